From an optimization exercise on the open Yosys and OpenROAD flow, aimed at small area; shortcuts taken in it are not production practice.
Only simulation tests tie the RTL to the original design; equivalence was not proved.
The runs stand in the order in which they began. Some may have run side by side, so a run need not build on the results above it, and the first need not be the original design.
Not every run is shown, and edits may drop behaviour that the tests do not exercise.

==> flow/design.v <==
package heapsort_pkg;
   localparam int DATA_W = 32;
   typedef enum logic [1:0] {
      ST_IDLE = 2'd0,
      ST_SIFT = 2'd1,
      ST_SWAP = 2'd2
   } state_e;
   function automatic int heap_n(input int level);
      heap_n = (2 ** (level + 1)) - 1;
   endfunction
   function automatic int idx_w(input int level);
      idx_w = level + 1;
   endfunction
endpackage
import heapsort_pkg::*;
module heap_dpram #(
   parameter int AW = 3
)(
   input  logic              clk,
   input  logic [AW-1:0]     i_ra_addr,
   output logic [DATA_W-1:0] o_ra_data,
   input  logic [AW-1:0]     i_rb_addr,
   output logic [DATA_W-1:0] o_rb_data,
   input  logic              i_wa_en,
   input  logic [AW-1:0]     i_wa_addr,
   input  logic [DATA_W-1:0] i_wa_data,
   input  logic              i_wb_en,
   input  logic [AW-1:0]     i_wb_addr,
   input  logic [DATA_W-1:0] i_wb_data
);
   logic [DATA_W-1:0] r_mem [2**AW];
   always_ff @(posedge clk) begin
      if (i_wa_en) r_mem[i_wa_addr] <= i_wa_data;
      if (i_wb_en) r_mem[i_wb_addr] <= i_wb_data;
   end
   assign o_ra_data = r_mem[i_ra_addr];
   assign o_rb_data = r_mem[i_rb_addr];
endmodule
import heapsort_pkg::*;
module heapsort #(
   parameter int LEVEL = 4
)(
   input  logic              clk,
   input  logic              rst,
   input  logic              fs,
   input  logic              en_rec_in,
   input  logic [DATA_W-1:0] data_in,
   output logic [DATA_W-1:0] data_out
);
   localparam int N  = (2 ** (LEVEL + 1)) - 1;
   localparam int IW = LEVEL + 1;
   localparam int CW = IW + 1;
   localparam logic [IW-1:0] FULL = IW'(N);
   localparam logic [IW-1:0] ONE  = IW'(1);
   localparam logic [1:0] IDLE = ST_IDLE;
   localparam logic [1:0] SIFT = ST_SIFT;
   localparam logic [1:0] SWAP = ST_SWAP;
   logic [1:0]        r_state;
   logic              r_fs;
   logic              r_sel;
   logic [IW-1:0]     r_cnt [2];
   logic [DATA_W-1:0] r_dout;
   logic              r_ins_busy;
   logic [DATA_W-1:0] r_ins_val;
   logic [IW-1:0]     r_ins_hole;
   logic              r_pop_busy;
   logic [DATA_W-1:0] r_pop_val;
   logic [IW-1:0]     r_pop_hole;
   logic              w_evt;
   logic              w_fil;
   logic              w_drn;
   logic [IW-1:0]     w_ra_addr [2];
   logic [IW-1:0]     w_rb_addr [2];
   logic [DATA_W-1:0] w_ra_data [2];
   logic [DATA_W-1:0] w_rb_data [2];
   logic              w_wa_en   [2];
   logic [IW-1:0]     w_wa_addr [2];
   logic [DATA_W-1:0] w_wa_data [2];
   logic              w_wb_en   [2];
   logic [IW-1:0]     w_wb_addr [2];
   logic [DATA_W-1:0] w_wb_data [2];
   logic [IW-1:0]     w_ins_par;
   logic [DATA_W-1:0] w_par_val;
   logic              w_ins_done;
   logic              w_f_wa_en;
   logic [IW-1:0]     w_f_wa_addr;
   logic [DATA_W-1:0] w_f_wa_data;
   logic              w_f_wb_en;
   logic [IW-1:0]     w_f_wb_addr;
   logic [DATA_W-1:0] w_f_wb_data;
   logic [CW-1:0]     w_lc;
   logic [CW-1:0]     w_rc;
   logic [CW-1:0]     w_gc;
   logic [CW-1:0]     w_dcnt;
   logic              w_use_r;
   logic [IW-1:0]     w_ch_idx;
   logic [DATA_W-1:0] w_ch_val;
   logic              w_pop_done;
   logic [IW-1:0]     w_d_ra;
   logic [IW-1:0]     w_d_rb;
   logic              w_d_wa_en;
   logic [IW-1:0]     w_d_wa_addr;
   logic [DATA_W-1:0] w_d_wa_data;
   logic              w_d_wb_en;
   logic [IW-1:0]     w_d_wb_addr;
   logic [DATA_W-1:0] w_d_wb_data;
   assign w_fil    = r_sel;
   assign w_drn    = ~r_sel;
   assign w_evt    = fs & ~r_fs & en_rec_in;
   assign data_out = r_dout;
   assign w_ins_par = (r_ins_hole - ONE) >> 1;
   assign w_par_val = w_ra_data[w_fil];
   always_comb begin
      w_f_wa_en   = 1'b0;
      w_f_wa_addr = r_ins_hole;
      w_f_wa_data = r_ins_val;
      w_f_wb_en   = 1'b0;
      w_f_wb_addr = '0;
      w_f_wb_data = r_ins_val;
      w_ins_done  = 1'b0;
      if (r_state == SIFT && r_ins_busy) begin
         w_f_wa_en = 1'b1;
         if (r_ins_hole == '0) begin
            w_ins_done = 1'b1;
         end else if (r_ins_val < w_par_val) begin
            w_f_wa_data = w_par_val;
            if (w_ins_par == '0) begin
               w_f_wb_en  = 1'b1;
               w_ins_done = 1'b1;
            end
         end else begin
            w_ins_done = 1'b1;
         end
      end
   end
   assign w_lc   = {r_pop_hole, 1'b1};
   assign w_rc   = w_lc + CW'(1);
   assign w_dcnt = {1'b0, r_cnt[w_drn]};
   always_comb begin
      w_use_r     = (w_rc < w_dcnt) && (w_rb_data[w_drn] < w_ra_data[w_drn]);
      w_ch_idx    = w_use_r ? w_rc[IW-1:0] : w_lc[IW-1:0];
      w_ch_val    = w_use_r ? w_rb_data[w_drn] : w_ra_data[w_drn];
      w_gc        = {w_ch_idx, 1'b1};
      w_d_ra      = (r_state == IDLE) ? '0 : w_lc[IW-1:0];
      w_d_rb      = (r_state == IDLE) ? (r_cnt[w_drn] - ONE) : w_rc[IW-1:0];
      w_d_wa_en   = 1'b0;
      w_d_wa_addr = r_pop_hole;
      w_d_wa_data = r_pop_val;
      w_d_wb_en   = 1'b0;
      w_d_wb_addr = w_ch_idx;
      w_d_wb_data = r_pop_val;
      w_pop_done  = 1'b0;
      if (r_state == SIFT && r_pop_busy) begin
         w_d_wa_en = 1'b1;
         if (w_lc >= w_dcnt) begin
            w_pop_done = 1'b1;
         end else if (w_ch_val < r_pop_val) begin
            w_d_wa_data = w_ch_val;
            if (w_gc >= w_dcnt) begin
               w_d_wb_en  = 1'b1;
               w_pop_done = 1'b1;
            end
         end else begin
            w_pop_done = 1'b1;
         end
      end
   end
   for (genvar g = 0; g < 2; g++) begin : g_bank
      logic w_is_fill;
      assign w_is_fill    = (r_sel == 1'(g));
      assign w_ra_addr[g] = w_is_fill ? w_ins_par   : w_d_ra;
      assign w_rb_addr[g] = w_is_fill ? '0          : w_d_rb;
      assign w_wa_en[g]   = w_is_fill ? w_f_wa_en   : w_d_wa_en;
      assign w_wa_addr[g] = w_is_fill ? w_f_wa_addr : w_d_wa_addr;
      assign w_wa_data[g] = w_is_fill ? w_f_wa_data : w_d_wa_data;
      assign w_wb_en[g]   = w_is_fill ? w_f_wb_en   : w_d_wb_en;
      assign w_wb_addr[g] = w_is_fill ? w_f_wb_addr : w_d_wb_addr;
      assign w_wb_data[g] = w_is_fill ? w_f_wb_data : w_d_wb_data;
      heap_dpram #(.AW(IW)) u_bank (
         .clk       (clk),
         .i_ra_addr (w_ra_addr[g]),
         .o_ra_data (w_ra_data[g]),
         .i_rb_addr (w_rb_addr[g]),
         .o_rb_data (w_rb_data[g]),
         .i_wa_en   (w_wa_en[g]),
         .i_wa_addr (w_wa_addr[g]),
         .i_wa_data (w_wa_data[g]),
         .i_wb_en   (w_wb_en[g]),
         .i_wb_addr (w_wb_addr[g]),
         .i_wb_data (w_wb_data[g])
      );
   end
   always_ff @(posedge clk) begin
      if (!rst) begin
         r_fs       <= 1'b0;
         r_state    <= IDLE;
         r_sel      <= 1'b0;
         r_cnt[0]   <= '0;
         r_cnt[1]   <= '0;
         r_dout     <= '0;
         r_ins_busy <= 1'b0;
         r_pop_busy <= 1'b0;
      end else begin
         r_fs <= fs;
         case (r_state)
            IDLE: begin
               if (w_evt) begin
                  r_ins_busy    <= 1'b1;
                  r_ins_val     <= data_in;
                  r_ins_hole    <= r_cnt[w_fil];
                  r_cnt[w_fil]  <= r_cnt[w_fil] + ONE;
                  if (r_cnt[w_drn] != '0) begin
                     r_dout       <= w_ra_data[w_drn];
                     r_pop_val    <= w_rb_data[w_drn];
                     r_pop_hole   <= '0;
                     r_cnt[w_drn] <= r_cnt[w_drn] - ONE;
                     r_pop_busy   <= (r_cnt[w_drn] > ONE);
                  end
                  r_state <= SIFT;
               end
            end
            SIFT: begin
               if (w_ins_done)      r_ins_busy <= 1'b0;
               else if (r_ins_busy) r_ins_hole <= w_ins_par;
               if (w_pop_done)      r_pop_busy <= 1'b0;
               else if (r_pop_busy) r_pop_hole <= w_ch_idx;
               if ((w_ins_done || !r_ins_busy) && (w_pop_done || !r_pop_busy))
                  r_state <= SWAP;
            end
            SWAP: begin
               if (r_cnt[w_fil] == FULL) begin
                  r_sel        <= ~r_sel;
                  r_cnt[w_drn] <= '0;
               end
               r_state <= IDLE;
            end
            default: r_state <= IDLE;
         endcase
      end
   end
endmodule
==> flow/constraint.sdc <==
create_clock -name core_clock -period 14.0 [get_ports {clk}]
set_input_delay 2.8000 -clock core_clock [delete_from_list [all_inputs] [get_ports {clk}]]
set_output_delay 2.8000 -clock core_clock [all_outputs]
set_load 0.01 [all_outputs]
==> flow/config.mk <==
export PLATFORM = sky130hd
export DESIGN_NAME = heapsort
export DESIGN_NICKNAME = heapsort
export VERILOG_FILES = /design/flow/design.v
export SDC_FILE = /design/flow/constraint.sdc
export NUM_CORES = 4
export LEC_CHECK = 0
export CAP_MARGIN = 20
export CORE_MARGIN = 2
export CORE_UTILIZATION = 30
export PLACE_DENSITY = 0.45
export SLEW_MARGIN = 20
==> flow/run.sh <==
#!/bin/bash
# synth_recipe.tcl (not shown) runs the flow's synth.tcl, then flattens the netlist and writes it again
# the make line also repeats each setting of config.mk as NAME=value (left out here)
make -C /OpenROAD-flow-scripts/flow DESIGN_CONFIG=/design/flow/config.mk WORK_HOME=/design/flow/orfs CLKGATE_MAP_FILE= SYNTH_SCRIPT=/design/flow/synth_recipe.tcl finish
==> results.cfg, run 1 <==
[timing]
finalSetupViolations = 0
fin_crit_ns = 12.82
finClkSkew_ns = 0.0438
timing.slew.headroom_pct = 7.55
hold_viol = 0
worst_pin_slew_ns = 1.35
period_share_pct = 91.6
fmax_mhz = 78.0
rsz0062_at_grt = no
slew_violations = 0
setup_tns_ns = 0

[floorplan]
die_w_um = 680
io_pins = 68
core-area_um2 = 456000
start_util_pct = 30.1
die-area_um2 = 462000
std_cell_rows = 248
fp.dieH_um = 680

[global_routing]
grt_pass1_wl_um = 887000
grt_max_degree = 143
grt_pass1_vias = 104991
grt_antenna_before_repair = 59
gr-usage-all-layers_pct = 27.2
grt.overflow.total = 0

[logic_synthesis]
syn-instance-count = 12325
synth_area_leader_cell = edfxtp_1
netlist.area_leader.share_pct = 46.7
syn_area_um2 = 137000
synth_flop_cell = edfxtp_1
yosys-top-cells-area = edfxtp_1, mux2i_1, nand2_1
async_flop_share_pct = 0
ys_ff_latch = 2171
synth.avg_cell_area_um2 = 11.1
synth.distinct_cells = 105
ys.warnings.count = 20
ys_seq_area_share_pct = 47.3
synth-edff-count = 2132
syn-num-nets = 12473

[critical_path]
required_ns = 14.60
cpMaxStageDelayCell = a311oi_1
crit_path_start_kind = register
path_max_fanout = 59
crit_arrival_ns = 13.41
cpPeakStageDelay_ns = 0.99
critPathCaptureType = register
crit_top_cell = a311oi_1
crit_type = register to register

[final_layout]
stdcell_count = 18186
nets = 12092
areaGrowthSynthToFinish_pct = 14.6
layout-drive-gt1-share_pct = 13.6
stdcell_area_um2 = 157000
utilization_pct = 34.5

[run]
cap_violations = 0

[route]
num_vias = 108826
wl_per_cell_um = 35.8
firstDrtPassIters = 9
vias_per_cell = 5.98
ant_nets = 0
wirelength_um = 651000
drt-initial-drc-count = 14075
drc = 0

[hold_path]
hold_class = register to register

[clock_tree]
cts.repair.resized = 0
cts_buffers = 282
cts.hold.buffers_added = 0
cts-htree-levels = 5
cts_buffer_depth = 4
cts_tree = built
path_clk_slew_ns = 0.06
post_cts_buffers = 0
cts_sinks = 2171
clk_latency_ns = 0.95
clockRootBuffer = clkbuf_16

[outcome]
outcome = finished clean

[placed_design]
dp_hpwl_um = 418000
place_area_um2 = 148000
gp_congestion = 0.982
io_buffers = 67
placed_cells = 17657
## logic make-up after synthesis
logic type / Yosys count / synth area share (%)
buf+inv: 1451 / 4.49
fa+ha+maj: 112 / 1.02
simple gates: 4017 / 13.5
compound gates: 1019 / 5.19
mux: 3537 / 28.4
xor+xnor: 18 / 0.129
flops: 2171 / 47.3
## worst paths after layout
kind         slack (ns)       from                              to  cells after the start
max                1.18      r_sel  g_bank[0].u_bank.r_mem[30][10]                     35
min                0.48  r_dout[1]                       r_dout[1]                      2
max reg2reg        1.18      r_sel  g_bank[0].u_bank.r_mem[30][10]                     35
min reg2reg        0.48  r_dout[1]                       r_dout[1]                      2
## cells in the mapped netlist, types with 111 or more instances
master       n
mux2i_1   3223
nand2_1   2239
edfxtp_1  2132
nand3_1   1240
clkbuf_1   831
mux4_2     276
buf_2      256
a21oi_1    215
buf_1      171
a311oi_1   150
and3_1     136
o21ai_0    134
a31oi_1    125
ha_1       112
inv_1      111
## cell usage in the layout, fill, tap and decap left out, types with 51 or more instances in the layout
master	Yosys	final
mux2i_1	3223	3156
nand3_1	1240	1239
clkdlybuf4s50_1	0	66
nor2_1	90	83
buf_4	54	426
clkbuf_1	831	67
and3_1	136	136
nor3_1	82	78
a31oi_2	2	52
a311oi_1	150	139
a211oi_1	79	77
buf_12	0	173
a31oi_1	125	68
clkbuf_16	0	291
ha_1	112	112
a21oi_1	215	213
mux4_2	276	276
and2_1	53	51
edfxtp_1	2132	2132
clkinv_1	1	55
o21ai_0	134	132
inv_1	111	110
nand2_1	2239	2225
## worst max-delay path, delay by kind of cell (launching register included)
family	cells	cell delay (ns)
buffers and inverters	5	1.61
AOI/OAI and AO/OA	13	4.12
muxes	1	0.44
and+or+nand+nor	13	4.31
adders and majority gates	3	1.07
DFF	1	0.68
## state kept, by name (all words and copies together), names as in the netlist, 2 cells and up, named ones only
| register | count |
|---|---|
| g_bank.u_bank.r_mem | 2048 |
| r_cnt | 10 |
| r_dout | 32 |
| r_ins_hole | 5 |
| r_ins_val | 32 |
| r_pop_hole | 5 |
| r_pop_val | 32 |
| r_state | 2 |
## routing by layer
metal	wire [um]	global-route usage [%]
met1	266000	36.4
met2	289000	42.1
met3	62000	5.89
met4	33200	12.1
met5	235	0
## area by class of cell
cell class,count,area [um2]
diodes,25,62.6
clock buffers,358,7530
clock inverters,143,1250
fillers,44915,298000
inverters,115,447
multi-input cells,8703,68100
flip-flops and latches,2171,64800
well taps,6000,7510
repair buffers,671,7380
## through the flow
stage	hold slack (ns)	setup WS, ns
finish	0.480	1.18
global route	0.498	0.924
CTS	0.484	1.62
detailed placement	0.477	1.65
global placement	0.466	0.610
floorplan	0.466	-0.613
Power of run 1 is not shown: the default activity estimate is doubtful for this run.
==> run 2: changes to the inputs <==
==> flow/design.v (replaced) <==
package heapsort_pkg;
   localparam int DATA_W = 32;
   localparam int DIGITS  = 4;
   localparam int DIGIT_W = DATA_W / DIGITS;
endpackage
import heapsort_pkg::*;
module heap_dpram #(
   parameter int NW = 31
)(
   input  logic                  clk,
   input  logic [NW-1:0]         i_we,
   input  logic [DIGIT_W-1:0]    i_wdig,
   output logic [NW*DIGIT_W-1:0] o_rdig
);
   for (genvar g = 0; g < NW; g++) begin : g_word
      logic [DATA_W-1:0]  r_word;
      logic [DIGIT_W-1:0] w_wrap;
      assign w_wrap = i_we[g] ? i_wdig : r_word[DATA_W-1 -: DIGIT_W];
      assign o_rdig[g*DIGIT_W +: DIGIT_W] = w_wrap;
      always_ff @(posedge clk)
         r_word <= {r_word[DATA_W-DIGIT_W-1:0], w_wrap};
   end
endmodule
import heapsort_pkg::*;
module heapsort #(
   parameter int LEVEL = 4
)(
   input  logic              clk,
   input  logic              rst,
   input  logic              fs,
   input  logic              en_rec_in,
   input  logic [DATA_W-1:0] data_in,
   output logic [DATA_W-1:0] data_out
);
   localparam int N  = (2 ** (LEVEL + 1)) - 1;
   localparam int IW = LEVEL + 1;
   localparam int PW = 2;      
   localparam logic [IW-1:0] LAST  = IW'(N - 1);
   localparam logic [PW-1:0] PLAST = PW'(DIGITS - 1);
   logic              r_fs;
   logic [PW-1:0]     r_ph;       
   logic              r_sel;      
   logic              r_steady;   
   logic [IW-1:0]     r_cnt;      
   logic [IW-1:0]     r_idx;      
   logic              r_pend;     
   logic              r_win;      
   logic              r_fin;      
   logic              r_swp;      
   logic [N-1:0]      r_tag;
   logic [N-1:0]      r_alive;
   logic [DATA_W-1:0] r_smp;
   logic [DATA_W-1:0] r_next;
   logic [DATA_W-1:0] r_dout;
   logic                 w_evt;
   logic [N-1:0]         w_we;
   logic [DIGIT_W-1:0]   w_wdig;
   logic [N*DIGIT_W-1:0] w_rdig;
   logic [N-1:0]         w_alive;
   logic [DIGIT_W-1:0]   w_min;
   logic [IW-1:0]        w_first;
   assign w_evt    = fs & ~r_fs & en_rec_in;
   assign data_out = r_dout;
   always_comb begin
      w_we = '0;
      if (r_win) w_we[r_idx] = 1'b1;
   end
   assign w_wdig = r_smp[(DIGITS - 1 - r_ph) * DIGIT_W +: DIGIT_W];
   heap_dpram #(.NW(N)) u_store (
      .clk    (clk),
      .i_we   (w_we),
      .i_wdig (w_wdig),
      .o_rdig (w_rdig)
   );
   always_comb begin
      logic z;
      for (int w = 0; w < N; w++)
         w_alive[w] = (r_ph == '0) ? (w_we[w] ? r_swp : (r_tag[w] == r_sel)) : r_alive[w];
      for (int b = DIGIT_W - 1; b >= 0; b--) begin
         z = 1'b0;
         for (int w = 0; w < N; w++) z = z | (w_alive[w] & ~w_rdig[w*DIGIT_W + b]);
         w_min[b] = ~z;
         for (int w = 0; w < N; w++) w_alive[w] = w_alive[w] & ~(w_rdig[w*DIGIT_W + b] & z);
      end
   end
   always_comb begin
      w_first = '0;
      for (int w = N - 1; w >= 0; w--)
         if (r_alive[w]) w_first = IW'(w);
   end
   always_ff @(posedge clk) begin
      r_alive <= w_alive;
      if (w_evt) r_smp <= data_in;
      if (r_win) r_next <= {r_next[DATA_W-DIGIT_W-1:0], w_min};
      for (int w = 0; w < N; w++)
         if (w_we[w]) r_tag[w] <= r_swp ? r_sel : ~r_sel;
      if (!rst) begin
         r_fs     <= 1'b0;
         r_ph     <= '0;
         r_sel    <= 1'b0;
         r_steady <= 1'b0;
         r_cnt    <= '0;
         r_idx    <= '0;
         r_pend   <= 1'b0;
         r_win    <= 1'b0;
         r_fin    <= 1'b0;
         r_dout   <= '0;
      end else begin
         r_fs <= fs;
         r_ph <= r_ph + PW'(1);
         if (w_evt) begin
            if (r_steady) r_dout <= r_next;
            r_swp <= (r_cnt == LAST);
            if (r_cnt == LAST) begin
               r_cnt    <= '0;
               r_steady <= 1'b1;
               r_sel    <= ~r_sel;
            end else begin
               r_cnt <= r_cnt + IW'(1);
            end
         end
         if (r_ph == PLAST) begin
            r_win  <= r_pend | w_evt;
            r_pend <= 1'b0;
         end else if (w_evt) begin
            r_pend <= 1'b1;
         end
         r_fin <= r_win & (r_ph == PLAST);
         if (r_fin) r_idx <= r_steady ? w_first : r_cnt;
      end
   end
endmodule
==> run 2 against run 1 <==
  * Still clean on timing, DRC and antenna
  * Clock skew is 0.00085 ns lower
  * Non-clock buffer count is 422 lower
  * Via count is 75% lower
  * Register-to-register slack worse by 0.30 ns
  * Utilization is 2.0 points higher
  * Critical path depth is 1 lower
  * Flip-flop and latch count is 1002 lower
  * Hold slack worse by 0.18 ns
  * Clock-buffer cell count is 188 lower
  * First-iteration DRC count is 80% lower
  * Sequential share of layout area is 13 points higher
  * Fmax is 2.3% lower
  * Critical path type unchanged
  * Largest cell class is now sequential cells
  * Highest routed layer is now met4
==> results.cfg, run 2 <==
[logic_synthesis]
ys_ff_latch = 1169
ys_seq_area_share_pct = 65.1
synth_most_common_cell = dfxtp_1
synth.avg_cell_area_um2 = 11.1
syn-instance-count = 3357
async_flop_share_pct = 0
syn-num-nets = 3400
netlist.area_leader.share_pct = 57.4
synthTopCellsByCount = dfxtp_1, nand2_1, o21ai_0
synth_area_leader_cell = dfxtp_1
synth.distinct_cells = 100
syn_area_um2 = 37400
synth-edff-count = 96
synth_flop_cell = dfxtp_1
yosys-top-cells-area = dfxtp_1, edfxtp_1, nand2_1
ys.warnings.count = 2

[critical_path]
critPathCaptureType = register
cpMaxStageDelayCell = and4_1
crit_type = register to register
crit_path_start_kind = register
path_max_fanout = 35
reg2reg_depth = 34
cpPeakStageDelay_ns = 0.90
crit_arrival_ns = 13.76
r2r_slack_ns = 0.88
worstSetupStartpoint = r_idx[1]
required_ns = 14.64
rr_startpoint = r_idx[1]

[global_routing]
grt_antenna_before_repair = 8
grt_pass1_vias = 25961
gr-usage-all-layers_pct = 24.1
grt_max_degree = 50
grt_pass1_wl_um = 214000
grt.overflow.total = 0

[floorplan]
std_cell_rows = 129
die-area_um2 = 127000
start_util_pct = 30.2
die_w_um = 357
io_pins = 68
fp.dieH_um = 357
core-area_um2 = 124000

[timing]
fin_crit_ns = 13.12
finalSetupViolations = 0
period_share_pct = 93.7
setup_tns_ns = 0
slew_violations = 0
fmax_mhz = 76.2
hold_viol = 0
worst_pin_slew_ns = 1.31
finClkSkew_ns = 0.0429
timing.slew.headroom_pct = 11.5
rsz0062_at_grt = no

[final_layout]
layout-drive-gt1-share_pct = 13.3
stdcell_count = 5332
largest_reg_flops = 992
layout_common_cells = dfxtp_1, nand2_1, o21ai_0, buf_4, inv_1
areaGrowthSynthToFinish_pct = 20.5
top_register = u_store.g_word.r_word
nets = 3631
layout_commonest_cell = dfxtp_1
fill_cells = 12369

[clock_tree]
post_cts_buffers = 0
cts.repair.resized = 0
clockRootBuffer = clkbuf_16
path_clk_slew_ns = 0.07
cts_buffer_depth = 3
cts_sinks = 1169
cts_buffers = 117
cts_tree = built
cts-htree-levels = 3
clk_latency_ns = 0.75
cts.hold.buffers_added = 0

[route]
drt-initial-drc-count = 2882
drc = 0
ant_nets = 0
firstDrtPassIters = 5
wl_per_cell_um = 29.3
vias_per_cell = 5.15
num_vias = 27447
wirelength_um = 156000

[hold_path]
min_from = u_store.g_word[28].r_word[15]
hold_class = register to register
min_path_cells = 0

[placed_design]
gp_congestion = 1.01
io_buffers = 67
dp_hpwl_um = 120000
placed_cells = 5106

[run]
cap_violations = 0

[outcome]
outcome = finished clean
## run 2: cell types whose count changed after synthesis, moves of 223 or more
cell	delta
mux4_2	-274
mux2i_1	-3141
buf_2	-223
dfxtp_1	+1034
nand3_1	-1201
clkbuf_1	-740
edfxtp_1	-2036
nand2_1	-1903
## run 2: metal layers
metal  share of wire (%)  wire (um)  global-route usage (%)  vias up
li1                    -          -                       -    12483
met1                  45      71000                    33.0    13367
met2                  42      65500                    35.5     1255
met3                 7.1      11000                    4.91      342
met4                 5.7       8870                    13.1        0
met5                   0          0                       0        -
## run 2: cell families (layout without fill, tap and decap cells)
kind of cell             count (synthesis)  count (layout)  share of synthesized area, %
flip-flops                            1169            1169                          65.1
AO/OA/AOI/OAI                          896             896                          16.4
AND/OR/NAND/NOR                        814             814                          10.4
buffers and inverters                  308             640                          3.28
multiplexers                           124             124                          3.52
XOR/XNOR                                39              39                         0.954
adder cells (fa/ha/maj)                  7               7                         0.234
other                                    0               6                             0
## run 2: path summary, 6_finish.rpt
check,end
worst max-delay path,r_alive[29]
worst min-delay path,u_store.g_word[28].r_word[23]
worst max register to register,r_alive[29]
worst min register to register,u_store.g_word[28].r_word[23]
## run 2: layout make-up
cell class	count	area [um2]	share of cell area, %
Sequential cell	1169	24400	54.1
Timing Repair Buffer	249	2040	4.52
Inverter	171	644	1.43
Tap cell	1637	2050	4.55
Clock buffer	170	3490	7.75
Antenna cell	6	15.0	0.0333
Clock inverter	50	559	1.24
Multi-Input combinational cell	1880	11900	26.4
## run 2: critical path, delay by kind of cell, from the launching register on
family                   cells  cell delay (ns)
AO/OA/AOI/OAI               11             3.90
XOR/XNOR                     1             0.73
adder cells (fa/ha/maj)      1             0.49
buffers and inverters        7             2.17
flip-flops                   1             0.41
AND/OR/NAND/NOR             14             5.29
## run 2: stage by stage
stage / hold slack (ns) / worst slack (ns) / area [um2] / util, %
after detailed placement: 0.312 / 1.38 / 41000 / 33.1
after CTS: 0.290 / 1.33 / 45000 / 36.4
after global routing: 0.304 / 0.318 / 45000 / 36.4
after global placement: 0.310 / 1.28 / 41000 / 33.1
final: 0.300 / 0.881 / 45100 / 36.4
after floorplan: 0.310 / 5.54 / 37400 / -
Power of run 2 is not shown: the default activity estimate is doubtful for this run.
==> run 3: changes to the inputs <==
--- a/flow/design.v
+++ b/flow/design.v
@@ -39,43 +39,45 @@
    localparam logic [PW-1:0] PLAST = PW'(DIGITS - 1);
    logic              r_fs;
    logic [PW-1:0]     r_ph;       
-   logic              r_sel;      
+   logic              r_ph0;      
    logic              r_steady;   
    logic [IW-1:0]     r_cnt;      
    logic [IW-1:0]     r_idx;      
    logic              r_pend;     
    logic              r_win;      
    logic              r_fin;      
-   logic              r_swp;      
-   logic [N-1:0]      r_tag;
+   logic [N-1:0]      r_drn;      
    logic [N-1:0]      r_alive;
-   logic [DATA_W-1:0] r_smp;
-   logic [DATA_W-1:0] r_next;
+   logic [DATA_W-1:0] r_pn;
    logic [DATA_W-1:0] r_dout;
    logic                 w_evt;
+   logic                 w_full;
+   logic [N-1:0]         w_sel;
    logic [N-1:0]         w_we;
-   logic [DIGIT_W-1:0]   w_wdig;
    logic [N*DIGIT_W-1:0] w_rdig;
    logic [N-1:0]         w_alive;
    logic [DIGIT_W-1:0]   w_min;
    logic [IW-1:0]        w_first;
+   logic [IW-1:0]        w_nidx;
    assign w_evt    = fs & ~r_fs & en_rec_in;
+   assign w_full   = (r_cnt == LAST);
    assign data_out = r_dout;
+   assign w_nidx = !r_fin ? r_idx : r_steady ? w_first : r_cnt;
    always_comb begin
+      w_sel = '0;
+      w_sel[w_nidx] = 1'b1;
       w_we = '0;
       if (r_win) w_we[r_idx] = 1'b1;
    end
-   assign w_wdig = r_smp[(DIGITS - 1 - r_ph) * DIGIT_W +: DIGIT_W];
    heap_dpram #(.NW(N)) u_store (
       .clk    (clk),
       .i_we   (w_we),
-      .i_wdig (w_wdig),
+      .i_wdig (r_pn[DATA_W-1 -: DIGIT_W]),
       .o_rdig (w_rdig)
    );
    always_comb begin
       logic z;
-      for (int w = 0; w < N; w++)
-         w_alive[w] = (r_ph == '0) ? (w_we[w] ? r_swp : (r_tag[w] == r_sel)) : r_alive[w];
+      w_alive = r_ph0 ? r_drn : r_alive;
       for (int b = DIGIT_W - 1; b >= 0; b--) begin
          z = 1'b0;
          for (int w = 0; w < N; w++) z = z | (w_alive[w] & ~w_rdig[w*DIGIT_W + b]);
@@ -90,14 +92,14 @@
    end
    always_ff @(posedge clk) begin
       r_alive <= w_alive;
-      if (w_evt) r_smp <= data_in;
-      if (r_win) r_next <= {r_next[DATA_W-DIGIT_W-1:0], w_min};
-      for (int w = 0; w < N; w++)
-         if (w_we[w]) r_tag[w] <= r_swp ? r_sel : ~r_sel;
+      if (w_evt)      r_pn <= data_in;
+      else if (r_win) r_pn <= {r_pn[DATA_W-DIGIT_W-1:0], w_min};
+      if (w_evt & w_full) r_drn <= '1;
+      else if (w_evt)     r_drn <= r_drn & ~w_sel;
       if (!rst) begin
          r_fs     <= 1'b0;
          r_ph     <= '0;
-         r_sel    <= 1'b0;
+         r_ph0    <= 1'b1;
          r_steady <= 1'b0;
          r_cnt    <= '0;
          r_idx    <= '0;
@@ -108,13 +110,12 @@
       end else begin
          r_fs <= fs;
          r_ph <= r_ph + PW'(1);
+         r_ph0 <= (r_ph == PLAST);
          if (w_evt) begin
-            if (r_steady) r_dout <= r_next;
-            r_swp <= (r_cnt == LAST);
-            if (r_cnt == LAST) begin
+            if (r_steady) r_dout <= r_pn;
+            if (w_full) begin
                r_cnt    <= '0;
                r_steady <= 1'b1;
-               r_sel    <= ~r_sel;
             end else begin
                r_cnt <= r_cnt + IW'(1);
             end
@@ -126,7 +127,7 @@
             r_pend <= 1'b1;
          end
          r_fin <= r_win & (r_ph == PLAST);
-         if (r_fin) r_idx <= r_steady ? w_first : r_cnt;
+         r_idx <= w_nidx;
       end
    end
 endmodule
--- a/flow/config.mk
+++ b/flow/config.mk
@@ -5,8 +5,13 @@
 export SDC_FILE = /design/flow/constraint.sdc
 export NUM_CORES = 4
 export LEC_CHECK = 0
+export ABC_AREA = 1
 export CAP_MARGIN = 20
 export CORE_MARGIN = 2
-export CORE_UTILIZATION = 30
-export PLACE_DENSITY = 0.45
+export CORE_UTILIZATION = 50
+export CTS_BUF_LIST = sky130_fd_sc_hd__clkbuf_16
+export CTS_CLUSTER_DIAMETER = 70
+export CTS_CLUSTER_SIZE = 24
+export GPL_TIMING_DRIVEN = 0
+export PLACE_DENSITY = 0.65
 export SLEW_MARGIN = 20
==> run 3 against run 2 <==
  * Fmax up 2.6%
  * First-iteration DRC count fell by 32%
  * Synthesized cell count up 15%
  * Non-clock buffer count shrank 68
  * Routed wire length shrank 40%
  * Cell area is 15% lower
  * Utilization is 19 points higher
  * Setup slack improved by 0.33 ns
  * Via count down 12%
  * Highest routed layer unchanged
==> results.cfg, run 3 <==
[route]
firstDrtPassIters = 7
ant_nets = 0
drc = 0
wirelength_um = 93300
wl_per_cell_um = 18.9
drt-initial-drc-count = 1958
num_vias = 24282
vias_per_cell = 4.91

[timing]
setup_tns_ns = 0
fmax_mhz = 78.2
fin_crit_ns = 12.79
finClkSkew_ns = 0.0447
hold_viol = 0
slew_violations = 0
finalSetupViolations = 0
worst_pin_slew_ns = 1.25
rsz0062_at_grt = no
period_share_pct = 91.4
timing.slew.headroom_pct = 16.0

[clock_tree]
clk_latency_ns = 0.66
cts-htree-levels = 2
cts_buffers = 56
cts_sinks = 1136
clockRootBuffer = clkbuf_16
cts_buffer_depth = 3
post_cts_buffers = 0
cts.hold.buffers_added = 0
cts_tree = built
path_clk_slew_ns = 0.09
cts.repair.resized = 0

[logic_synthesis]
syn-num-nets = 3912
syn_area_um2 = 35000
synth_area_leader_cell = dfxtp_1
ys_seq_area_share_pct = 65.8
synth.distinct_cells = 41
async_flop_share_pct = 0
syn-instance-count = 3867
synth_flop_cell = dfxtp_1
synth_most_common_cell = dfxtp_1
synthTopCellsByCount = dfxtp_1, nand2_1, inv_1
ys_ff_latch = 1136
synth.avg_cell_area_um2 = 9.06
ys.warnings.count = 2
synth-edff-count = 32
yosys-top-cells-area = dfxtp_1, nand2_1, inv_1
netlist.area_leader.share_pct = 63.1

[critical_path]
crit_top_cell = nand2_1
r2r_slack_ns = 1.21
critPathTopFamily = simple AND/OR/NAND/NOR gates
crit_path_start_kind = register
path_max_fanout = 10
crit_buf_inv = 11
crit_arrival_ns = 13.20
cpPeakStageDelay_ns = 0.61
cpMaxStageDelayCell = nor2_1
critPathCaptureType = register
crit_type = register to register
required_ns = 14.41

[floorplan]
start_util_pct = 50.3
core-area_um2 = 69700
fp.dieH_um = 269
die_w_um = 269
std_cell_rows = 97
die-area_um2 = 72200
io_pins = 68

[global_routing]
grt.overflow.total = 0
gr-usage-all-layers_pct = 26.0
grt_antenna_before_repair = 0
grt_max_degree = 33
grt_pass1_vias = 22986
grt_pass1_wl_um = 138000

[final_layout]
reg_top3 = u_store.g_word.r_word x992, r_dout x32, r_pn x32
top_register = u_store.g_word.r_word
layout-drive-gt1-share_pct = 5.84
fill_cells = 6416
layout_common_cells = dfxtp_1, nand2_1, inv_1, o21ai_0, nand3_1
nets = 4037
areaGrowthSynthToFinish_pct = 9.77
largest_reg_flops = 992
layout_commonest_cell = dfxtp_1

[hold_path]
hold_class = register to register

[placed_design]
dp_hpwl_um = 71800
io_buffers = 67
gp_congestion = 0.975

[run]
cap_violations = 0

[outcome]
outcome = finished clean
-- run 3: kinds of logic after synthesis --
kind of cell,Yosys count,synth area share [%]
xor gates and xnor gates,3,0.0750
adders and majority gates,9,0.321
buffers and inverters,709,8.25
and+or+nand+nor,1610,19.7
AOI/OAI and AO/OA,400,5.89
DFF,1136,65.8
-- run 3: through the flow --
step           cells  hold WS (ns)  utilization (%)  cell area, um2  setup slack [ns]
6_report        4949         0.308             55.2           38500              1.21
5_1_grt         4947         0.323             55.2           38500             0.289
3_3_place_gp    4874         0.310             53.0           36900              1.65
2_1_floorplan   3867         0.310                -           35000              6.86
4_1_cts         4947         0.314             55.2           38500              1.55
3_5_place_dp    4874         0.312             53.0           36900              1.60
-- run 3: worst register-to-register path: cells and delay by family (launching register included) --
| kind | cells | cell delay [ns] |
|---|---|---|
| DFF | 1 | 0.40 |
| AOI/OAI and AO/OA | 1 | 0.26 |
| and+or+nand+nor | 61 | 8.98 |
| buffers and inverters | 11 | 2.65 |
| adders and majority gates | 1 | 0.28 |
-- run 3: layer usage --
metal	vias up	routed length, um	track usage [%]
li1	12104	-	-
met1	11311	42500	35.6
met2	681	41300	41.5
met3	186	5770	3.87
met4	0	3750	10.0
met5	-	0	0
-- run 3: final cells by class --
cell class	instances	area [um2]	area share (%)
well taps	940	1180	3.06
diodes	2	5.00	0.0130
plain buffers	114	658	1.71
clock inverters	17	170	0.442
multi-input cells	2022	9100	23.6
clock buffers	56	1400	3.64
repair buffers	67	671	1.74
inverters	595	2230	5.81
flip-flops and latches	1136	23100	59.9
-- run 3: final timing paths --
| path | from | to | cells after the start |
|---|---|---|---|
| worst max-delay path | r_idx[0] | r_pn[0] | 74 |
| worst min-delay path | u_store.g_word[20].r_word[0] | u_store.g_word[20].r_word[8] | 0 |
| worst max register to register | r_idx[0] | r_pn[0] | 74 |
| worst min register to register | u_store.g_word[20].r_word[0] | u_store.g_word[20].r_word[8] | 0 |
Power of run 3 is not shown: the default activity estimate is doubtful for this run.
==> run 4: changes to the inputs <==
--- a/flow/config.mk
+++ b/flow/config.mk
@@ -8,10 +8,10 @@
 export ABC_AREA = 1
 export CAP_MARGIN = 20
 export CORE_MARGIN = 2
-export CORE_UTILIZATION = 50
+export CORE_UTILIZATION = 70
 export CTS_BUF_LIST = sky130_fd_sc_hd__clkbuf_16
 export CTS_CLUSTER_DIAMETER = 70
 export CTS_CLUSTER_SIZE = 24
 export GPL_TIMING_DRIVEN = 0
-export PLACE_DENSITY = 0.65
+export PLACE_DENSITY = 0.85
 export SLEW_MARGIN = 20
==> run 4 against run 3 <==
  * Still clean on timing, DRC and antenna
  * Final cell count fell by 5.6%
  * Non-clock buffer count did not move
  * Register-to-register slack got worse by 0.12 ns
  * Critical path depth fell by 1
  * Cell area fell by 1.1%
  * Area after synthesis did not move
  * Largest cell class unchanged
  * Highest routed layer unchanged
==> results.cfg, run 4 <==
[critical_path]
rr_startpoint = r_idx[0]
critPathTopFamily = simple AND/OR/NAND/NOR gates
crit_arrival_ns = 13.29
crit_buf_inv = 11
path_max_fanout = 10
required_ns = 14.38
cpMaxStageDelayCell = nor2_1
reg2reg_depth = 73
crit_path_start_kind = register
r2r_slack_ns = 1.09
rr_endpoint = r_pn[0]
crit_top_cell = nand2_1
critPathCaptureType = register
crit_type = register to register
worstSetupStartpoint = r_idx[0]
crit_path_end = r_pn[0]
cpPeakStageDelay_ns = 0.74
cp.depth = 73

[logic_synthesis]
synth_comb_area_leader = simple AND/OR/NAND/NOR gates
synth.distinct_cells = 41
synth_compound_area_share_pct = 5.89
syn-num-nets = 3912
ys.warnings.count = 2
yosys-mux-area-fraction_pct = 0
syn-instance-count = 3867
synth-edff-count = 32
synth_most_common_cell = dfxtp_1
netlist.area_leader.share_pct = 63.1
synth.avg_cell_area_um2 = 9.06
synth_flop_cell = dfxtp_1
synthTopCellsByCount = dfxtp_1, nand2_1, inv_1
syn_area_um2 = 35000
yosys-top-cells-area = dfxtp_1, nand2_1, inv_1
synth_fa_ha_area_share_pct = 0.321
yosys.area_share.simple_pct = 19.7
async_flop_share_pct = 0
ys_ff_latch = 1136
synth_xor_area_share_pct = 0.0750
synth_area_leader_cell = dfxtp_1
ys_seq_area_share_pct = 65.8

[timing]
rsz0062_at_grt = no
period_share_pct = 92.2
fin_crit_ns = 12.91
slew_violations = 0
finClkSkew_ns = 0.0294
fin_ws_ns = 1.09
setup_tns_ns = 0
worst_pin_slew_ns = 0.976
hold_viol = 0
finalSetupViolations = 0
timing.slew.headroom_pct = 34.7
fmax_mhz = 77.5

[clock_tree]
cts_buffers = 54
cts_tree = built
cts.hold.buffers_added = 0
clockRootBuffer = clkbuf_16
path_clk_slew_ns = 0.10
post_cts_buffers = 0
clk_latency_ns = 0.65
cts_buffer_depth = 3
cts-htree-levels = 2
cts.repair.resized = 0
cts_sinks = 1136

[final_layout]
reg_top3 = u_store.g_word.r_word x992, r_dout x32, r_pn x32
layout_commonest_cell = dfxtp_1
nets = 4035
areaGrowthSynthToFinish_pct = 8.54
largest_reg_flops = 992
utilization_pct = 76.4
stdcell_count = 4673
layout-drive-gt1-share_pct = 5.65
top_register = u_store.g_word.r_word
fill_cells = 3371
layout_common_cells = dfxtp_1, nand2_1, inv_1, o21ai_0, nand3_1

[route]
firstDrtPassIters = 8
met2RoutedLength_um = 42900
routed-wl-met3_um = 7020
ant_nets = 0
top_layer = met4
vias_per_cell = 5.44
drt-initial-drc-count = 2607
drc = 0
wl_per_cell_um = 20.0
num_vias = 25417
wl_met1_um = 37900
wirelength_um = 93300

[floorplan]
die-area_um2 = 51900
fp.dieH_um = 228
core-area_um2 = 49800
start_util_pct = 70.4
io_pins = 68
die_w_um = 228
std_cell_rows = 82

[run]
cap_violations = 0

[global_routing]
grt_max_degree = 33
grt.overflow.total = 0
gr-usage-all-layers_pct = 35.6
grt_pass1_vias = 24976
grt_antenna_before_repair = 3
grt_pass1_wl_um = 140000

[hold_path]
hold_class = register to register

[placed_design]
io_buffers = 67
placed_cells = 4606
dp_hpwl_um = 69800
place_worst_setup_slack_ns = 1.96
gp_congestion = 1.08

[outcome]
outcome = finished clean
-- run 4: cell types whose count changed in the layout (fill, tap and decap cells not counted), sizes merged --
| cell | before | now |
|---|---|---|
| clkbuf | 105 | 104 |
| inv | 605 | 603 |
| clkinv | 6 | 1 |
-- run 4: kinds of logic (layout without fill, tap and decap cells) --
family,count (synthesis),count (layout)
AND/OR/NAND/NOR,1610,1610
XOR/XNOR,3,3
buffers and inverters,709,841
other,0,2
adder cells (fa/ha/maj),9,9
flip-flops,1136,1136
AO/OA/AOI/OAI,400,400
-- run 4: worst min path at each step --
| stage | from | endpoint | depth (start not counted) |
|---|---|---|---|
| after floorplan | u_store.g_word[0].r_word[2] | u_store.g_word[0].r_word[10] | 0 |
| after global placement | u_store.g_word[16].r_word[6] | u_store.g_word[16].r_word[14] | 0 |
| after detailed placement | u_store.g_word[0].r_word[20] | u_store.g_word[0].r_word[28] | 0 |
| after CTS | u_store.g_word[20].r_word[15] | u_store.g_word[20].r_word[23] | 0 |
| after global routing | u_store.g_word[20].r_word[15] | u_store.g_word[20].r_word[23] | 0 |
| final | u_store.g_word[27].r_word[1] | u_store.g_word[27].r_word[9] | 0 |
-- run 4: stage by stage --
stage / cell area (um2) / hold slack (ns)
after floorplan: 35000 / 0.310
after global placement: 36600 / 0.310
after detailed placement: 36600 / 0.312
after CTS: 38000 / 0.325
after global routing: 38000 / 0.324
final: 38000 / 0.317
-- run 4: cell type report --
class,instances,area (um2),area share (%)
buffer,114,658,1.73
inverter,595,2230,5.87
tap,672,841,2.21
clock buffer,55,1380,3.62
timing repair buffer,67,671,1.76
multi-input combinational,2022,9100,23.9
antenna,2,5.00,0.0132
sequential,1136,23100,60.6
clock inverter,10,96.3,0.253
-- run 4: per-layer routing --
| layer | global-route usage [%] | vias to the layer above |
|---|---|---|
| li1 | - | 12095 |
| met1 | 46.0 | 11883 |
| met2 | 58.0 | 1150 |
| met3 | 4.79 | 289 |
| met4 | 19.9 | 0 |
| met5 | 0 | - |
Power of run 4 is not shown: the default activity estimate is doubtful for this run.
==> run 5: changes to the inputs <==
==> flow/flow/run.sh (new file) <==
#!/bin/bash
# Standard ORFS layout (standard.sh, unchanged synthesis, floorplan,
# power grid and tap cells) with two placement/CTS options changed:
#  - ports are buffered with sky130_fd_sc_hd__buf_1 instead of the default cell;
#  - clock tree synthesis does not add dummy loads.
# The make output goes to make.log here; each ORFS step keeps its own log
# under orfs/logs/.
set -euo pipefail
export BUFFER_PORTS_ARGS="-buffer_cell sky130_fd_sc_hd__buf_1"
export CTS_ARGS="-sink_clustering_enable -repair_clock_nets -dont_use_dummy_load -buf_list sky130_fd_sc_hd__clkbuf_16 -sink_clustering_size 24 -sink_clustering_max_diameter 70"
bash standard.sh finish > make.log 2>&1
==> flow/standard.sh (new file) <==
#!/bin/bash
# synth_recipe.tcl (not shown) runs the flow's synth.tcl, then flattens the netlist and writes it again
# the make line also repeats each setting of config.mk as NAME=value (left out here)
make -C /OpenROAD-flow-scripts/flow DESIGN_CONFIG=/design/flow/config.mk WORK_HOME=/design/flow/orfs CLKGATE_MAP_FILE= SYNTH_SCRIPT=/design/flow/synth_recipe.tcl "${@:-finish}"
--- a/flow/config.mk
+++ b/flow/config.mk
@@ -8,10 +8,10 @@
 export ABC_AREA = 1
 export CAP_MARGIN = 20
 export CORE_MARGIN = 2
-export CORE_UTILIZATION = 70
+export CORE_UTILIZATION = 50
 export CTS_BUF_LIST = sky130_fd_sc_hd__clkbuf_16
 export CTS_CLUSTER_DIAMETER = 70
 export CTS_CLUSTER_SIZE = 24
 export GPL_TIMING_DRIVEN = 0
-export PLACE_DENSITY = 0.85
+export PLACE_DENSITY = 0.65
 export SLEW_MARGIN = 20
removed: flow/run.sh
==> run 5 against run 4 <==
  * Still clean on timing, DRC and antenna
  * Die area is 39% higher
  * Critical path type unchanged
  * Synthesized cell count stayed put
  * Clock-buffer cell count is 2 higher
  * Routed wire length is 1.8% lower
  * Global-route usage is 10 points lower
  * Fmax is 1.7% higher
  * Hold slack worse by 0.030 ns
==> results.cfg, run 5 <==
[final_layout]
largest_reg_flops = 992
top_register = u_store.g_word.r_word
layout_commonest_cell = dfxtp_1
layout-drive-gt1-share_pct = 5.59
reg_top3 = u_store.g_word.r_word x992, r_dout x32, r_pn x32
nets = 4038
stdcell_area_um2 = 37900
layout_common_cells = dfxtp_1, nand2_1, inv_1, o21ai_0, nand3_1
utilization_pct = 54.4
areaGrowthSynthToFinish_pct = 8.17

[critical_path]
crit_buf_inv = 11
path_max_fanout = 10
reg2reg_depth = 74
critPathCaptureType = register
required_ns = 14.41
crit_arrival_ns = 13.10
cpMaxStageDelayCell = nor2_1
cp.depth = 74
critPathTopFamily = simple AND/OR/NAND/NOR gates
crit_top_cell = nand2_1
crit_path_start_kind = register
cpPeakStageDelay_ns = 0.60
crit_type = register to register

[logic_synthesis]
syn_area_um2 = 35000
syn-instance-count = 3867
synth_compound_area_share_pct = 5.89
synth.distinct_cells = 41
ys_seq_area_share_pct = 65.8
yosys-top-cells-area = dfxtp_1, nand2_1, inv_1
async_flop_share_pct = 0
yosys.area_share.simple_pct = 19.7
synth.avg_cell_area_um2 = 9.06
syn-num-nets = 3912
ys_ff_latch = 1136
synth-edff-count = 32
synth_xor_area_share_pct = 0.0750
netlist.area_leader.share_pct = 63.1
synthTopCellsByCount = dfxtp_1, nand2_1, inv_1
synth_fa_ha_area_share_pct = 0.321
synth_flop_cell = dfxtp_1
synth_area_leader_cell = dfxtp_1
synth_comb_area_leader = simple AND/OR/NAND/NOR gates
ys.warnings.count = 2
synth_most_common_cell = dfxtp_1
yosys-mux-area-fraction_pct = 0

[timing]
fin_hold_ws_ns = 0.287
finClkSkew_ns = 0.0652
fin_crit_ns = 12.69
timing.slew.headroom_pct = 20.5
slew_violations = 0
fmax_mhz = 78.8
setup_tns_ns = 0
period_share_pct = 90.7
worst_pin_slew_ns = 1.18
finalSetupViolations = 0
hold_viol = 0
rsz0062_at_grt = no

[route]
num_vias = 24325
wl_per_cell_um = 18.6
firstDrtPassIters = 7
wirelength_um = 91700
drc = 0
drt-initial-drc-count = 1941
vias_per_cell = 4.93
ant_nets = 0

[global_routing]
grt.overflow.total = 0
grt_pass1_wl_um = 136000
grt_max_degree = 33
grt_antenna_before_repair = 0
grt_pass1_vias = 23253
gr-usage-all-layers_pct = 25.5

[clock_tree]
cts_tree = built
cts_buffers = 57
cts_sinks = 1136
cts.repair.resized = 0
cts_buffer_depth = 3
cts-htree-levels = 2
path_clk_slew_ns = 0.09
cts.hold.buffers_added = 0
clk_latency_ns = 0.65
post_cts_buffers = 0
clockRootBuffer = clkbuf_16

[placed_design]
dp_hpwl_um = 70700
gp_congestion = 1.05
place_area_um2 = 36500
io_buffers = 67

[floorplan]
fp.dieH_um = 269
die_w_um = 269
io_pins = 68
std_cell_rows = 97
core-area_um2 = 69700
die-area_um2 = 72200
start_util_pct = 50.3

[hold_path]
hold_class = register to register
min_path_cells = 0

[outcome]
outcome = finished clean

[run]
cap_violations = 0
-- run 5: cell counts after synthesis --
No cell type changed its count.
-- run 5: stage by stage --
step | instances | setup WS, ns
floorplan | 3867 | 6.86
global placement | 4874 | 1.97
detailed placement | 4874 | 1.88
CTS | 4931 | 1.88
global route | 4931 | 0.778
finish | 4934 | 1.31
-- run 5: cell families (layout without fill, tap and decap cells) --
| group | count (synthesis) | count (layout) |
|---|---|---|
| AND/OR/NAND/NOR | 1610 | 1610 |
| flip-flops | 1136 | 1136 |
| buffers and inverters | 709 | 833 |
| AO/OA/AOI/OAI | 400 | 400 |
| adder cells (fa/ha/maj) | 9 | 9 |
| XOR/XNOR | 3 | 3 |
| other | 0 | 3 |
-- run 5: area by class of cell --
type                            count  area (um2)
Tap cell                          940        1180
Fill cell                        6467       31800
Multi-Input combinational cell   2022        9100
Timing Repair Buffer               67         251
Buffer                            114         658
Antenna cell                        3        7.51
Clock buffer                       57        1430
Inverter                          595        2230
Sequential cell                  1136       23100
-- run 5: final timing paths --
kind / from / endpoint / slack (ns)
max: r_idx[0] / r_pn[0] / 1.31
min: u_store.g_word[6].r_word[14] / u_store.g_word[6].r_word[22] / 0.29
max reg2reg: r_idx[0] / r_pn[0] / 1.31
min reg2reg: u_store.g_word[6].r_word[14] / u_store.g_word[6].r_word[22] / 0.29
-- run 5: metal layers --
| layer | vias up | routed length, um | global-route usage, % |
|---|---|---|---|
| li1 | 12085 | - | - |
| met1 | 11390 | 41800 | 34.7 |
| met2 | 681 | 41800 | 42.1 |
| met3 | 169 | 5420 | 3.69 |
| met4 | 0 | 2690 | 7.72 |
| met5 | - | 0 | 0 |
Power of run 5 is not shown: the default activity estimate is doubtful for this run.
==> run 6: changes to the inputs <==
--- a/flow/design.v
+++ b/flow/design.v
@@ -15,8 +15,8 @@
    for (genvar g = 0; g < NW; g++) begin : g_word
       logic [DATA_W-1:0]  r_word;
       logic [DIGIT_W-1:0] w_wrap;
+      assign o_rdig[g*DIGIT_W +: DIGIT_W] = r_word[DATA_W-1 -: DIGIT_W];
       assign w_wrap = i_we[g] ? i_wdig : r_word[DATA_W-1 -: DIGIT_W];
-      assign o_rdig[g*DIGIT_W +: DIGIT_W] = w_wrap;
       always_ff @(posedge clk)
          r_word <= {r_word[DATA_W-DIGIT_W-1:0], w_wrap};
    end
@@ -48,26 +48,32 @@
    logic              r_fin;      
    logic [N-1:0]      r_drn;      
    logic [N-1:0]      r_alive;
+   logic              r_alive_p;  
+   logic              r_swp;      
    logic [DATA_W-1:0] r_pn;
    logic [DATA_W-1:0] r_dout;
    logic                 w_evt;
    logic                 w_full;
    logic [N-1:0]         w_sel;
    logic [N-1:0]         w_we;
+   logic [N-1:0]         w_tgt;
+   logic [N-1:0]         w_drn;
    logic [N*DIGIT_W-1:0] w_rdig;
    logic [N-1:0]         w_alive;
+   logic                 w_alive_p;
    logic [DIGIT_W-1:0]   w_min;
    logic [IW-1:0]        w_first;
    logic [IW-1:0]        w_nidx;
    assign w_evt    = fs & ~r_fs & en_rec_in;
    assign w_full   = (r_cnt == LAST);
    assign data_out = r_dout;
-   assign w_nidx = !r_fin ? r_idx : r_steady ? w_first : r_cnt;
+   assign w_nidx = (!r_fin || r_alive_p) ? r_idx : r_steady ? w_first : r_cnt;
    always_comb begin
       w_sel = '0;
       w_sel[w_nidx] = 1'b1;
-      w_we = '0;
-      if (r_win) w_we[r_idx] = 1'b1;
+      w_tgt = '0;
+      w_tgt[r_idx] = 1'b1;
+      w_we = r_win ? w_tgt : '0;
    end
    heap_dpram #(.NW(N)) u_store (
       .clk    (clk),
@@ -77,25 +83,31 @@
    );
    always_comb begin
       logic z;
-      w_alive = r_ph0 ? r_drn : r_alive;
+      w_alive   = r_ph0 ? r_drn : r_alive;
+      w_alive_p = r_ph0 ? (r_win & r_swp) : r_alive_p;
       for (int b = DIGIT_W - 1; b >= 0; b--) begin
-         z = 1'b0;
+         z = w_alive_p & ~r_pn[DATA_W - DIGIT_W + b];
          for (int w = 0; w < N; w++) z = z | (w_alive[w] & ~w_rdig[w*DIGIT_W + b]);
          w_min[b] = ~z;
          for (int w = 0; w < N; w++) w_alive[w] = w_alive[w] & ~(w_rdig[w*DIGIT_W + b] & z);
+         w_alive_p = w_alive_p & ~(r_pn[DATA_W - DIGIT_W + b] & z);
       end
    end
+   assign w_drn = (r_fin & r_swp & ~r_alive_p) ? (r_drn | w_tgt) : r_drn;
    always_comb begin
       w_first = '0;
       for (int w = N - 1; w >= 0; w--)
          if (r_alive[w]) w_first = IW'(w);
    end
    always_ff @(posedge clk) begin
-      r_alive <= w_alive;
+      r_alive   <= w_alive;
+      r_alive_p <= w_alive_p;
       if (w_evt)      r_pn <= data_in;
       else if (r_win) r_pn <= {r_pn[DATA_W-DIGIT_W-1:0], w_min};
-      if (w_evt & w_full) r_drn <= '1;
-      else if (w_evt)     r_drn <= r_drn & ~w_sel;
+      if (w_evt & w_full) r_drn <= ~w_sel;
+      else if (w_evt)     r_drn <= w_drn & ~w_sel;
+      else                r_drn <= w_drn;
+      if (w_evt)          r_swp <= w_full;
       if (!rst) begin
          r_fs     <= 1'b0;
          r_ph     <= '0;
==> flow/flow/run.sh (replaced) <==
#!/bin/bash
# Layout flow: the standard ORFS flow with three changes.
#  1. After the standard synthesis (run unchanged), the combinational logic of
#     its netlist is re-mapped for area by Yosys/ABC (remap.ys, remap.abc).
#     Every register keeps its instance name and cell type.
#  2. Ports are buffered with sky130_fd_sc_hd__buf_1.
#  3. Clock tree synthesis adds no dummy loads.
# Each tool's output goes to its own log here (synth.log, remap_models.log,
# remap.log, make.log); ORFS keeps per-step logs under orfs/logs/.
set -euo pipefail
W=$(pwd)
P=${FLOW_PLATFORM:-sky130hd}
R=$W/orfs/results/$P/heapsort/base
L=$W/orfs/logs/$P/heapsort/base
LIB=$FLOW_HOME/platforms/$P/lib/sky130_fd_sc_hd__tt_025C_1v80.lib
YS=${YOSYS_EXE:-$(command -v yosys || echo $FLOW_HOME/../tools/install/yosys/bin/yosys)}

bash standard.sh synth > synth.log 2>&1

cp "$R/1_2_yosys.v" "$W/std_netlist.v"
python3 flow/mkmodels.py "$LIB" "$W/cells_comb.v" > remap_models.log 2>&1
DU=$(grep -h "abc -script" "$L/1_2_yosys.log" | head -1 | grep -o -- "-dont_use [A-Za-z0-9_]*" | tr '\n' ' ')
sed -e "s#@LIB@#$LIB#g" -e "s#@DU@#$DU#" -e "s#@IN@#$W/std_netlist.v#" \
    -e "s#@OUT@#$R/1_2_yosys.v#" -e "s#@MODELS@#$W/cells_comb.v#" \
    -e "s#@ABC@#$W/flow/remap.abc#" -e "s#@CONSTR@#$W/flow/abc.constr#" \
    -e "s#@TOP@#${FLOW_TOP:-heapsort}#" flow/remap.ys > remap_run.ys
"$YS" -s remap_run.ys > remap.log 2>&1

export BUFFER_PORTS_ARGS="-buffer_cell sky130_fd_sc_hd__buf_1"
export CTS_ARGS="-sink_clustering_enable -repair_clock_nets -dont_use_dummy_load -buf_list sky130_fd_sc_hd__clkbuf_16 -sink_clustering_size 24 -sink_clustering_max_diameter 70"
bash standard.sh finish > make.log 2>&1
==> flow/flow/abc.constr (new file) <==
set_driving_cell sky130_fd_sc_hd__buf_1
set_load 5
==> flow/flow/mkmodels.py (new file) <==
# Writes Verilog models of the platform's combinational cells, taken from the
# liberty "function" attributes, so Yosys can re-map a mapped netlist's logic.
# usage: python3 mkmodels.py LIBERTY OUT.v
import re, sys
lib = open(sys.argv[1]).read()
out = []
for c in re.split(r'\n\s*cell\s*\(', lib)[1:]:
    name = re.match(r'\s*"?(\w+)"?', c).group(1)
    if re.search(r'\n\s*(ff|latch|statetable)\s*\(', c):
        continue
    pins = []
    for m in re.finditer(r'\n\s*pin\s*\(\s*"?(\w+)"?\s*\)\s*\{(.*?)\n\s{8}\}', c, re.S):
        body = m.group(2)
        d = re.search(r'direction\s*:\s*"?(\w+)"?', body).group(1)
        f = re.search(r'function\s*:\s*"([^"]*)"', body)
        pins.append((m.group(1), d, f.group(1) if f else None))
    outs = [p for p in pins if p[1] == 'output']
    if not outs or any(p[2] is None for p in outs):
        continue
    ins = [p[0] for p in pins if p[1] == 'input']
    s = f"module {name}({', '.join(ins + [p[0] for p in outs])});\n"
    for i in ins:
        s += f"  input {i};\n"
    for p in outs:
        e = p[2].replace('!', '~').replace('+', '|').replace('*', '&')
        s += f"  output {p[0]};\n  assign {p[0]} = {e};\n"
    out.append(s + "endmodule\n")
open(sys.argv[2], 'w').write(''.join(out))
print(f"{len(out)} combinational cell models")
==> flow/flow/remap.abc (new file) <==
strash
&get -n
&st
&syn2
&dch -f
&nf -a -R 1000
&put
topo
stime -c
buffer -c
upsize -c
dnsize -c
==> flow/flow/remap.ys (new file) <==
# Re-map the combinational logic of the standard synthesis netlist for area.
# Registers (and every other sequential cell) stay the same instances with the
# same names and cell types: they are read as black boxes from the liberty.
read_verilog @MODELS@
read_liberty -lib -ignore_redef @LIB@
read_verilog @IN@
hierarchy -check -top @TOP@
flatten
opt_clean -purge
techmap
opt -fast
abc -script @ABC@ -liberty @LIB@ @DU@ -constr @CONSTR@ -D 11000
opt_clean -purge
delete t:$scopeinfo
hilomap -singleton -hicell sky130_fd_sc_hd__conb_1 HI -locell sky130_fd_sc_hd__conb_1 LO
insbuf -buf sky130_fd_sc_hd__buf_4 A X
check -mapped
stat -liberty @LIB@
write_verilog -nohex -nodec @OUT@
==> run 6 against run 5 <==
  * Hold slack got worse by 0.024 ns
  * Utilization increased by 0.50 points
  * Critical path type unchanged
  * Largest cell class unchanged
  * Routed wire length is 2.1% lower
  * Clock skew down 0.0099 ns
  * Area after synthesis decreased by 7.7%
  * Fmax shrank 2.5%
  * Setup slack got worse by 0.33 ns
  * Global-route usage grew 1.2 points
  * Highest routed layer unchanged
  * First-iteration DRC count shrank 18%
==> results.cfg, run 6 <==
[floorplan]
die-area_um2 = 66700
std_cell_rows = 93
io_pins = 68
core-area_um2 = 64200
fp.dieH_um = 258
start_util_pct = 50.3
die_w_um = 258

[critical_path]
rr_startpoint = r_ph0
r2r_slack_ns = 0.98
crit_type = register to register
rr_endpoint = r_pn[0]
required_ns = 14.38
critPathCaptureType = register
reg2reg_depth = 58
crit_arrival_ns = 13.40
crit_path_start_kind = register
cpPeakStageDelay_ns = 0.63
cpMaxStageDelayCell = clkbuf_1
crit_top_cell = buf_6
path_max_fanout = 10

[global_routing]
gr-usage-all-layers_pct = 26.7
grt_pass1_wl_um = 128000
grt_antenna_before_repair = 2
grt_max_degree = 30
grt_pass1_vias = 18494
grt.overflow.total = 0

[final_layout]
layout-drive-gt1-share_pct = 16.2
stdcell_area_um2 = 35300
reg_top3 = u_store.g_word.r_word x992, r_dout x32, r_pn x32
layout_common_cells = dfxtp_1, mux2_2, nor2_1, a21o_1, nand2_1
nets = 2618
antenna_cells = 0
areaGrowthSynthToFinish_pct = 9.09
layout_commonest_cell = dfxtp_1
top_register = u_store.g_word.r_word
largest_reg_flops = 992

[outcome]
outcome = finished clean

[hold_path]
min_from = u_store.g_word[25].r_word[4]
hold_class = register to register
min_path_cells = 0
whs_endpoint = u_store.g_word[25].r_word[12]

[timing]
finalSetupViolations = 0
fin_crit_ns = 13.02
period_share_pct = 93.0
finClkSkew_ns = 0.0553
slew_violations = 0
fmax_mhz = 76.8
timing.slew.headroom_pct = 21.2
worst_pin_slew_ns = 1.18
hold_viol = 0
setup_tns_ns = 0
rsz0062_at_grt = no

[route]
wirelength_um = 89800
firstDrtPassIters = 7
wl_per_cell_um = 26.1
vias_per_cell = 5.52
num_vias = 18951
ant_nets = 0
drc = 0
drt-initial-drc-count = 1596

[clock_tree]
cts.repair.resized = 0
cts_buffer_depth = 3
post_cts_buffers = 0
cts_tree = built
clockRootBuffer = clkbuf_16
cts_sinks = 1138
cts-htree-levels = 2
cts_buffers = 57
path_clk_slew_ns = 0.10
cts.hold.buffers_added = 0
clk_latency_ns = 0.66

[placed_design]
place_area_um2 = 33800
io_buffers = 67
dp_hpwl_um = 65200
gp_congestion = 1.01

[logic_synthesis]
syn_area_um2 = 32300
synth.avg_cell_area_um2 = 13.2
ys.warnings.count = 2
syn-instance-count = 2445
syn-num-nets = 2481

[run]
cap_violations = 0
-- run 6: critical path: cells and delay by family, from the launching register on --
kind	cells	cell delay (ns)
AOI/OAI and AO/OA	20	4.47
buffers and inverters	16	3.79
and+or+nand+nor	21	3.67
muxes	1	0.50
DFF	1	0.31
-- run 6: metal layers --
metal	global-route usage [%]	routed length, um
met5	0	0
met4	13.8	5140
met3	4.40	5220
met2	41.3	39500
met1	36.2	39900
-- run 6: final cells by class --
class | count | area, um2
Clock buffer | 57 | 1430
Buffer | 118 | 704
Fill cell | 5397 | 29000
Multi-Input combinational cell | 1167 | 8480
Sequential cell | 1138 | 23100
Timing Repair Buffer | 78 | 403
Inverter | 22 | 82.6
Tap cell | 855 | 1070
-- run 6: worst max path at each step --
stage	startpoint	end	slack, ns	cells past startpoint
floorplan	r_ph0	r_pn[0]	4.52	61
global placement	r_ph0	r_pn[0]	1.31	57
detailed placement	r_ph0	r_pn[0]	1.29	56
CTS	r_ph0	r_pn[0]	1.26	56
global route	r_ph0	r_pn[0]	0.34	59
finish	r_ph0	r_pn[0]	0.98	58
-- run 6: metrics by stage --
| stage | cells | utilization (%) | worst slack [ns] | hold WS, ns |
|---|---|---|---|---|
| global route | 3435 | 54.9 | 0.342 | 0.259 |
| detailed placement | 3378 | 52.7 | 1.29 | 0.312 |
| floorplan | 2445 | - | 4.52 | 0.310 |
| finish | 3435 | 54.9 | 0.980 | 0.263 |
| CTS | 3435 | 54.9 | 1.26 | 0.262 |
| global placement | 3367 | 52.4 | 1.31 | 0.310 |
Power of run 6 is not shown: the default activity estimate is doubtful for this run.
==> run 7: changes to the inputs <==
--- a/flow/design.v
+++ b/flow/design.v
@@ -46,6 +46,7 @@
    logic              r_pend;     
    logic              r_win;      
    logic              r_fin;      
+   logic              r_late;     
    logic [N-1:0]      r_drn;      
    logic [N-1:0]      r_alive;
    logic              r_alive_p;  
@@ -54,23 +55,19 @@
    logic [DATA_W-1:0] r_dout;
    logic                 w_evt;
    logic                 w_full;
-   logic [N-1:0]         w_sel;
    logic [N-1:0]         w_we;
    logic [N-1:0]         w_tgt;
-   logic [N-1:0]         w_drn;
+   logic                 w_clr;
+   logic                 w_add;
    logic [N*DIGIT_W-1:0] w_rdig;
    logic [N-1:0]         w_alive;
    logic                 w_alive_p;
    logic [DIGIT_W-1:0]   w_min;
    logic [IW-1:0]        w_first;
-   logic [IW-1:0]        w_nidx;
    assign w_evt    = fs & ~r_fs & en_rec_in;
    assign w_full   = (r_cnt == LAST);
    assign data_out = r_dout;
-   assign w_nidx = (!r_fin || r_alive_p) ? r_idx : r_steady ? w_first : r_cnt;
    always_comb begin
-      w_sel = '0;
-      w_sel[w_nidx] = 1'b1;
       w_tgt = '0;
       w_tgt[r_idx] = 1'b1;
       w_we = r_win ? w_tgt : '0;
@@ -93,7 +90,8 @@
          w_alive_p = w_alive_p & ~(r_pn[DATA_W - DIGIT_W + b] & z);
       end
    end
-   assign w_drn = (r_fin & r_swp & ~r_alive_p) ? (r_drn | w_tgt) : r_drn;
+   assign w_clr = w_evt | r_late;
+   assign w_add = r_fin & r_swp & ~r_alive_p;
    always_comb begin
       w_first = '0;
       for (int w = N - 1; w >= 0; w--)
@@ -104,9 +102,8 @@
       r_alive_p <= w_alive_p;
       if (w_evt)      r_pn <= data_in;
       else if (r_win) r_pn <= {r_pn[DATA_W-DIGIT_W-1:0], w_min};
-      if (w_evt & w_full) r_drn <= ~w_sel;
-      else if (w_evt)     r_drn <= w_drn & ~w_sel;
-      else                r_drn <= w_drn;
+      if (w_evt & w_full) r_drn <= r_fin ? '1 : ~w_tgt;
+      else                r_drn <= (r_drn & ~(w_clr ? w_tgt : '0)) | (w_add ? w_tgt : '0);
       if (w_evt)          r_swp <= w_full;
       if (!rst) begin
          r_fs     <= 1'b0;
@@ -118,6 +115,7 @@
          r_pend   <= 1'b0;
          r_win    <= 1'b0;
          r_fin    <= 1'b0;
+         r_late   <= 1'b0;
          r_dout   <= '0;
       end else begin
          r_fs <= fs;
@@ -139,7 +137,8 @@
             r_pend <= 1'b1;
          end
          r_fin <= r_win & (r_ph == PLAST);
-         r_idx <= w_nidx;
+         if (r_fin && !r_alive_p) r_idx <= r_steady ? w_first : r_cnt;
+         r_late <= w_evt & r_fin;
       end
    end
 endmodule
--- a/flow/flow/run.sh
+++ b/flow/flow/run.sh
@@ -27,5 +27,5 @@
 "$YS" -s remap_run.ys > remap.log 2>&1
 
 export BUFFER_PORTS_ARGS="-buffer_cell sky130_fd_sc_hd__buf_1"
-export CTS_ARGS="-sink_clustering_enable -repair_clock_nets -dont_use_dummy_load -buf_list sky130_fd_sc_hd__clkbuf_16 -sink_clustering_size 24 -sink_clustering_max_diameter 70"
+export CTS_ARGS="-sink_clustering_enable -repair_clock_nets -dont_use_dummy_load -buf_list sky130_fd_sc_hd__clkbuf_4 -sink_clustering_size 10 -sink_clustering_max_diameter 40"
 bash standard.sh finish > make.log 2>&1
==> run 7 against run 6 <==
  * Still clean
  * Clock-buffer cell count grew 90
  * Synthesized cell count grew 0.78%
  * Area after synthesis grew 0.33%
  * Global-route usage rose by 0.52 points
  * Sequential share of layout area increased by 0.45 points
  * Routed wire length is 1.2% higher
  * Utilization shrank 0.43 points
  * Flip-flop and latch count up 1
  * Cell area down 0.60%
  * Clock skew grew 0.056 ns
  * Via count rose by 3.4%
  * First-iteration DRC count is 6.3% higher
  * Highest routed layer unchanged
==> results.cfg, run 7 <==
[floorplan]
core-area_um2 = 64300
fp.dieH_um = 259
die-area_um2 = 66900
start_util_pct = 50.4
die_w_um = 259
std_cell_rows = 93
io_pins = 68

[clock_tree]
cts.hold.buffers_added = 0
post_cts_buffers = 0
cts-htree-levels = 4
cts.repair.resized = 0
cts_buffers = 147
cts_sinks = 1139
cts_tree = built
cts_buffer_depth = 3
path_clk_slew_ns = 0.10
clockRootBuffer = clkbuf_4
clk_latency_ns = 1.03

[final_layout]
layout_commonest_cell = dfxtp_1
nets = 2725
areaGrowthSynthToFinish_pct = 8.08
largest_reg_flops = 992
top_register = u_store.g_word.r_word
reg_top3 = u_store.g_word.r_word x992, r_dout x32, r_pn x32
regArea_um2 = 23100
layout_common_cells = dfxtp_1, mux2_2, nor2_1, clkbuf_4, a21o_1
multiInputGateArea_um2 = 8470
fill_cells = 5453
layout-drive-gt1-share_pct = 18.6
stdcell_count = 3546

[timing]
hold_viol = 0
period_share_pct = 95.4
setup_tns_ns = 0
slew_violations = 0
finClkSkew_ns = 0.111
timing.slew.headroom_pct = 21.3
fin_ws_ns = 0.648
fmax_mhz = 74.9
fin_crit_ns = 13.35
finalSetupViolations = 0
fin_hold_ws_ns = 0.254
worst_pin_slew_ns = 1.18
rsz0062_at_grt = no

[critical_path]
crit_type = register to register
cpPeakStageDelay_ns = 0.63
critPathCaptureType = register
reg2reg_depth = 63
crit_top_cell = buf_6
cpMaxStageDelayCell = or4_1
rr_endpoint = r_alive[21]
required_ns = 14.78
r2r_slack_ns = 0.65
crit_arrival_ns = 14.13
worstSetupStartpoint = r_ph0
path_max_fanout = 10
crit_path_start_kind = register
rr_startpoint = r_ph0

[hold_path]
hold_class = register to register
min_path_cells = 0
min_from = u_store.g_word[20].r_word[16]
whs_endpoint = u_store.g_word[20].r_word[24]

[logic_synthesis]
synth.avg_cell_area_um2 = 13.2
ys.warnings.count = 2
syn-num-nets = 2500
syn-instance-count = 2464
syn_area_um2 = 32400

[placed_design]
io_buffers = 67
place_worst_setup_slack_ns = 1.07
gp_congestion = 0.939
placed_cells = 3395
dp_hpwl_um = 64800

[route]
num_vias = 19589
vias_per_cell = 5.52
wirelength_um = 90900
firstDrtPassIters = 5
drc = 0
wl_per_cell_um = 25.6
drt-initial-drc-count = 1696
ant_nets = 0

[run]
cap_violations = 0

[global_routing]
grt_antenna_before_repair = 6
grt_max_degree = 29
grt.overflow.total = 0
grt_pass1_vias = 19365
grt_pass1_wl_um = 130000
gr-usage-all-layers_pct = 27.2

[outcome]
outcome = finished clean
==> run 7: final cells by class <==
class	count	area share, %
multi-input combinational	1165	24.1
buffer	130	2.22
inverter	30	0.321
sequential	1139	66.0
tap	855	3.05
clock buffer	147	3.15
timing repair buffer	76	1.11
antenna	4	0.0285
==> run 7: per-layer routing <==
metal / GRT usage [%] / wire (um) / part of all wire [%]
met5: 0 / 0 / 0
met4: 13.7 / 4380 / 4.8
met3: 5.47 / 5340 / 5.9
met2: 40.8 / 39300 / 43
met1: 37.4 / 41800 / 46
==> run 7: worst max-delay path: cells and delay by family, from the launching register on <==
family / cells / cell delay, ns
AOI/OAI and AO/OA: 20 / 4.94
and+or+nand+nor: 28 / 5.36
DFF: 1 / 0.34
buffers and inverters: 14 / 2.28
muxes: 1 / 0.18
==> run 7: worst max-delay path by stage <==
stage                              to  slack [ns]  cells past startpoint
final                     r_alive[21]        0.65                     63
after detailed placement  r_alive[21]        1.07                     61
after floorplan           r_alive[23]        4.43                     59
after global routing        r_alive_p        0.06                     60
after global placement    r_alive[21]        0.93                     62
after CTS                 r_alive[21]        0.97                     63
==> run 7: through the flow <==
stage / utilization (%) / area [um2]
floorplan: - / 32400
global placement: 52.5 / 33800
detailed placement: 52.8 / 33900
CTS: 54.5 / 35000
global route: 54.5 / 35100
finish: 54.5 / 35100
Power of run 7 is not shown: the default activity estimate is doubtful for this run.
==> run 8: changes to the inputs <==
--- a/flow/design.v
+++ b/flow/design.v
@@ -100,8 +100,9 @@
    always_ff @(posedge clk) begin
       r_alive   <= w_alive;
       r_alive_p <= w_alive_p;
-      if (w_evt)      r_pn <= data_in;
-      else if (r_win) r_pn <= {r_pn[DATA_W-DIGIT_W-1:0], w_min};
+      r_pn <= ({DATA_W{w_evt}} & data_in) |
+              ({DATA_W{~w_evt & r_win}} & {r_pn[DATA_W-DIGIT_W-1:0], w_min}) |
+              ({DATA_W{~w_evt & ~r_win}} & r_pn);
       if (w_evt & w_full) r_drn <= r_fin ? '1 : ~w_tgt;
       else                r_drn <= (r_drn & ~(w_clr ? w_tgt : '0)) | (w_add ? w_tgt : '0);
       if (w_evt)          r_swp <= w_full;
==> flow/flow/run.sh (replaced) <==
#!/bin/bash
# Layout flow: the standard ORFS flow with three changes.
#  1. After the standard synthesis (run unchanged), the combinational logic of
#     its netlist is re-mapped for area by Yosys/ABC (remap.ys with each of
#     remap*.abc; the smallest result is kept). Every register keeps its
#     instance name and cell type.
#  2. Ports are buffered with sky130_fd_sc_hd__buf_1.
#  3. Clock tree synthesis adds no dummy loads and uses small clock buffers.
# Each tool's output goes to its own log here (synth.log, remap_models.log,
# remap_N.log, make.log); ORFS keeps per-step logs under orfs/logs/.
set -euo pipefail
W=$(pwd)
P=${FLOW_PLATFORM:-sky130hd}
R=$W/orfs/results/$P/heapsort/base
L=$W/orfs/logs/$P/heapsort/base
LIB=$FLOW_HOME/platforms/$P/lib/sky130_fd_sc_hd__tt_025C_1v80.lib
YS=${YOSYS_EXE:-$(command -v yosys || echo $FLOW_HOME/../tools/install/yosys/bin/yosys)}

bash standard.sh synth > synth.log 2>&1

cp "$R/1_2_yosys.v" "$W/std_netlist.v"
python3 flow/mkmodels.py "$LIB" "$W/cells_comb.v" > remap_models.log 2>&1
DU=$(grep -h "abc -script" "$L/1_2_yosys.log" | head -1 | grep -o -- "-dont_use [A-Za-z0-9_]*" | tr '\n' ' ')
best=""; best_area=""
for abc in flow/remap*.abc; do
  n=$(basename "$abc" .abc)
  sed -e "s#@LIB@#$LIB#g" -e "s#@DU@#$DU#" -e "s#@IN@#$W/std_netlist.v#" \
      -e "s#@OUT@#$W/$n.v#" -e "s#@MODELS@#$W/cells_comb.v#" \
      -e "s#@ABC@#$W/$abc#" -e "s#@CONSTR@#$W/flow/abc.constr#" \
      -e "s#@TOP@#${FLOW_TOP:-heapsort}#" flow/remap.ys > "$n.ys"
  if "$YS" -s "$n.ys" > "$n.log" 2>&1; then
    a=$(grep "Chip area" "$n.log" | tail -1 | awk '{print $NF}')
    echo "$n $a" >> remap_areas.txt
    if [[ -z "$best_area" ]] || awk -v a="$a" -v b="$best_area" 'BEGIN{exit !(a<b)}'; then
      best=$n; best_area=$a
    fi
  fi
done
echo "kept $best $best_area" >> remap_areas.txt
if [[ -n "$best" ]]; then cp "$W/$best.v" "$R/1_2_yosys.v"; fi

export BUFFER_PORTS_ARGS="-buffer_cell sky130_fd_sc_hd__buf_1"
export CTS_ARGS="-sink_clustering_enable -repair_clock_nets -dont_use_dummy_load -buf_list sky130_fd_sc_hd__clkbuf_4 -sink_clustering_size 10 -sink_clustering_max_diameter 40"
bash standard.sh finish > make.log 2>&1
==> flow/flow/remap1.abc (new file) <==
strash
&get -n
&st
&syn2
&dch -f
&nf -a -R 1000
&put
topo
stime -c
buffer -c
upsize -c
dnsize -c
==> flow/flow/remap2.abc (new file) <==
strash
&get -n
&st
&syn3
&dch -f
&nf -a -R 1000
&put
topo
stime -c
buffer -c
upsize -c
dnsize -c
==> flow/flow/remap3.abc (new file) <==
strash
&get -n
&st
&syn2
&dch -f
&nf -a -R 1000
&st
&syn2
&dch -f
&nf -a -R 1000
&put
topo
stime -c
buffer -c
upsize -c
dnsize -c
==> flow/flow/remap4.abc (new file) <==
strash
&get -n
&st
&dch -f
&nf -a -R 1000
&put
topo
stime -c
buffer -c
upsize -c
dnsize -c
==> flow/config.mk (replaced) <==
export PLATFORM = sky130hd
export DESIGN_NAME = heapsort
export DESIGN_NICKNAME = heapsort
export VERILOG_FILES = /design/flow/design.v
export SDC_FILE = /design/flow/constraint.sdc
export NUM_CORES = 4
export LEC_CHECK = 0
export ABC_AREA = 1
export CAP_MARGIN = 20
export CORE_MARGIN = 2
export CORE_UTILIZATION = 65
export GPL_TIMING_DRIVEN = 0
export PLACE_DENSITY = 0.85
export SLEW_MARGIN = 20
removed: flow/flow/remap.abc
==> run 8 against run 7 <==
  * Flip-flop and latch count did not move
  * Via count increased by 1.2%
  * Largest cell class unchanged
  * Die area fell by 24%
  * Still clean
  * First-iteration DRC count grew 22%
  * Setup slack lost 0.034 ns
  * Utilization rose by 16 points
==> results.cfg, run 8 <==
[global_routing]
grt_pass1_vias = 19389
grt.overflow.total = 0
grt_max_degree = 17
gr-usage-all-layers_pct = 34.2
grt_pass1_wl_um = 124000
grt_antenna_before_repair = 3

[timing]
setup_tns_ns = 0
slew_violations = 0
timing.slew.headroom_pct = 17.1
fin_crit_ns = 13.39
finalSetupViolations = 0
finClkSkew_ns = 0.119
period_share_pct = 95.6
rsz0062_at_grt = no
worst_pin_slew_ns = 1.24
fmax_mhz = 74.7
hold_viol = 0

[clock_tree]
post_cts_buffers = 0
clk_latency_ns = 1.08
cts.hold.buffers_added = 0
cts_tree = built
cts_buffers = 141
cts_sinks = 1139
cts-htree-levels = 4
cts_buffer_depth = 3
clockRootBuffer = clkbuf_4
cts.repair.resized = 0
path_clk_slew_ns = 0.10

[hold_path]
min_from = u_store.g_word[13].r_word[12]
whs_endpoint = u_store.g_word[13].r_word[20]
hold_class = register to register
min_path_cells = 0

[critical_path]
required_ns = 14.88
r2r_slack_ns = 0.61
path_max_fanout = 10
critPathCaptureType = register
crit_path_start_kind = register
crit_top_cell = buf_6
cpMaxStageDelayCell = or4_1
worstSetupStartpoint = r_ph0
rr_startpoint = r_ph0
crit_arrival_ns = 14.27
cpPeakStageDelay_ns = 0.51
reg2reg_depth = 62
rr_endpoint = r_alive_p
crit_type = register to register

[route]
vias_per_cell = 5.99
drc = 0
firstDrtPassIters = 8
drt-initial-drc-count = 2070
wirelength_um = 86400
wl_per_cell_um = 26.1
num_vias = 19826
ant_nets = 0

[floorplan]
die-area_um2 = 51200
die_w_um = 226
start_util_pct = 65.7
core-area_um2 = 48800
io_pins = 68
fp.dieH_um = 226
std_cell_rows = 81

[placed_design]
io_buffers = 67
gp_congestion = 0.996
dp_hpwl_um = 60500

[final_layout]
multiInputGateArea_um2 = 8480
fill_cells = 3450
layout-drive-gt1-share_pct = 18.0
reg_top3 = u_store.g_word.r_word x992, r_dout x32, r_pn x32
nets = 2675
top_register = u_store.g_word.r_word
layout_common_cells = dfxtp_1, mux2_2, clkbuf_4, a21o_1, nand2_1
areaGrowthSynthToFinish_pct = 6.95
regArea_um2 = 22800
layout_commonest_cell = dfxtp_1
largest_reg_flops = 992

[logic_synthesis]
ys.warnings.count = 2
synth.avg_cell_area_um2 = 13.2
syn-num-nets = 2463
syn_area_um2 = 32100
syn-instance-count = 2427

[outcome]
outcome = finished clean

[run]
cap_violations = 0
-- run 8: worst max-delay path by stage --
stage / end / slack [ns] / depth (start not counted)
finish: r_alive_p / 0.61 / 62
CTS: r_alive_p / 0.88 / 64
global placement: r_alive_p / 0.89 / 61
global route: r_alive_p / 0.07 / 62
floorplan: r_alive_p / 4.27 / 58
detailed placement: r_alive_p / 1.01 / 64
-- run 8: cell type report --
cell class	count	area share, %
plain buffers	139	2.35
multi-input cells	1132	24.7
diodes	8	0.0583
inverters	17	0.186
well taps	664	2.42
clock buffers	141	3.08
flip-flops and latches	1139	66.4
repair buffers	69	0.820
-- run 8: routing by layer --
layer	routed length, um	track usage, %
met1	36400	46.1
met2	38000	51.4
met3	7530	8.02
met4	4410	18.3
met5	0	0.880
-- run 8: critical path, delay by kind of cell (launching register included) --
kind | cells | cell delay [ns]
flops | 1 | 0.36
mux | 1 | 0.41
simple gates | 24 | 4.82
compound gates | 20 | 4.58
buf+inv | 17 | 2.97
-- run 8: per-stage QoR --
step	instance area (um2)	util (%)	setup slack [ns]	hold WS, ns	std cells
after floorplan	32100	-	4.27	0.310	2427
after global placement	33200	68.0	0.886	0.310	3158
after detailed placement	33300	68.1	1.01	0.312	3160
after CTS	34300	70.3	0.879	0.297	3301
after global routing	34300	70.3	0.0655	0.298	3308
final	34400	70.3	0.614	0.287	3309
Power of run 8 is not shown: the default activity estimate is doubtful for this run.
==> run 9: changes to the inputs <==
--- a/flow/flow/run.sh
+++ b/flow/flow/run.sh
@@ -21,19 +21,32 @@
 cp "$R/1_2_yosys.v" "$W/std_netlist.v"
 python3 flow/mkmodels.py "$LIB" "$W/cells_comb.v" > remap_models.log 2>&1
 DU=$(grep -h "abc -script" "$L/1_2_yosys.log" | head -1 | grep -o -- "-dont_use [A-Za-z0-9_]*" | tr '\n' ' ')
-best=""; best_area=""
-for abc in flow/remap*.abc; do
+# Each remap*.abc is tried (up to 4 at a time); the smallest netlist is kept.
+remap_one() {
+  local abc=$1 n
   n=$(basename "$abc" .abc)
   sed -e "s#@LIB@#$LIB#g" -e "s#@DU@#$DU#" -e "s#@IN@#$W/std_netlist.v#" \
       -e "s#@OUT@#$W/$n.v#" -e "s#@MODELS@#$W/cells_comb.v#" \
       -e "s#@ABC@#$W/$abc#" -e "s#@CONSTR@#$W/flow/abc.constr#" \
       -e "s#@TOP@#${FLOW_TOP:-heapsort}#" flow/remap.ys > "$n.ys"
-  if "$YS" -s "$n.ys" > "$n.log" 2>&1; then
-    a=$(grep "Chip area" "$n.log" | tail -1 | awk '{print $NF}')
-    echo "$n $a" >> remap_areas.txt
-    if [[ -z "$best_area" ]] || awk -v a="$a" -v b="$best_area" 'BEGIN{exit !(a<b)}'; then
-      best=$n; best_area=$a
-    fi
+  timeout 900 "$YS" -s "$n.ys" > "$n.log" 2>&1 || rm -f "$W/$n.v"
+}
+jobs_run=0
+for abc in flow/remap*.abc; do
+  remap_one "$abc" &
+  jobs_run=$((jobs_run + 1))
+  if (( jobs_run % 4 == 0 )); then wait; fi
+done
+wait
+best=""; best_area=""
+for abc in flow/remap*.abc; do
+  n=$(basename "$abc" .abc)
+  [[ -s "$W/$n.v" ]] || continue
+  a=$(grep "Chip area" "$n.log" | tail -1 | awk '{print $NF}')
+  [[ -n "$a" ]] || continue
+  echo "$n $a" >> remap_areas.txt
+  if [[ -z "$best_area" ]] || awk -v a="$a" -v b="$best_area" 'BEGIN{exit !(a<b)}'; then
+    best=$n; best_area=$a
   fi
 done
 echo "kept $best $best_area" >> remap_areas.txt
==> flow/flow/remap5.abc (new file) <==
strash
&get -n
&st
&deepsyn -T 60 -S 7
&dch -f
&nf -a -R 1000
&put
topo
stime -c
buffer -c
upsize -c
dnsize -c
==> flow/flow/remap6.abc (new file) <==
strash
&get -n
&st
&deepsyn -T 60
&dch -f
&nf -a -R 1000
&put
topo
stime -c
buffer -c
upsize -c
dnsize -c
==> flow/flow/remap7.abc (new file) <==
strash
&get -n
&st
&syn2
&deepsyn -T 120
&dch -f
&nf -a -R 1000
&put
topo
stime -c
buffer -c
upsize -c
dnsize -c
==> run 9 against run 8 <==
  * Critical path depth increased by 1
  * Setup slack lost 0.13 ns
  * Critical endpoint is now r_alive[2]
  * Fmax fell by 0.95%
  * Routed wire length shrank 1.8%
  * Non-clock buffer count is 6 lower
  * Still clean on timing, DRC and antenna
==> results.cfg, run 9 <==
[clock_tree]
cts.repair.resized = 0
path_clk_slew_ns = 0.10
cts_tree = built
cts.hold.buffers_added = 0
cts_buffers = 139
clk_latency_ns = 1.01
cts_buffer_depth = 3
cts-htree-levels = 4
cts_sinks = 1139
clockRootBuffer = clkbuf_4
post_cts_buffers = 0

[logic_synthesis]
syn-num-nets = 2455
syn_area_um2 = 31900
synth.avg_cell_area_um2 = 13.2
ys.warnings.count = 2
syn-instance-count = 2419

[route]
drt-initial-drc-count = 2011
num_vias = 19723
ant_nets = 0
vias_per_cell = 6.06
firstDrtPassIters = 6
drc = 0
wl_per_cell_um = 26.1
wirelength_um = 84800

[timing]
timing.slew.headroom_pct = 17.7
setup_tns_ns = 0
finClkSkew_ns = 0.0905
hold_viol = 0
worst_pin_slew_ns = 1.23
period_share_pct = 96.5
fin_crit_ns = 13.51
finalSetupViolations = 0
slew_violations = 0
rsz0062_at_grt = no
fmax_mhz = 74.0

[hold_path]
hold_class = register to register

[global_routing]
grt_antenna_before_repair = 3
use_met3_pct = 10.3
met2_usage_pct = 49.1
grt_pass1_vias = 19132
met1_usage_pct = 45.8
grt.overflow.total = 0
busiest_layer = met2
grt_pass1_wl_um = 123000
gr-usage-all-layers_pct = 33.9
grt_max_degree = 17

[floorplan]
io_pins = 68
std_cell_rows = 81
die_w_um = 225
start_util_pct = 65.5
fp.dieH_um = 225
core-area_um2 = 48600
die-area_um2 = 50800

[final_layout]
largest_reg_flops = 992
layout_commonest_cell = dfxtp_1
nets = 2665
areaGrowthSynthToFinish_pct = 6.84
reg_top3 = u_store.g_word.r_word x992, r_dout x32, r_pn x32
top_register = u_store.g_word.r_word
stdcell_count = 3254
layout_common_cells = dfxtp_1, mux2_2, clkbuf_4, nor2_1, o22ai_1
layout-drive-gt1-share_pct = 18.0

[critical_path]
cpPeakStageDelay_ns = 0.54
critPathCaptureType = register
required_ns = 14.85
crit_path_start_kind = register
cpMaxStageDelayCell = or4_1
crit_arrival_ns = 14.36
crit_top_cell = nor4_1
crit_type = register to register
path_max_fanout = 10

[run]
cap_violations = 0

[placed_design]
dp_hpwl_um = 59000
gp_congestion = 0.995
placed_cells = 3109
io_buffers = 67

[outcome]
outcome = finished clean
==> run 9: worst max-delay path: cells and delay by family (launching register included) <==
kind | cells | cell delay [ns]
flops | 1 | 0.33
mux | 1 | 0.47
compound gates | 18 | 3.89
buf+inv | 17 | 3.22
simple gates | 27 | 5.43
==> run 9: worst paths after layout <==
check	start	to	slack, ns	cells past startpoint
max	r_ph0	r_alive[2]	0.49	63
min	u_store.g_word[10].r_word[4]	u_store.g_word[10].r_word[12]	0.27	0
max reg2reg	r_ph0	r_alive[2]	0.49	63
min reg2reg	u_store.g_word[10].r_word[4]	u_store.g_word[10].r_word[12]	0.27	0
==> run 9: layer usage <==
metal	vias up	wire length [um]
li1	8901	-
met1	9504	35600
met2	1071	36200
met3	245	8740
met4	2	4310
met5	-	11
==> run 9: final cells by class <==
cell class                 instances  area, um2
clock buffer                     139       1040
tap                              622        778
multi-input combinational       1124       8280
buffer                           133        742
fill                            3313      14600
inverter                          23       86.3
antenna                            5       12.5
timing repair buffer              69        282
sequential                      1139      22800
==> run 9: metrics by stage <==
stage | hold WS (ns) | cell area (um2) | utilization [%] | setup WS, ns
final | 0.273 | 34000 | 70.0 | 0.486
after global routing | 0.284 | 34000 | 70.0 | 0.0971
after CTS | 0.276 | 34000 | 69.8 | 0.746
after detailed placement | 0.312 | 32900 | 67.6 | 0.838
after global placement | 0.310 | 32900 | 67.6 | 0.947
after floorplan | 0.310 | 31900 | - | 4.35
Power of run 9 is not shown: the default activity estimate is doubtful for this run.
==> run 10: changes to the inputs <==
--- a/flow/flow/remap.ys
+++ b/flow/flow/remap.ys
@@ -6,6 +6,9 @@
 read_verilog @IN@
 hierarchy -check -top @TOP@
 flatten
+# Nets named after the ports of flattened cells (_NNN_.PIN) give way to the
+# design's own names, so no port is left behind an assign (and a buffer).
+rename -hide w:_*_.*
 opt_clean -purge
 techmap
 opt -fast
==> run 10 against run 9 <==
  * Still clean on timing, DRC and antenna
  * Clock-buffer cell count unchanged
  * Global-route usage down 0.43 points
  * Clock skew down 0.0014 ns
  * Cell area down 0.89%
  * Largest cell class unchanged
==> results.cfg, run 10 <==
[outcome]
outcome = finished clean

[final_layout]
nets = 2633
utilization_pct = 70.5
layout-drive-gt1-share_pct = 16.6
layout_common_cells = dfxtp_1, mux2_2, clkbuf_4, nor2_1, o22ai_1
reg_top3 = u_store.g_word.r_word x992, r_dout x32, r_pn x32
top_register = u_store.g_word.r_word
areaGrowthSynthToFinish_pct = 6.70
layout_commonest_cell = dfxtp_1
largest_reg_flops = 992

[logic_synthesis]
ys.warnings.count = 2
syn-num-nets = 2423
syn_area_um2 = 31600
synth.avg_cell_area_um2 = 13.2
syn-instance-count = 2387

[clock_tree]
path_clk_slew_ns = 0.10
cts_sinks = 1139
post_cts_buffers = 0
cts.repair.resized = 0
cts_buffers = 139
clk_latency_ns = 1.01
clockRootBuffer = clkbuf_4
cts-htree-levels = 4
cts.hold.buffers_added = 0
cts_buffer_depth = 3
cts_tree = built

[placed_design]
gp_congestion = 0.998
io_buffers = 67
dp_hpwl_um = 58800

[timing]
worst_pin_slew_ns = 1.29
slew_violations = 0
rsz0062_at_grt = no
finalSetupViolations = 0
setup_tns_ns = 0
period_share_pct = 96.1
fin_crit_ns = 13.45
fin_hold_ws_ns = 0.279
hold_viol = 0
timing.slew.headroom_pct = 14.0
finClkSkew_ns = 0.0891
fmax_mhz = 74.3

[critical_path]
crit_arrival_ns = 14.29
path_max_fanout = 10
crit_path_start_kind = register
rr_startpoint = r_ph0
cpPeakStageDelay_ns = 0.71
critPathCaptureType = register
required_ns = 14.84
cpMaxStageDelayCell = buf_1
crit_type = register to register
worstSetupStartpoint = r_ph0

[run]
cap_violations = 0

[route]
num_vias = 19546
wl_per_cell_um = 26.3
ant_nets = 0
drc = 0
vias_per_cell = 6.09
wirelength_um = 84300
drt-initial-drc-count = 2041
firstDrtPassIters = 6

[global_routing]
grt_max_degree = 17
gr-usage-all-layers_pct = 33.4
grt_pass1_vias = 18925
grt_pass1_wl_um = 121000
grt_antenna_before_repair = 1
grt.overflow.total = 0

[hold_path]
min_from = u_store.g_word[17].r_word[4]
hold_class = register to register

[floorplan]
io_pins = 68
std_cell_rows = 80
die_w_um = 225
start_util_pct = 66.1
fp.dieH_um = 225
core-area_um2 = 47800
die-area_um2 = 50400
==> run 10: worst paths after layout <==
path	endpoint	slack, ns	cells past startpoint
min reg2reg	u_store.g_word[17].r_word[12]	0.28	0
max	r_alive[3]	0.55	58
min	u_store.g_word[17].r_word[12]	0.28	0
max reg2reg	r_alive[3]	0.55	58
==> run 10: critical path, delay by kind of cell (launching register included) <==
family | cells | cell delay [ns]
simple gates | 23 | 4.62
compound gates | 17 | 3.96
buf+inv | 17 | 3.93
mux | 1 | 0.45
flops | 1 | 0.33
==> run 10: final cells by class <==
type / count / area (um2)
Antenna cell: 1 / 2.50
Buffer: 101 / 502
Sequential cell: 1139 / 22800
Fill cell: 3339 / 14100
Timing Repair Buffer: 69 / 272
Clock buffer: 139 / 1040
Inverter: 23 / 86.3
Multi-Input combinational cell: 1124 / 8240
Tap cell: 615 / 769
==> run 10: through the flow <==
stage                     instance area (um2)  setup slack, ns  std cells
after floorplan                         31600             4.35       2387
after global placement                  32600             1.02       3069
after detailed placement                32700             1.00       3070
after CTS                               33700            0.921       3209
after global routing                    33700           0.0336       3211
final                                   33700            0.546       3211
==> run 10: routing by layer <==
metal | GRT usage [%] | vias to the layer above | routed length (um)
met5 | 0 | - | 0
met4 | 16.6 | 0 | 4040
met3 | 9.38 | 210 | 7790
met2 | 49.2 | 1030 | 36500
met1 | 45.6 | 9454 | 35900
li1 | - | 8852 | -
Power of run 10 is not shown: the default activity estimate is doubtful for this run.
==> run 11: changes to the inputs <==
==> flow/flow/remap1.abc (replaced) <==
strash
&get -n
&st
&syn3
&dch -f
&nf -a -R 1000
&put
topo
stime -c
buffer -c
upsize -c
dnsize -c
==> flow/flow/remap2.abc (replaced) <==
strash
&get -n
&st
&deepsyn -T 60 -S 7
&dch -f
&nf -a -R 1000
&put
topo
stime -c
buffer -c
upsize -c
dnsize -c
==> flow/flow/remap3.abc (replaced) <==
strash
&get -n
&st
&deepsyn -T 60
&dch -f
&nf -a -R 1000
&put
topo
stime -c
buffer -c
upsize -c
dnsize -c
==> flow/flow/remap4.abc (replaced) <==
strash
&get -n
&st
&deepsyn -T 120 -S 11
&dch -f
&nf -a -R 1000
&put
topo
stime -c
buffer -c
upsize -c
dnsize -c
==> flow/flow/remap5.abc (replaced) <==
strash
&get -n
&st
&deepsyn -T 120 -S 23
&dch -f
&nf -a -R 1000
&st
&dch -f
&nf -a -R 1000
&put
topo
stime -c
buffer -c
upsize -c
dnsize -c
==> flow/flow/remap6.abc (replaced) <==
strash
&get -n
&st
&deepsyn -T 120 -S 17
&dch -f
&nf -a -R 1000
&put
topo
stime -c
buffer -c
upsize -c
dnsize -c
==> flow/flow/remap7.abc (replaced) <==
strash
&get -n
&st
&deepsyn -T 120 -S 29
&dch -f
&nf -a -R 1000
&st
&dch -f
&nf -a -R 1000
&put
topo
stime -c
buffer -c
upsize -c
dnsize -c
==> flow/flow/remap8.abc (new file) <==
strash
&get -n
&st
&deepsyn -T 120 -S 41
&dch -f
&nf -a -R 1000
&put
topo
stime -c
buffer -c
upsize -c
dnsize -c
==> run 11 against run 10 <==
  * Setup slack unchanged
  * Non-clock buffer count stayed put
  * Critical endpoint unchanged
  * First-iteration DRC count stayed put
  * Largest cell class unchanged
==> results.cfg, run 11 <==
[global_routing]
grt_max_degree = 17
grt_antenna_before_repair = 1
gr-usage-all-layers_pct = 33.4
grt.overflow.total = 0
grt_pass1_wl_um = 121000
grt_pass1_vias = 18925

[timing]
setup_tns_ns = 0
period_share_pct = 96.1
fin_crit_ns = 13.45
timing.slew.headroom_pct = 14.0
slew_violations = 0
hold_viol = 0
worst_pin_slew_ns = 1.29
finalSetupViolations = 0
finClkSkew_ns = 0.0891
rsz0062_at_grt = no
fmax_mhz = 74.3

[route]
ant_nets = 0
drc = 0
wirelength_um = 84300
drt-initial-drc-count = 2041
firstDrtPassIters = 6
wl_per_cell_um = 26.3
num_vias = 19546
vias_per_cell = 6.09

[clock_tree]
cts_sinks = 1139
cts_buffer_depth = 3
clockRootBuffer = clkbuf_4
cts_buffers = 139
clk_latency_ns = 1.01
path_clk_slew_ns = 0.10
cts-htree-levels = 4
cts.hold.buffers_added = 0
post_cts_buffers = 0
cts_tree = built
cts.repair.resized = 0

[critical_path]
r2r_slack_ns = 0.55
rr_startpoint = r_ph0
crit_type = register to register
reg2reg_depth = 58
cpMaxStageDelayCell = buf_1
critPathCaptureType = register
crit_path_start_kind = register
cp.depth = 58
critPathTopFamily = simple AND/OR/NAND/NOR gates
required_ns = 14.84
cpPeakStageDelay_ns = 0.71
path_max_fanout = 10
crit_arrival_ns = 14.29
crit_buf_inv = 17
rr_endpoint = r_alive[3]

[logic_synthesis]
synth.avg_cell_area_um2 = 13.2
syn_area_um2 = 31600
syn-num-nets = 2423
syn-instance-count = 2387
ys.warnings.count = 2

[final_layout]
layout-drive-gt1-share_pct = 16.6
fill_cells = 3339
areaGrowthSynthToFinish_pct = 6.70
utilization_pct = 70.5
largest_reg_flops = 992
layout_common_cells = dfxtp_1, mux2_2, clkbuf_4, nor2_1, o22ai_1
top_register = u_store.g_word.r_word
nets = 2633
layout_commonest_cell = dfxtp_1
reg_top3 = u_store.g_word.r_word x992, r_dout x32, r_pn x32

[placed_design]
dp_hpwl_um = 58800
io_buffers = 67
gp_congestion = 0.998

[floorplan]
die_w_um = 225
std_cell_rows = 80
start_util_pct = 66.1
io_pins = 68
core-area_um2 = 47800
fp.dieH_um = 225
die-area_um2 = 50400

[outcome]
outcome = finished clean

[run]
cap_violations = 0

[hold_path]
hold_class = register to register
min_from = u_store.g_word[17].r_word[4]
min_path_cells = 0
whs_endpoint = u_store.g_word[17].r_word[12]
==> run 11: cell counts in the layout (fill, tap and decap cells not counted) <==
Identical to the previous run, type by type.
==> run 11: cell type report <==
type	count	area (um2)	area share [%]
sequential	1139	22800	67.6
tap	615	769	2.28
clock buffer	139	1040	3.09
inverter	23	86.3	0.256
timing repair buffer	69	272	0.805
buffer	101	502	1.49
multi-input combinational	1124	8240	24.4
antenna	1	2.50	0.00742
==> run 11: through the flow <==
step                      cells  instance area, um2  setup slack [ns]  hold slack, ns
final                      3211               33700             0.546           0.279
after global routing       3211               33700            0.0336           0.270
after CTS                  3209               33700             0.921           0.276
after detailed placement   3070               32700              1.00           0.312
after global placement     3069               32600              1.02           0.310
after floorplan            2387               31600              4.35           0.310
==> run 11: worst max path at each step <==
| stage | endpoint | start | slack, ns |
|---|---|---|---|
| after detailed placement | r_alive[12] | r_ph0 | 1.00 |
| after floorplan | r_alive[1] | r_ph0 | 4.35 |
| after CTS | r_alive[12] | r_ph0 | 0.92 |
| final | r_alive[3] | r_ph0 | 0.55 |
| after global routing | r_alive[3] | r_ph0 | 0.03 |
| after global placement | r_alive[3] | r_ph0 | 1.02 |
==> run 11: metal layers <==
| metal | global-route usage (%) | wire [um] | up-vias |
|---|---|---|---|
| li1 | - | - | 8852 |
| met1 | 45.6 | 35900 | 9454 |
| met2 | 49.2 | 36500 | 1030 |
| met3 | 9.38 | 7790 | 210 |
| met4 | 16.6 | 4040 | 0 |
| met5 | 0 | 0 | - |
Power of run 11 is not shown: the default activity estimate is doubtful for this run.
==> run 12: changes to the inputs <==
--- a/flow/flow/run.sh
+++ b/flow/flow/run.sh
@@ -29,7 +29,7 @@
       -e "s#@OUT@#$W/$n.v#" -e "s#@MODELS@#$W/cells_comb.v#" \
       -e "s#@ABC@#$W/$abc#" -e "s#@CONSTR@#$W/flow/abc.constr#" \
       -e "s#@TOP@#${FLOW_TOP:-heapsort}#" flow/remap.ys > "$n.ys"
-  timeout 900 "$YS" -s "$n.ys" > "$n.log" 2>&1 || rm -f "$W/$n.v"
+  timeout 1500 "$YS" -s "$n.ys" > "$n.log" 2>&1 || rm -f "$W/$n.v"
 }
 jobs_run=0
 for abc in flow/remap*.abc; do
==> flow/flow/remap2.abc (replaced) <==
strash
&get -n
&st
&deepsyn -I 40 -T 900
&dch -f
&nf -a -R 1000
&put
topo
stime -c
buffer -c
upsize -c
dnsize -c
==> flow/flow/remap3.abc (replaced) <==
strash
&get -n
&st
&deepsyn -I 75 -T 900 -S 11
&dch -f
&nf -a -R 1000
&put
topo
stime -c
buffer -c
upsize -c
dnsize -c
==> flow/flow/remap4.abc (replaced) <==
strash
&get -n
&st
&deepsyn -I 75 -T 900 -S 23
&dch -f
&nf -a -R 1000
&st
&dch -f
&nf -a -R 1000
&put
topo
stime -c
buffer -c
upsize -c
dnsize -c
==> flow/flow/remap5.abc (replaced) <==
strash
&get -n
&st
&deepsyn -I 75 -T 900 -S 7
&dch -f
&nf -a -R 1000
&put
topo
stime -c
buffer -c
upsize -c
dnsize -c
==> flow/flow/remap6.abc (replaced) <==
strash
&get -n
&st
&deepsyn -I 75 -T 900 -S 17
&dch -f
&nf -a -R 1000
&put
topo
stime -c
buffer -c
upsize -c
dnsize -c
removed: flow/flow/remap7.abc
removed: flow/flow/remap8.abc
==> run 12 against run 11 <==
  * Via count is 0.32% higher
  * Final cell count is 0.69% higher
  * Routed wire length is 0.67% higher
  * Largest cell class unchanged
  * Critical path type unchanged
  * Still clean on timing, DRC and antenna
  * Critical endpoint is now r_alive[13]
  * Synthesized cell count is 0.34% higher
  * Critical path depth is 5 higher
==> results.cfg, run 12 <==
[outcome]
outcome = finished clean

[floorplan]
fp.dieH_um = 225
die-area_um2 = 50800
std_cell_rows = 81
io_pins = 68
start_util_pct = 65.5
core-area_um2 = 48600
die_w_um = 225

[timing]
setup_tns_ns = 0
finClkSkew_ns = 0.0932
hold_viol = 0
rsz0062_at_grt = no
finalSetupViolations = 0
timing.slew.headroom_pct = 14.7
slew_violations = 0
worst_pin_slew_ns = 1.28
period_share_pct = 97.0
fin_crit_ns = 13.58
fmax_mhz = 73.6

[route]
firstDrtPassIters = 5
drt-initial-drc-count = 1877
wirelength_um = 84900
ant_nets = 0
wl_per_cell_um = 26.3
num_vias = 19609
vias_per_cell = 6.07
drc = 0

[run]
cap_violations = 0

[clock_tree]
cts_buffer_depth = 3
clockRootBuffer = clkbuf_4
post_cts_buffers = 0
path_clk_slew_ns = 0.10
cts_sinks = 1139
cts.repair.resized = 0
cts_tree = built
cts-htree-levels = 4
clk_latency_ns = 1.05
cts_buffers = 142
cts.hold.buffers_added = 0

[final_layout]
largest_reg_flops = 992
top_register = u_store.g_word.r_word
nets = 2643
fill_cells = 3381
regArea_um2 = 22800
layout-drive-gt1-share_pct = 16.9
areaGrowthSynthToFinish_pct = 6.76
multiInputGateArea_um2 = 8470
layout_common_cells = dfxtp_1, mux2_2, clkbuf_4, a21o_1, nand2_1
reg_top3 = u_store.g_word.r_word x992, r_dout x32, r_pn x32
layout_commonest_cell = dfxtp_1

[critical_path]
cpPeakStageDelay_ns = 0.56
crit_buf_inv = 19
crit_path_start_kind = register
cp.depth = 63
cpMaxStageDelayCell = mux2i_1
path_max_fanout = 10
critPathTopFamily = simple AND/OR/NAND/NOR gates
crit_arrival_ns = 14.44
required_ns = 14.86
critPathCaptureType = register
reg2reg_depth = 63
crit_type = register to register

[global_routing]
grt_max_degree = 17
grt_antenna_before_repair = 2
grt_pass1_wl_um = 122000
grt.overflow.total = 0
gr-usage-all-layers_pct = 33.8
grt_pass1_vias = 19117

[logic_synthesis]
synth.avg_cell_area_um2 = 13.3
ys.warnings.count = 2
syn-num-nets = 2431
syn-instance-count = 2395
syn_area_um2 = 31900

[placed_design]
dp_hpwl_um = 59500
gp_congestion = 1.04
io_buffers = 67

[hold_path]
min_path_cells = 0
hold_class = register to register
## run 12: layout make-up
type                       count  share of cell area (%)
clock buffer                 142                    3.13
multi-input combinational   1132                    24.9
sequential                  1139                    67.0
antenna                        6                  0.0441
tap                          622                    2.29
timing repair buffer          68                   0.783
inverter                      17                   0.188
buffer                       107                    1.66
## run 12: worst paths after layout
kind	from	endpoint	slack (ns)
max	r_ph0	r_alive[13]	0.42
min	u_store.g_word[20].r_word[2]	u_store.g_word[20].r_word[10]	0.28
max reg2reg	r_ph0	r_alive[13]	0.42
min reg2reg	u_store.g_word[20].r_word[2]	u_store.g_word[20].r_word[10]	0.28
## run 12: routing by layer
metal	routed length, um	up-vias	GRT usage (%)
li1	-	8881	-
met1	36500	9553	46.3
met2	36600	965	49.6
met3	7370	210	8.03
met4	4340	0	18.4
met5	0	-	0
## run 12: metrics by stage
stage / setup WS (ns) / instances / area (um2) / utilization, % / hold WS (ns)
floorplan: 4.27 / 2395 / 31900 / - / 0.310
CTS: 0.903 / 3227 / 34000 / 69.9 / 0.274
finish: 0.419 / 3233 / 34000 / 70.0 / 0.278
global placement: 0.983 / 3084 / 32900 / 67.6 / 0.309
detailed placement: 0.929 / 3085 / 32900 / 67.7 / 0.312
global route: 0.0434 / 3232 / 34000 / 70.0 / 0.275
Power of run 12 is not shown: the default activity estimate is doubtful for this run.
==> run 13: changes to the inputs <==
==> flow/flow/remap2.abc (replaced) <==
strash
&get -n
&st
&deepsyn -J 30 -T 900
&dch -f
&nf -a -R 1000
&put
topo
stime -c
buffer -c
upsize -c
dnsize -c
==> flow/flow/remap3.abc (replaced) <==
strash
&get -n
&st
&deepsyn -J 30 -T 900 -S 11
&dch -f
&nf -a -R 1000
&put
topo
stime -c
buffer -c
upsize -c
dnsize -c
==> flow/flow/remap4.abc (replaced) <==
strash
&get -n
&st
&deepsyn -J 30 -T 900 -S 23
&dch -f
&nf -a -R 1000
&st
&dch -f
&nf -a -R 1000
&put
topo
stime -c
buffer -c
upsize -c
dnsize -c
==> flow/flow/remap5.abc (replaced) <==
strash
&get -n
&st
&deepsyn -J 30 -T 900 -S 7
&dch -f
&nf -a -R 1000
&put
topo
stime -c
buffer -c
upsize -c
dnsize -c
==> flow/flow/remap6.abc (replaced) <==
strash
&get -n
&st
&deepsyn -J 30 -T 900 -S 17
&dch -f
&nf -a -R 1000
&put
topo
stime -c
buffer -c
upsize -c
dnsize -c
==> run 13 against run 12 <==
  * Register-to-register slack better by 0.13 ns
  * Hold slack better by 0.0014 ns
  * Setup slack better by 0.13 ns
  * Still clean
  * Global-route usage is 0.35 points lower
  * First-iteration DRC count grew 8.7%
  * Flip-flop and latch count unchanged
  * Synthesized cell count shrank 0.33%
  * Final cell count shrank 0.68%
  * Via count down 0.32%
  * Area after synthesis shrank 0.82%
  * Cell area is 0.89% lower
  * Critical path depth fell by 5
==> results.cfg, run 13 <==
[outcome]
outcome = finished clean

[logic_synthesis]
ys.warnings.count = 2
syn-num-nets = 2423
synth.avg_cell_area_um2 = 13.2
syn_area_um2 = 31600
syn-instance-count = 2387

[route]
firstDrtPassIters = 6
wirelength_um = 84300
drc = 0
vias_per_cell = 6.09
drt-initial-drc-count = 2041
wl_per_cell_um = 26.3
num_vias = 19546
ant_nets = 0

[final_layout]
layout_commonest_cell = dfxtp_1
layout_common_cells = dfxtp_1, mux2_2, clkbuf_4, nor2_1, o22ai_1
fill_cells = 3339
top_register = u_store.g_word.r_word
reg_top3 = u_store.g_word.r_word x992, r_dout x32, r_pn x32
layout-drive-gt1-share_pct = 16.6
stdcell_count = 3211
areaGrowthSynthToFinish_pct = 6.70
largest_reg_flops = 992
nets = 2633
stdcell_area_um2 = 33700

[run]
cap_violations = 0

[global_routing]
grt_pass1_vias = 18925
grt.overflow.total = 0
gr-usage-all-layers_pct = 33.4
grt_pass1_wl_um = 121000
grt_antenna_before_repair = 1
grt_max_degree = 17

[placed_design]
placed_cells = 3070
gp_congestion = 0.998
io_buffers = 67
dp_hpwl_um = 58800
place_area_um2 = 32700

[floorplan]
start_util_pct = 66.1
die-area_um2 = 50400
die_w_um = 225
io_pins = 68
fp.dieH_um = 225
std_cell_rows = 80
core-area_um2 = 47800

[timing]
worst_pin_slew_ns = 1.29
finClkSkew_ns = 0.0891
rsz0062_at_grt = no
period_share_pct = 96.1
timing.slew.headroom_pct = 14.0
finalSetupViolations = 0
fmax_mhz = 74.3
setup_tns_ns = 0
slew_violations = 0
hold_viol = 0
fin_crit_ns = 13.45

[clock_tree]
cts.repair.resized = 0
cts_tree = built
cts_buffer_depth = 3
cts.hold.buffers_added = 0
clockRootBuffer = clkbuf_4
post_cts_buffers = 0
cts_sinks = 1139
cts_buffers = 139
path_clk_slew_ns = 0.10
clk_latency_ns = 1.01
cts-htree-levels = 4

[critical_path]
crit_type = register to register
critPathTopFamily = simple AND/OR/NAND/NOR gates
crit_arrival_ns = 14.29
critPathCaptureType = register
cpMaxStageDelayCell = buf_1
path_max_fanout = 10
required_ns = 14.84
crit_path_start_kind = register
crit_buf_inv = 17
cpPeakStageDelay_ns = 0.71

[hold_path]
hold_class = register to register
run 13: path summary, 6_finish.rpt:
kind                                 from                             to  slack [ns]  cells past startpoint
max                                 r_ph0                     r_alive[3]        0.55                     58
min          u_store.g_word[17].r_word[4]  u_store.g_word[17].r_word[12]        0.28                      0
max reg2reg                         r_ph0                     r_alive[3]        0.55                     58
min reg2reg  u_store.g_word[17].r_word[4]  u_store.g_word[17].r_word[12]        0.28                      0
run 13: metal layers:
| metal | routed length [um] | vias up | track usage, % |
|---|---|---|---|
| met1 | 35900 | 9454 | 45.6 |
| met2 | 36500 | 1030 | 49.2 |
| met4 | 4040 | 0 | 16.6 |
| met3 | 7790 | 210 | 9.38 |
| met5 | 0 | - | 0 |
| li1 | - | 8852 | - |
run 13: stage by stage:
| stage | hold WS [ns] | util [%] | setup slack, ns |
|---|---|---|---|
| final | 0.279 | 70.5 | 0.546 |
| after global routing | 0.270 | 70.5 | 0.0336 |
| after CTS | 0.276 | 70.4 | 0.921 |
| after detailed placement | 0.312 | 68.2 | 1.00 |
| after global placement | 0.310 | 68.2 | 1.02 |
| after floorplan | 0.310 | - | 4.35 |
run 13: cell type report:
| class | count | area (um2) | share of cell area (%) |
|---|---|---|---|
| Antenna cell | 1 | 2.50 | 0.00742 |
| Buffer | 101 | 502 | 1.49 |
| Clock buffer | 139 | 1040 | 3.09 |
| Inverter | 23 | 86.3 | 0.256 |
| Multi-Input combinational cell | 1124 | 8240 | 24.4 |
| Sequential cell | 1139 | 22800 | 67.6 |
| Tap cell | 615 | 769 | 2.28 |
| Timing Repair Buffer | 69 | 272 | 0.805 |
run 13: worst reg2reg max path, delay by kind of cell (launching register included):
family	cells	cell delay, ns
AND/OR/NAND/NOR	23	4.63
AO/OA/AOI/OAI	17	3.97
buffers and inverters	17	3.94
multiplexers	1	0.45
flip-flops	1	0.33
Power of run 13 is not shown: the default activity estimate is doubtful for this run.

[afterwards: timing with drivers on the ports]
In the flow no input, the clock included, has a driving cell. The finished layouts below were timed again as built, in two steps. Step 1 (the two cells are an assumption about what drives the block):
set clk [get_ports {clk}]
set_driving_cell -lib_cell sky130_fd_sc_hd__clkbuf_16 $clk
set_driving_cell -lib_cell sky130_fd_sc_hd__buf_2 [delete_from_list [all_inputs] $clk]
Step 2 adds t to the input delays and takes it off the output delays; t is the mean of the earliest and latest rising clock arrival at the registers after step 1. Input paths then give back, and output paths get back, about the clock's delay inside the block. a / b / c = ideal / step 1 / step 2; a / b = the first two.
| run | shift t [ns] | setup slack, ns | hold WS [ns] | slew at the worst register clock pin (ns) | pins driven straight from the clock port |
|---|---|---|---|---|---|
| run 1 | 1.050 | 1.181 / 1.181 / 1.181 | 0.480 / 0.480 / 0.480 | 0.07 / 0.07 | 1 |
| run 2 | 0.804 | 0.881 / 0.881 / 0.881 | 0.300 / 0.300 / 0.300 | 0.07 / 0.07 | 1 |
| run 3 | 0.701 | 1.210 / 1.210 / 1.210 | 0.308 / 0.308 / 0.308 | 0.10 / 0.10 | 1 |
| run 4 | 0.696 | 1.089 / 1.089 / 1.089 | 0.317 / 0.317 / 0.317 | 0.10 / 0.10 | 1 |
| run 5 | 0.679 | 1.307 / 1.307 / 1.307 | 0.287 / 0.287 / 0.287 | 0.10 / 0.10 | 1 |
| run 6 | 0.694 | 0.980 / 0.980 / 0.980 | 0.263 / 0.263 / 0.263 | 0.10 / 0.10 | 1 |
| run 7 | 1.028 | 0.648 / 0.648 / 0.648 | 0.254 / 0.254 / 0.254 | 0.11 / 0.11 | 1 |
| run 8 | 1.074 | 0.614 / 0.614 / 0.614 | 0.287 / 0.287 / 0.287 | 0.11 / 0.11 | 1 |
| run 9 | 1.040 | 0.486 / 0.486 / 0.486 | 0.273 / 0.273 / 0.273 | 0.12 / 0.12 | 1 |
| run 10 | 1.026 | 0.546 / 0.546 / 0.546 | 0.279 / 0.279 / 0.279 | 0.11 / 0.11 | 1 |
| run 11 | 1.026 | 0.546 / 0.546 / 0.546 | 0.279 / 0.279 / 0.279 | 0.11 / 0.11 | 1 |
| run 12 | 1.058 | 0.419 / 0.419 / 0.419 | 0.278 / 0.278 / 0.278 | 0.11 / 0.11 | 1 |
| run 13 | 1.026 | 0.546 / 0.546 / 0.546 | 0.279 / 0.279 / 0.279 | 0.11 / 0.11 | 1 |
After both steps setup and hold are still met in every run listed.
